Context: an optimization exercise on an open-source flow, tuned for small area. The choices shown serve that exercise and are no tape-out recipe.
Function was checked by simulation only, so behaviour that the tests miss may differ from the original.
Runs are listed by start time; runs that overlapped did not see each other's results, and the first one shown may already differ from the original design.
Not every run is shown, and edits may drop behaviour that the tests do not exercise.
Power is estimated from default activity; no workload was simulated.

==> flow/design.v <==
package asym_fifo_pkg;
    function automatic int clog2(input int value);
        clog2 = $clog2(value);
    endfunction
    function automatic int minOf(input int a, input int b);
        minOf = (a < b) ? a : b;
    endfunction
    function automatic int maxOf(input int a, input int b);
        maxOf = (a > b) ? a : b;
    endfunction
    function automatic int calcMinW(input int widthW, input int widthR);
        calcMinW = (widthW < widthR) ? widthW : widthR;
    endfunction
    function automatic int calcUnits(input int width, input int widthW, input int widthR);
        calcUnits = width / ((widthW < widthR) ? widthW : widthR);
    endfunction
    function automatic int calcDmin(input int depthW, input int widthW, input int widthR);
        calcDmin = depthW * widthW / ((widthW < widthR) ? widthW : widthR);
    endfunction
endpackage
module asym_sdp_ram
#(
    parameter int WIDTHW = 8,
    parameter int WIDTHR = 32,
    parameter int DMIN   = 1024
) (
    input  logic                   clk,
    input  logic                   wrEn,
    input  logic [asym_fifo_pkg::clog2(DMIN)-1:0] wrAddr,
    input  logic [WIDTHW-1:0]      wrData,
    input  logic                   rdEn,
    input  logic [asym_fifo_pkg::clog2(DMIN)-1:0] rdAddr,
    output logic [WIDTHR-1:0]      rdData
);
    localparam int MINW = asym_fifo_pkg::calcMinW(WIDTHW, WIDTHR);
    localparam int UW   = asym_fifo_pkg::calcUnits(WIDTHW, WIDTHW, WIDTHR);
    localparam int UR   = asym_fifo_pkg::calcUnits(WIDTHR, WIDTHW, WIDTHR);
    localparam int AW   = asym_fifo_pkg::clog2(DMIN);
    logic [MINW-1:0] mem [DMIN];
    logic [AW-1:0]   wrLaneAddr [UW];
    logic [AW-1:0]   rdLaneAddr [UR];
    for (genvar g = 0; g < UW; g++) begin : gWrLane
        assign wrLaneAddr[g] = wrAddr + AW'(g);
    end
    for (genvar g = 0; g < UR; g++) begin : gRdLane
        assign rdLaneAddr[g] = rdAddr + AW'(g);
    end
    always_ff @(posedge clk) begin
        if (wrEn) begin
            for (int i = 0; i < UW; i++) begin
                mem[wrLaneAddr[i]] <= wrData[i*MINW +: MINW];
            end
        end
        if (rdEn) begin
            for (int i = 0; i < UR; i++) begin
                rdData[i*MINW +: MINW] <= mem[rdLaneAddr[i]];
            end
        end
    end
endmodule
module asymmetric_fifo_sync
#(
    parameter int WIDTHW     = 8,
    parameter int WIDTHR     = 32,
    parameter int DEPTHW     = 256,
    parameter int BIG_ENDIAN = 0,
    parameter int AFULL_THR  = 4
) (
    input  logic              clk,
    input  logic              rstn,
    input  logic              clr,
    input  logic              wr_en,
    input  logic [WIDTHW-1:0] din,
    output logic              full,
    output logic              almost_full,
    output logic              overflow,
    input  logic              rd_en,
    output logic [WIDTHR-1:0] dout,
    output logic              dout_valid,
    output logic              empty,
    output logic              underflow,
    output logic [asym_fifo_pkg::clog2(asym_fifo_pkg::calcDmin(DEPTHW, WIDTHW, WIDTHR)):0] level
);
    localparam int MINW = asym_fifo_pkg::calcMinW(WIDTHW, WIDTHR);
    localparam int UW   = asym_fifo_pkg::calcUnits(WIDTHW, WIDTHW, WIDTHR);
    localparam int UR   = asym_fifo_pkg::calcUnits(WIDTHR, WIDTHW, WIDTHR);
    localparam int DMIN = asym_fifo_pkg::calcDmin(DEPTHW, WIDTHW, WIDTHR);
    localparam int AW   = asym_fifo_pkg::clog2(DMIN);
    localparam int PW   = AW + 1;
    localparam logic [PW-1:0] UW_P   = PW'(UW);
    localparam logic [PW-1:0] UR_P   = PW'(UR);
    localparam logic [PW-1:0] DMIN_P = PW'(DMIN);
    localparam logic [31:0]   AFULL_LIM = 32'((AFULL_THR + 1) * UW);
    logic [PW-1:0]     wrPtr, rdPtr, wrPtrNext, rdPtrNext;
    logic [PW-1:0]     levelNext, freeNext;
    logic              wrAccept, rdAccept, doutLoaded;
    logic [WIDTHW-1:0] ramWrData;
    logic [WIDTHR-1:0] ramRdData, ramRdOrdered;
    always_comb begin
        wrAccept  = wr_en & ~full & ~clr;
        rdAccept  = rd_en & ~empty & ~clr;
        wrPtrNext = wrPtr;
        rdPtrNext = rdPtr;
        if (clr) begin
            wrPtrNext = '0;
            rdPtrNext = '0;
        end else begin
            if (wrAccept) wrPtrNext = wrPtr + UW_P;
            if (rdAccept) rdPtrNext = rdPtr + UR_P;
        end
        levelNext = wrPtrNext - rdPtrNext;
        freeNext  = DMIN_P - levelNext;
    end
    always_ff @(posedge clk or negedge rstn) begin
        if (!rstn) begin
            wrPtr       <= '0;
            rdPtr       <= '0;
            level       <= '0;
            full        <= 1'b0;
            almost_full <= 1'b0;
            empty       <= 1'b1;
            overflow    <= 1'b0;
            underflow   <= 1'b0;
            dout_valid  <= 1'b0;
            doutLoaded  <= 1'b0;
        end else begin
            wrPtr       <= wrPtrNext;
            rdPtr       <= rdPtrNext;
            level       <= levelNext;
            full        <= freeNext < UW_P;
            almost_full <= 32'(freeNext) < AFULL_LIM;
            empty       <= levelNext < UR_P;
            overflow    <= wr_en & full & ~clr;
            underflow   <= rd_en & empty & ~clr;
            dout_valid  <= rdAccept;
            doutLoaded  <= doutLoaded | rdAccept;
        end
    end
    for (genvar g = 0; g < UW; g++) begin : gWrOrder
        localparam int SRC = (BIG_ENDIAN != 0) ? (UW - 1 - g) : g;
        assign ramWrData[g*MINW +: MINW] = din[SRC*MINW +: MINW];
    end
    for (genvar g = 0; g < UR; g++) begin : gRdOrder
        localparam int SRC = (BIG_ENDIAN != 0) ? (UR - 1 - g) : g;
        assign ramRdOrdered[g*MINW +: MINW] = ramRdData[SRC*MINW +: MINW];
    end
    asym_sdp_ram #(
        .WIDTHW (WIDTHW),
        .WIDTHR (WIDTHR),
        .DMIN   (DMIN)
    ) uRam (
        .clk    (clk),
        .wrEn   (wrAccept),
        .wrAddr (wrPtr[AW-1:0]),
        .wrData (ramWrData),
        .rdEn   (rdAccept),
        .rdAddr (rdPtr[AW-1:0]),
        .rdData (ramRdData)
    );
    assign dout = doutLoaded ? ramRdOrdered : '0;
endmodule
==> flow/run.sh <==
#!/bin/bash
# synth_recipe.tcl (not shown) runs the flow's synth.tcl, then flattens the netlist and writes it again
# the make line also repeats each setting of config.mk as NAME=value (left out here)
make -C /OpenROAD-flow-scripts/flow DESIGN_CONFIG=/design/flow/config.mk WORK_HOME=/design/flow/orfs CLKGATE_MAP_FILE= SYNTH_SCRIPT=/design/flow/synth_recipe.tcl finish
==> flow/config.mk <==
export PLATFORM = sky130hd
export DESIGN_NAME = asymmetric_fifo_sync
export DESIGN_NICKNAME = asymmetric_fifo_sync
export VERILOG_FILES = /design/flow/design.v
export SDC_FILE = /design/flow/constraint.sdc
export NUM_CORES = 4
export LEC_CHECK = 0
export CAP_MARGIN = 20
export CORE_MARGIN = 2
export CORE_UTILIZATION = 30
export SLEW_MARGIN = 20
==> flow/constraint.sdc <==
create_clock -name core_clock -period 7.0 [get_ports {clk}]
set_input_delay 1.4000 -clock core_clock [delete_from_list [all_inputs] [get_ports {clk}]]
set_output_delay 1.4000 -clock core_clock [all_outputs]
set_load 0.01 [all_outputs]
==> results.json, run 1 <==
{
  "grt_max_degree": 209,
  "synth_edf_count": 2080,
  "post_synth_and_or_nand_nor_area_fraction_pct": 5.187,
  "syn_area_per_cell_um2": 17.09,
  "critPathKind": "reg -> reg",
  "syn_nets": 7695,
  "rsz0062_at_grt": "no",
  "cellPowerDensity_nw_per_um2": 215.4,
  "route.detailed.drc": 0,
  "worst_path_max_delay_cell": "nor3_1",
  "synth_comb_area_leader": "multiplexers",
  "dpl.hpwl_um": 353000,
  "gp_congestion": 0.9848,
  "dp_slack_ps": 1478,
  "setup_slack_ps": 1471,
  "cp.arrival_ps": 6160,
  "critPathMaxStageDelay_ps": 940,
  "clock-sinks": 2114,
  "ant_nets": 0,
  "cap_violations": 0,
  "utilization_pct": 33.97,
  "crit-reg2reg-launch": "rdPtr[1]",
  "setup_tns_ps": 0,
  "hold_buffers": 0,
  "yosys_warnings": 4,
  "async_flop_share_pct": 1.608,
  "cts_tree": "built",
  "cts_root_buf": "clkbuf_16",
  "vias_per_cell": 6.730,
  "fin_crit_sh_pct": 78.98,
  "yosysTopAreaCellShare_pct": 47.71,
  "synth_fa_ha_area_share_pct": 0.2064,
  "clk_pin_slew_worst_paths_ps": 60,
  "postSynthCellCount": 7661,
  "layout_min_cycle_time_ps": 5529,
  "maxSlewHeadroom_pct": 9.772,
  "drv_slew": 0,
  "die_h_um": 664.6,
  "fin_skew_ps": 93.20,
  "status": "no timing/DRC/antenna violations",
  "r2r_cells": 12,
  "hold_slack_ps": 506.1,
  "grt_pass1_wl_um": 720900,
  "grt_overflow_total": 0,
  "globalRouteTotalUtil_pct": 23.18,
  "crit_top_cell": "buf_4",
  "synth_compound_area_share_pct": 3.229,
  "fmax_ghz": 0.1809,
  "insertion_delay_ps": 990,
  "synth_top_area_cell": "edfxtp_1",
  "grt_pass1_vias": 85721,
  "die_area_um2": 441700,
  "post_cts_buffers": 0,
  "ys.flop_type": "edfxtp_1",
  "synth_seq_cells": 2114,
  "first_pass_iters": 8,
  "hold_path.class": "reg -> reg",
  "antenna_found_initial": 48,
  "cts-resized-gates": 0,
  "layout_common_cells": "mux4_2, edfxtp_1, nand2_1, nor2_1, buf_4",
  "synth_mux_area_share_pct": 39.90,
  "core_um2": 434500,
  "port_buffers": 59,
  "hold_viol_final": 0,
  "io_pins": 60,
  "crit_path_end_kind": "flop",
  "vias": 91668,
  "whs_path_depth": 2,
  "power_mw": 31.79,
  "synth.area.top_cells": "edfxtp_1, mux4_2, mux2i_1, nand2_1, nor2_1",
  "ys_seq_area_share_pct": 48.36,
  "ys_types": 76,
  "num_rows": 242,
  "cp_max_fo": 25,
  "start_util_pct": 30.13,
  "cp_cell_sequence": "inv_6 -> ha_4 -> a21oi_1 -> xnor2_2 -> buf_4 -> nor2_4 -> buf_4 -> a32oi_1 -> nand4_1 -> a31oi_1 -> nor3_1 -> a41oi_1",
  "min_to": "underflow",
  "cts-htree-levels": 4,
  "syn_area_um2": 130900,
  "dr.first_iter.drc_count": 17052,
  "max-vdd-ir-drop_v": 0.0002037,
  "cp-start-kind": "flop",
  "cts.path.max_buffers": 4,
  "die-width_um": 664.6,
  "r2r_end": "uRam.rdData[25]",
  "final_common_cell": "mux4_2",
  "synth_xor_xnor_area_share_pct": 0.3546,
  "finalSetupViolCount": 0,
  "avgRoutedWirePerCell_um": 38.85,
  "wl_um": 529100,
  "drive_above_1_share_pct": 39.35,
  "power_leakage_nw": 42.50,
  "worst_slew_pin_slew_ps": 1353,
  "area_delta_synth_final_pct": 12.74,
  "hp-start": "empty",
  "regToRegSetupSlack_ps": 1470,
  "numCtsBuffers": 236,
  "nets": 7654,
  "worstPathRequired_ps": 7630
}
## kinds of logic after synthesis
kind of cell               Yosys count
muxes                             2514
buffers and inverters              771
AOI/OAI and AO/OA                  600
DFF                               2114
and+or+nand+nor                   1588
adders and majority gates           21
xor gates and xnor gates            53
## per-layer routing
layer / up-vias / wire (µm) / global-route usage, %
met3: 1620 / 80300 / 8.784
li1: 33142 / - / -
met1: 47877 / 177500 / 28.81
met5: - / 501 / 0
met4: 46 / 40740 / 14.92
met2: 8983 / 230100 / 33.84
## synthesized netlist by cell type, types with 12 or more instances
library cell / instances
o21ai_0: 61
a22oi_1: 18
nor2b_1: 12
nor2_1: 456
buf_4: 96
a221o_1: 20
o211ai_1: 27
a2111oi_0: 12
mux4_2: 2159
a32oi_1: 29
a221oi_1: 29
nand2_1: 714
o221ai_1: 24
o22ai_1: 58
a211oi_1: 47
edfxtp_1: 2080
mux2i_1: 314
mux2_2: 41
nor3_1: 42
nand3_1: 178
nand2b_1: 19
xor2_1: 15
buf_2: 287
nand4_1: 45
a311oi_1: 17
dfrtp_1: 33
inv_1: 27
clkbuf_1: 278
and2_1: 63
a21oi_1: 106
buf_1: 78
ha_1: 20
xnor2_1: 38
a31oi_1: 76
## critical path: cells and delay by family, from the launching register on
| kind | cells | cell delay [ps] |
|---|---|---|
| buffers and inverters | 3 | 1020 |
| DFF | 1 | 640 |
| and+or+nand+nor | 3 | 1920 |
| xor gates and xnor gates | 1 | 190 |
| adders and majority gates | 1 | 260 |
| AOI/OAI and AO/OA | 4 | 1120 |
## metrics by stage
stage	instances	area, µm²
final	13620	147600
after global routing	13584	147500
after global placement	13108	139300
after detailed placement	13112	139400
after CTS	13550	147300
after floorplan	7661	130900
## flip-flops by register name (all words and copies together), names as in the netlist
| signal | count |
|---|---|
| doutLoaded | 1 |
| full | 1 |
| empty | 1 |
| uRam.mem | 2048 |
| rdPtr | 9 |
| level | 9 |
| dout_valid | 1 |
| wrPtr | 9 |
| underflow | 1 |
| almost_full | 1 |
| uRam.rdData | 32 |
| overflow | 1 |
## power breakdown
part,switching [mW],total [mW],internal [mW]
sequential,0.0950,14.1,14.0
combinational,3.24,4.57,1.33
clock,5.58,13.1,7.57
## layout make-up
class	count	area [µm²]
fillers	40822	286900
multi-input cells	4776	64480
flip-flops and latches	2114	63330
well taps	5734	7174
clock buffers	276	6076
repair buffers	461	4373
clock inverters	162	1863
diodes	66	165.2
inverters	31	131.4
## how the worst max path moves through the flow
stage,from,end,slack [ps],depth (start not counted)
finish,rdPtr[1],uRam.rdData[25],1470,12
global route,rdPtr[0],uRam.rdData[20],1570,7
CTS,rdPtr[0],uRam.rdData[20],1780,7
detailed placement,clr,full,1480,13
global placement,wr_en,almost_full,1380,15
floorplan,rdPtr[0],uRam.rdData[10],2390,19
==> run 2, diff against run 1 <==
==> flow/design.v (replaced) <==
package asym_fifo_pkg;
    function automatic int clog2(input int value);
        clog2 = $clog2(value);
    endfunction
    function automatic int minOf(input int a, input int b);
        minOf = (a < b) ? a : b;
    endfunction
    function automatic int maxOf(input int a, input int b);
        maxOf = (a > b) ? a : b;
    endfunction
    function automatic int calcMinW(input int widthW, input int widthR);
        calcMinW = (widthW < widthR) ? widthW : widthR;
    endfunction
    function automatic int calcUnits(input int width, input int widthW, input int widthR);
        calcUnits = width / ((widthW < widthR) ? widthW : widthR);
    endfunction
    function automatic int calcDmin(input int depthW, input int widthW, input int widthR);
        calcDmin = depthW * widthW / ((widthW < widthR) ? widthW : widthR);
    endfunction
endpackage
module fifo_byte (
    input  logic       clk,
    input  logic       hold,
    input  logic       we,
    input  logic [7:0] d,
    output logic [7:0] q
);
    always_ff @(posedge clk) begin
        q <= (q & {8{hold}}) | (d & {8{we}});
    end
endmodule
module fifo_rd3 (
    input  logic [2:0] a,
    input  logic [2:0] s,
    output logic       y_n
);
    assign y_n = ~|(a & s);
endmodule
module asym_sdp_ram (
    input  logic         clk,
    input  logic [63:0]  wsel,
    input  logic [3:0]   laneEn,
    input  logic [7:0]   din,
    input  logic [63:0]  rsel,
    output logic [31:0]  rdData
);
    logic [7:0]  dinL [4];
    logic [31:0] mem  [64];
    for (genvar l = 0; l < 4; l++) begin : gLane
        assign dinL[l] = din & {8{laneEn[l]}};
    end
    for (genvar w = 0; w < 64; w++) begin : gWord
        for (genvar l = 0; l < 4; l++) begin : gByte
            fifo_byte uByte (
                .clk  (clk),
                .hold (~(wsel[w] & laneEn[l])),
                .we   (wsel[w]),
                .d    (dinL[l]),
                .q    (mem[w][l*8 +: 8])
            );
        end
    end
    for (genvar b = 0; b < 32; b++) begin : gBit
        logic [20:0] leaf_n;
        for (genvar g = 0; g < 21; g++) begin : gLeaf
            fifo_rd3 uLeaf (
                .a   ({mem[3*g+2][b], mem[3*g+1][b], mem[3*g][b]}),
                .s   (rsel[3*g+2 -: 3]),
                .y_n (leaf_n[g])
            );
        end
        assign rdData[b] = ~&leaf_n | (mem[63][b] & rsel[63]);
    end
endmodule
module asymmetric_fifo_sync
#(
    parameter int WIDTHW     = 8,
    parameter int WIDTHR     = 32,
    parameter int DEPTHW     = 256,
    parameter int BIG_ENDIAN = 0,
    parameter int AFULL_THR  = 4
) (
    input  logic              clk,
    input  logic              rstn,
    input  logic              clr,
    input  logic              wr_en,
    input  logic [WIDTHW-1:0] din,
    output logic              full,
    output logic              almost_full,
    output logic              overflow,
    input  logic              rd_en,
    output logic [WIDTHR-1:0] dout,
    output logic              dout_valid,
    output logic              empty,
    output logic              underflow,
    output logic [asym_fifo_pkg::clog2(asym_fifo_pkg::calcDmin(DEPTHW, WIDTHW, WIDTHR)):0] level
);
    logic [5:0]  rdPtr;
    logic [5:0]  wrWord;
    logic        wrAccept, rdAccept;
    logic [63:0] wsel, rsel;
    logic [3:0]  laneEn;
    logic [31:0] rdData;
    assign full        = level[8];
    assign almost_full = level[8] | (&level[7:2]);
    assign empty       = ~|level[8:2];
    assign wrAccept = wr_en & ~full & ~clr;
    assign rdAccept = rd_en & ~empty & ~clr;
    assign wrWord = rdPtr + level[7:2];
    always_comb begin
        for (int w = 0; w < 64; w++) begin
            wsel[w] = (wrWord == 6'(w));
            rsel[w] = (rdPtr == 6'(w));
        end
        for (int l = 0; l < 4; l++) begin
            laneEn[l] = wrAccept & (level[1:0] == 2'(l));
        end
    end
    always_ff @(posedge clk or negedge rstn) begin
        if (!rstn) begin
            rdPtr      <= '0;
            level      <= '0;
            overflow   <= 1'b0;
            underflow  <= 1'b0;
            dout_valid <= 1'b0;
            dout       <= '0;
        end else begin
            if (clr) begin
                level <= '0;
            end else begin
                level <= level + {8'd0, wrAccept} - {6'd0, rdAccept, 2'd0};
            end
            if (rdAccept) begin
                rdPtr <= rdPtr + 6'd1;
                dout  <= rdData;
            end
            overflow   <= wr_en & full & ~clr;
            underflow  <= rd_en & empty & ~clr;
            dout_valid <= rdAccept;
        end
    end
    asym_sdp_ram uRam (
        .clk    (clk),
        .wsel   (wsel),
        .laneEn (laneEn),
        .din    (din),
        .rsel   (rsel),
        .rdData (rdData)
    );
endmodule
--- a/flow/config.mk
+++ b/flow/config.mk
@@ -11 +11,2 @@
 export SLEW_MARGIN = 20
+export SYNTH_HIERARCHICAL = 1
==> results.json, run 2 <==
{
  "gp_congestion": 0.9349,
  "setup_slack_ps": 2019,
  "avgRoutedWirePerCell_um": 28.65,
  "wl_um": 278900,
  "synth_top_area_cell": "dfxtp_1",
  "utilization_pct": 33.73,
  "die-width_um": 508.9,
  "antenna_found_initial": 18,
  "insertion_delay_ps": 890,
  "async_flop_share_pct": 2.383,
  "crit_start": "rdPtr[1]",
  "fin_skew_ps": 40.01,
  "grt_overflow_total": 0,
  "grt_pass1_wl_um": 403900,
  "postSynthCellCount": 6311,
  "vias": 61187,
  "port_buffers": 59,
  "synth_seq_cells": 2098,
  "syn_area_um2": 76480,
  "hold_slack_ps": 481.5,
  "maxSlewHeadroom_pct": 7.646,
  "dp_slack_ps": 1935,
  "cts-resized-gates": 0,
  "cap_violations": 0,
  "hold_viol_final": 0,
  "critical_path_depth": 10,
  "finalSetupViolCount": 0,
  "rsz0062_at_grt": "no",
  "clock-sinks": 2098,
  "first_pass_iters": 14,
  "cts_root_buf": "clkbuf_16",
  "whs_path_depth": 1,
  "cts-htree-levels": 4,
  "worst_slew_pin_slew_ps": 1373,
  "die_area_um2": 259000,
  "area_delta_synth_final_pct": 11.90,
  "cp.arrival_ps": 5720,
  "core_um2": 253700,
  "final_cell_area_um2": 85580,
  "drv_slew": 0,
  "worst-path-buf-inv": 2,
  "synth_common_cells": "a22o_1, dfxtp_1, a222oi_1, nand2_1, buf_2",
  "ys_types": 53,
  "hold_buffers": 0,
  "max-vdd-ir-drop_v": 0.0003082,
  "nets": 6230,
  "start_util_pct": 30.14,
  "r2r_end": "dout[25]",
  "worst_path_max_delay_cell": "nor4_1",
  "power_mw": 31.02,
  "fmax_ghz": 0.2008,
  "cts.path.max_buffers": 3,
  "ant_nets": 0,
  "globalRouteTotalUtil_pct": 20.47,
  "yosysTopAreaCellShare_pct": 53.61,
  "dpl_cell_area_um2": 78680,
  "synth_edf_count": 0,
  "worstPathRequired_ps": 7740,
  "crit_top_cell": "nand2_1",
  "fin_crit_sh_pct": 71.16,
  "regToRegSetupSlack_ps": 2020,
  "cp-endpoint": "dout[25]",
  "grt_pass1_vias": 58418,
  "synth.area.top_cells": "dfxtp_1, a22o_1, a222oi_1, buf_6, buf_2",
  "route.detailed.drc": 0,
  "cts_tree": "built",
  "grt_max_degree": 65,
  "fill_cells": 25021,
  "critPathMaxStageDelay_ps": 1230,
  "fin_cells": 9734,
  "dpl.cell_count": 9356,
  "dr.first_iter.drc_count": 10849,
  "status": "no timing/DRC/antenna violations",
  "num_rows": 185,
  "yosys_warnings": 12,
  "cp-start-kind": "flop",
  "largest_reg_flops": 2048,
  "layout_min_cycle_time_ps": 4981,
  "numCtsBuffers": 198,
  "vias_per_cell": 6.286,
  "syn_nets": 6349,
  "setup_tns_ps": 0,
  "r2r_cells": 10,
  "dpl.hpwl_um": 176200,
  "die_h_um": 508.9,
  "cp_top_family": "simple AND/OR/NAND/NOR gates",
  "cp_max_fo": 32,
  "cp_cell_sequence": "inv_1 -> ha_1 -> nand2_1 -> nor2_2 -> buf_4 -> a222oi_1 -> nand4_1 -> nor4_1 -> nand2_1 -> mux2_2",
  "crit-reg2reg-launch": "rdPtr[1]",
  "ys_seq_area_share_pct": 55.25,
  "cellPowerDensity_nw_per_um2": 362.4,
  "critPathKind": "reg -> reg",
  "drive_above_1_share_pct": 11.94,
  "clk_pin_slew_worst_paths_ps": 70,
  "crit_path_end_kind": "flop",
  "io_pins": 60,
  "post_cts_buffers": 0,
  "power_leakage_nw": 31.35,
  "layout_common_cells": "a22o_1, dfxtp_1, a222oi_1, nand2_1, clkbuf_16",
  "ys.flop_type": "dfxtp_1",
  "hold_path.class": "reg -> reg",
  "syn_area_per_cell_um2": 12.12
}
run 2: final cells by class:
cell class              count  area, µm²  area share, %
flip-flops and latches   2098      42250          49.37
multi-input cells        3630      30150          35.23
diodes                     11      27.53        0.03217
clock inverters            79       1026          1.199
well taps                3366       4212          4.921
clock buffers             286       5798          6.775
repair buffers            250       2059          2.407
inverters                  14      52.55        0.06141
run 2: modules after synthesis (local to each module, per instance):
| module | flip-flops and latches | cell area [µm²] | copies in the design | cells inside |
|---|---|---|---|---|
| asym_sdp_ram | 0 | 3147 | 1 | 611 |
| fifo_rd3 | 0 | 10.01 | 672 | 1 |
| fifo_byte | 8 | 246.5 | 256 | 18 |
| asymmetric_fifo_sync | 50 | 3502 | 1 | 420 |
run 2: cell families (layout without fill, tap and decap cells):
| kind of cell | after synthesis | after routing | synth area share (%) |
|---|---|---|---|
| AOI/OAI and AO/OA | 2782 | 2782 | 33.05 |
| xor gates and xnor gates | 15 | 15 | 0.1718 |
| adders and majority gates | 25 | 25 | 0.4188 |
| buffers and inverters | 583 | 629 | 5.921 |
| DFF | 2098 | 2098 | 55.25 |
| muxes | 37 | 37 | 0.5415 |
| other | 0 | 11 | 0 |
| and+or+nand+nor | 771 | 771 | 4.648 |
run 2: worst min-delay path by stage:
| stage | endpoint | slack [ps] | startpoint |
|---|---|---|---|
| 6_report | uRam.gWord[31].gByte[1].uByte.q[5] | 480 | uRam.gWord[31].gByte[1].uByte.q[5] |
| 5_1_grt | uRam.gWord[55].gByte[0].uByte.q[5] | 490 | uRam.gWord[55].gByte[0].uByte.q[5] |
| 4_1_cts | uRam.gWord[15].gByte[0].uByte.q[5] | 480 | uRam.gWord[15].gByte[0].uByte.q[5] |
| 3_5_place_dp | uRam.gWord[60].gByte[3].uByte.q[5] | 460 | uRam.gWord[60].gByte[3].uByte.q[5] |
| 3_3_place_gp | uRam.gWord[36].gByte[0].uByte.q[5] | 460 | uRam.gWord[36].gByte[0].uByte.q[5] |
| 2_1_floorplan | uRam.gWord[0].gByte[0].uByte.q[5] | 450 | uRam.gWord[0].gByte[0].uByte.q[5] |
run 2: power by group:
group,switching (mW),internal (mW),total [mW]
logic,3.41,1.93,5.33
registers,0.945,13.4,14.4
clock network,4.84,6.45,11.3
run 2: layer usage:
layer	track usage, %	vias up	part of all wire [%]
met5	0.2037	-	0.068
met4	11.96	18	5.9
met3	4.655	597	9.7
met2	30.55	3616	44
met1	26.96	31088	41
li1	-	25868	-
==> run 3, diff against run 2 <==
--- a/flow/config.mk
+++ b/flow/config.mk
@@ -9,3 +9,6 @@
 export CORE_MARGIN = 2
-export CORE_UTILIZATION = 30
+export CORE_UTILIZATION = 65
+export CTS_BUF_LIST = sky130_fd_sc_hd__clkbuf_8
+export CTS_CLUSTER_DIAMETER = 40
+export CTS_CLUSTER_SIZE = 24
 export SLEW_MARGIN = 20
==> results.json, run 3 <==
{
  "status": "no timing/DRC/antenna violations",
  "ys.flop_type": "dfxtp_1",
  "wl_um": 259100,
  "io_pins": 60,
  "fin_skew_ps": 47.54,
  "antenna_found_initial": 9,
  "core_um2": 116500,
  "power_leakage_nw": 30.32,
  "worstPathRequired_ps": 7890,
  "numCtsBuffers": 202,
  "async_flop_share_pct": 2.383,
  "layout_min_cycle_time_ps": 4753,
  "r2r_cells": 8,
  "cts_tree": "built",
  "globalRouteTotalUtil_pct": 41.38,
  "drive_above_1_share_pct": 12.41,
  "p_comb_share_pct": 18.6,
  "hold_path.class": "reg -> reg",
  "syn_area_per_cell_um2": 12.12,
  "cts-htree-levels": 4,
  "syn_nets": 6349,
  "synth.area.top_cells": "dfxtp_1, a22o_1, a222oi_1, buf_6, buf_2",
  "gp_congestion": 0.9572,
  "insertion_delay_ps": 1000,
  "max-vdd-ir-drop_v": 0.0003097,
  "clock-sinks": 2098,
  "r2r_end": "dout[8]",
  "route.detailed.drc": 0,
  "cts_root_buf": "clkbuf_8",
  "avgRoutedWirePerCell_um": 32.88,
  "grt_pass1_vias": 57609,
  "setup_tns_ps": 0,
  "layout_common_cells": "a22o_1, dfxtp_1, a222oi_1, nand2_1, clkbuf_8",
  "vias_per_cell": 7.764,
  "port_buffers": 59,
  "rsz0062_at_grt": "no",
  "fin_crit_sh_pct": 67.91,
  "grt_pass1_wl_um": 380100,
  "cts.path.max_buffers": 3,
  "crit-reg2reg-launch": "rdPtr[5]",
  "ant_nets": 0,
  "syn_area_um2": 76480,
  "register_area_um2": 42250,
  "synth_seq_cells": 2098,
  "vias": 61182,
  "cp-endpoint": "dout[8]",
  "finalSetupViolCount": 0,
  "start_util_pct": 65.63,
  "num_rows": 125,
  "synth_common_cells": "a22o_1, dfxtp_1, a222oi_1, nand2_1, buf_2",
  "area_delta_synth_final_pct": 6.261,
  "clkPwrFrac_pct": 30.8,
  "die-width_um": 347.0,
  "cp.arrival_ps": 5640,
  "drv_slew": 0,
  "cp-start-kind": "flop",
  "critPathKind": "reg -> reg",
  "p_sw_share_pct": 31.86,
  "fill_cells": 8557,
  "p_seq_share_pct": 50.5,
  "maxSlewHeadroom_pct": 10.96,
  "first_pass_iters": 13,
  "hold_buffers": 0,
  "regToRegSetupSlack_ps": 2250,
  "dr.first_iter.drc_count": 11379,
  "clk_pin_slew_worst_paths_ps": 90,
  "cp_max_fo": 32,
  "worst_slew_pin_slew_ps": 1323,
  "crit_start": "rdPtr[5]",
  "yosysTopAreaCellShare_pct": 53.61,
  "cts-resized-gates": 0,
  "power_mw": 28.38,
  "yosys_warnings": 12,
  "synth_edf_count": 0,
  "multi_input_area_um2": 30270,
  "dpl.hpwl_um": 157100,
  "crit_path_end_kind": "flop",
  "die_area_um2": 120400,
  "fmax_ghz": 0.2104,
  "postSynthCellCount": 6311,
  "die_h_um": 347.0,
  "grt_overflow_total": 0,
  "largest_reg_flops": 2048,
  "p_sw_mw": 9.043,
  "nets": 6213,
  "internal_power_mw": 19.34,
  "cap_violations": 0,
  "hold_viol_final": 0,
  "ys_seq_area_share_pct": 55.25,
  "cellPowerDensity_nw_per_um2": 349.2,
  "synth_top_area_cell": "dfxtp_1",
  "grt_max_degree": 72,
  "post_cts_buffers": 0,
  "ys_types": 53
}
run 3: cell counts after synthesis:
No cell type changed its count.
run 3: power groups by stage:
stage | clock network [mW] | registers, mW | logic [mW]
floorplan | 0 | 14.3 | 3.35
detailed placement | 0 | 14.5 | 5.12
global route | 9.26 | 14.5 | 5.53
finish | 8.75 | 14.3 | 5.29
global placement | 0 | 14.5 | 5.03
CTS | 8.78 | 14.3 | 5.13
run 3: worst max-delay path: stages, from the launching register on:
cell and delay (ps):
dfrtp_1 490, nand2b_1 890, nor2_2 30, buf_4 310
a222oi_1 540, nand4_1 550, nor4_1 1210, nand2_1 260
mux2_2 350
run 3: logic make-up after synthesis:
family                     after synthesis  synth area share, %
buffers and inverters                  583                5.921
xor gates and xnor gates                15               0.1718
AOI/OAI and AO/OA                     2782                33.05
muxes                                   37               0.5415
DFF                                   2098                55.25
and+or+nand+nor                        771                4.648
adders and majority gates               25               0.4188
run 3: through the flow:
step                      worst slack, ps  std cells  cell area [µm²]  hold slack, ps  utilization (%)
after floorplan                      3094       6311            76480           448.8                -
after global placement               2022       7495            76360           461.5            65.53
after detailed placement             1979       7495            76370           463.7            65.54
after CTS                            2270       7872            81230           489.1            69.71
after global routing                 2202       7875            81250           499.5            69.73
final                                2247       7880            81260           487.6            69.74
run 3: cell type report:
cell class / count / share of cell area (%)
Sequential cell: 2098 / 51.99
Clock inverter: 154 / 2.203
Tap cell: 1524 / 2.346
Multi-Input combinational cell: 3630 / 37.25
Inverter: 14 / 0.06467
Antenna cell: 8 / 0.02463
Clock buffer: 223 / 3.777
Timing Repair Buffer: 229 / 2.340
run 3: worst min-delay path by stage:
stage / start / end / slack (ps) / cells past startpoint
2_1_floorplan: uRam.gWord[0].gByte[0].uByte.q[5] / uRam.gWord[0].gByte[0].uByte.q[5] / 450 / 1
3_3_place_gp: uRam.gWord[47].gByte[3].uByte.q[5] / uRam.gWord[47].gByte[3].uByte.q[5] / 460 / 1
3_5_place_dp: uRam.gWord[48].gByte[0].uByte.q[5] / uRam.gWord[48].gByte[0].uByte.q[5] / 460 / 1
4_1_cts: uRam.gWord[49].gByte[2].uByte.q[5] / uRam.gWord[49].gByte[2].uByte.q[5] / 490 / 1
5_1_grt: uRam.gWord[17].gByte[1].uByte.q[3] / uRam.gWord[17].gByte[1].uByte.q[3] / 500 / 1
6_report: uRam.gWord[36].gByte[3].uByte.q[5] / uRam.gWord[36].gByte[3].uByte.q[5] / 490 / 1
run 3: per-layer routing:
layer | track usage (%) | vias to the layer above | wire, µm
li1 | - | 25842 | -
met1 | 55.76 | 30474 | 101700
met2 | 60.50 | 4170 | 111100
met3 | 11.04 | 692 | 31440
met4 | 22.72 | 4 | 14850
met5 | 0 | - | 27
run 3: modules after synthesis (local to each module, per instance):
module | flops+latches | cell area, µm² | copies in the design | cells inside
fifo_byte | 8 | 246.5 | 256 | 18
asym_sdp_ram | 0 | 3147 | 1 | 611
fifo_rd3 | 0 | 10.01 | 672 | 1
asymmetric_fifo_sync | 50 | 3502 | 1 | 420
==> run 4, diff against run 3 <==
==> flow/flow/run.sh (new file) <==
#!/bin/bash
set -o pipefail
cp standard.sh standard_sh.txt
export CTS_ARGS="-sink_clustering_enable -repair_clock_nets -dont_use_dummy_load -sink_clustering_size 24 -sink_clustering_max_diameter 40 -buf_list sky130_fd_sc_hd__clkbuf_8"
bash standard.sh > standard.log 2>&1
==> flow/standard.sh (new file) <==
#!/bin/bash
# synth_recipe.tcl (not shown) runs the flow's synth.tcl, then flattens the netlist and writes it again
# the make line also repeats each setting of config.mk as NAME=value (left out here)
make -C /OpenROAD-flow-scripts/flow DESIGN_CONFIG=/design/flow/config.mk WORK_HOME=/design/flow/orfs CLKGATE_MAP_FILE= SYNTH_SCRIPT=/design/flow/synth_recipe.tcl "${@:-finish}"
removed: flow/run.sh
==> results.json, run 4 <==
{
  "ant_nets": 0,
  "dpl_cell_area_um2": 76370,
  "core_um2": 116500,
  "dr.first_iter.drc_count": 11063,
  "cellPowerDensity_nw_per_um2": 329.1,
  "synth_top_area_cell": "dfxtp_1",
  "cts_root_buf": "clkbuf_8",
  "grtUsageMet3_pct": 11.22,
  "die-width_um": 347.0,
  "power_mw": 26.06,
  "syn_area_um2": 76480,
  "cp_cell_sequence": "nand2b_1 -> nor2_2 -> buf_4 -> a222oi_1 -> nand4_1 -> nor4_2 -> nand2_1 -> mux2_2",
  "hp-start": "uRam.gWord[1].gByte[1].uByte.q[5]",
  "cts_tree": "built",
  "status": "no timing/DRC/antenna violations",
  "synth_fa_ha_area_share_pct": 0.4188,
  "insertion_delay_ps": 970,
  "globalRouteTotalUtil_pct": 41.23,
  "synth_compound_area_share_pct": 33.05,
  "r2r_end": "dout[6]",
  "clock-sinks": 2098,
  "rsz0062_at_grt": "no",
  "synth_common_cells": "a22o_1, dfxtp_1, a222oi_1, nand2_1, buf_2",
  "hold_path.class": "reg -> reg",
  "port_buffers": 59,
  "fin_cells": 7700,
  "num_rows": 125,
  "internal_power_mw": 17.90,
  "grt_busiest_layer": "met2",
  "fill_cells": 8797,
  "yosysTopAreaCellShare_pct": 53.61,
  "cp-start-kind": "flop",
  "hold_viol_final": 0,
  "avgRoutedWirePerCell_um": 33.54,
  "min_to": "uRam.gWord[1].gByte[1].uByte.q[5]",
  "route.detailed.drc": 0,
  "crit-reg2reg-launch": "rdPtr[4]",
  "vias": 60631,
  "synth.area.top_cells": "dfxtp_1, a22o_1, a222oi_1, buf_6, buf_2",
  "grt_overflow_total": 0,
  "maxSlewHeadroom_pct": 10.35,
  "synth_xor_xnor_area_share_pct": 0.1718,
  "first_pass_iters": 12,
  "die_h_um": 347.0,
  "setup_tns_ps": 0,
  "start_util_pct": 65.63,
  "p_seq_share_pct": 55.1,
  "largest_reg_flops": 2048,
  "synth_mux_area_share_pct": 0.5415,
  "worst_path_max_delay_cell": "nor4_2",
  "antenna_found_initial": 8,
  "cts.path.max_buffers": 3,
  "syn_area_per_cell_um2": 12.12,
  "numCtsBuffers": 202,
  "p_sw_mw": 8.153,
  "ys.flop_type": "dfxtp_1",
  "grt_use_met1_pct": 55.53,
  "drv_slew": 0,
  "ys_types": 53,
  "power_leakage_nw": 29.35,
  "grt_pass1_vias": 57403,
  "fin_crit_sh_pct": 70.54,
  "synth_seq_cells": 2098,
  "synth_edf_count": 0,
  "cp_max_fo": 32,
  "cts-resized-gates": 0,
  "layout_common_cells": "a22o_1, dfxtp_1, a222oi_1, nand2_1, clkbuf_8",
  "layout_min_cycle_time_ps": 4938,
  "regToRegSetupSlack_ps": 2060,
  "die_area_um2": 120400,
  "grt_pass1_wl_um": 378500,
  "fin_skew_ps": 70.93,
  "dpl.cell_count": 7495,
  "postSynthCellCount": 6311,
  "worstPathRequired_ps": 7780,
  "io_pins": 60,
  "critPathMaxStageDelay_ps": 1240,
  "cp.arrival_ps": 5720,
  "crit_path_end_kind": "flop",
  "utilization_pct": 67.95,
  "yosys_warnings": 12,
  "post_synth_and_or_nand_nor_area_fraction_pct": 4.648,
  "cts-htree-levels": 4,
  "critPathKind": "reg -> reg",
  "syn_nets": 6349,
  "post_cts_buffers": 0,
  "wl_um": 258300,
  "hold_buffers": 0,
  "drive_above_1_share_pct": 10.08,
  "cap_violations": 0,
  "final_cell_area_um2": 79170,
  "max-vdd-ir-drop_v": 0.0002916,
  "worst_slew_pin_slew_ps": 1332,
  "grt_max_degree": 72,
  "gp_congestion": 0.9572,
  "clk_pin_slew_worst_paths_ps": 80,
  "nets": 6213,
  "vias_per_cell": 7.874,
  "clkPwrFrac_pct": 24.7,
  "grt_use_met2_pct": 60.03,
  "whs_path_depth": 1,
  "ys_seq_area_share_pct": 55.25,
  "synth_comb_area_leader": "compound AO/OA/AOI/OAI gates",
  "async_flop_share_pct": 2.383,
  "finalSetupViolCount": 0,
  "p_comb_share_pct": 20.3,
  "p_sw_share_pct": 31.29,
  "r2r_cells": 8,
  "area_delta_synth_final_pct": 3.526,
  "fmax_ghz": 0.2025,
  "dpl.hpwl_um": 157100
}
run 4: stage by stage:
stage | hold slack (ps) | worst slack, ps
after floorplan | 448.8 | 3094
after global placement | 461.5 | 2022
after detailed placement | 463.7 | 1979
after CTS | 483.5 | 2279
after global routing | 493.6 | 2100
final | 482.9 | 2062
run 4: how the worst max path moves through the flow:
stage                   from                                 end  slack, ps  depth (start not counted)
CTS                 level[3]  uRam.gWord[19].gByte[2].uByte.q[5]       2280                          8
detailed placement       clr  uRam.gWord[31].gByte[3].uByte.q[3]       1980                          7
global placement         clr   uRam.gWord[4].gByte[3].uByte.q[3]       2020                          7
floorplan                clr   uRam.gWord[0].gByte[2].uByte.q[2]       3090                          7
finish              rdPtr[4]                             dout[6]       2060                          8
global route        rdPtr[4]                             dout[6]       2100                          8
run 4: cells by family after synthesis:
| kind of cell | count (synthesis) |
|---|---|
| buf+inv | 583 |
| compound gates | 2782 |
| xor+xnor | 15 |
| flops | 2098 |
| mux | 37 |
| simple gates | 771 |
| fa+ha+maj | 25 |
run 4: worst max-delay path: cells and delay by family (launching register included):
kind	cells	cell delay [ps]
AND/OR/NAND/NOR	5	3020
AO/OA/AOI/OAI	1	530
flip-flops	1	490
multiplexers	1	390
buffers and inverters	1	300
run 4: per-module statistics from Yosys, one instance, submodules excluded:
| module | flops+latches | area, µm² | times used | cells |
|---|---|---|---|---|
| asym_sdp_ram | 0 | 3147 | 1 | 611 |
| asymmetric_fifo_sync | 50 | 3502 | 1 | 420 |
| fifo_byte | 8 | 246.5 | 256 | 18 |
| fifo_rd3 | 0 | 10.01 | 672 | 1 |
run 4: cell type report:
type | count | area (µm²) | share of cell area, %
flip-flops and latches | 2098 | 42250 | 53.37
multi-input cells | 3630 | 30270 | 38.24
clock buffers | 202 | 2780 | 3.512
well taps | 1524 | 1907 | 2.408
repair buffers | 229 | 1902 | 2.402
inverters | 14 | 52.55 | 0.06637
diodes | 3 | 7.507 | 0.009482
run 4: power groups by stage:
stage / registers [mW] / logic, mW / clock network [mW]
floorplan: 14.3 / 3.35 / 0
global placement: 14.5 / 5.03 / 0
detailed placement: 14.5 / 5.12 / 0
CTS: 14.3 / 5.13 / 6.46
global route: 14.5 / 5.52 / 6.91
finish: 14.3 / 5.28 / 6.43
run 4: routing by layer:
layer / vias to the layer above / wire (µm)
met3: 684 / 31020
met4: 6 / 14790
met2: 4077 / 111000
li1: 25624 / -
met1: 30240 / 101400
met5: - / 41
==> run 5, diff against run 4 <==
--- a/flow/design.v
+++ b/flow/design.v
@@ -31,2 +31,15 @@
 endmodule
+module fifo_obyte (
+    input  logic       clk,
+    input  logic       rstn,
+    input  logic       hold,
+    input  logic       ld,
+    input  logic [7:0] d,
+    output logic [7:0] q
+);
+    always_ff @(posedge clk or negedge rstn) begin
+        if (!rstn) q <= '0;
+        else       q <= (q & {8{hold}}) | (d & {8{ld}});
+    end
+endmodule
 module fifo_rd3 (
@@ -40,4 +53,4 @@
     input  logic         clk,
-    input  logic [63:0]  wsel,
     input  logic [3:0]   laneEn,
+    input  logic         shift,
     input  logic [7:0]   din,
@@ -46,8 +59,13 @@
 );
-    logic [7:0]  dinL [4];
-    logic [31:0] mem  [64];
+    logic [31:0] mem [64];
     for (genvar l = 0; l < 4; l++) begin : gLane
-        assign dinL[l] = din & {8{laneEn[l]}};
+        fifo_byte uByte (
+            .clk  (clk),
+            .hold (~laneEn[l]),
+            .we   (laneEn[l]),
+            .d    (din),
+            .q    (mem[0][l*8 +: 8])
+        );
     end
-    for (genvar w = 0; w < 64; w++) begin : gWord
+    for (genvar w = 1; w < 64; w++) begin : gWord
         for (genvar l = 0; l < 4; l++) begin : gByte
@@ -55,5 +73,5 @@
                 .clk  (clk),
-                .hold (~(wsel[w] & laneEn[l])),
-                .we   (wsel[w]),
-                .d    (dinL[l]),
+                .hold (~shift),
+                .we   (shift),
+                .d    (mem[w-1][l*8 +: 8]),
                 .q    (mem[w][l*8 +: 8])
@@ -97,6 +115,5 @@
 );
-    logic [5:0]  rdPtr;
-    logic [5:0]  wrWord;
     logic        wrAccept, rdAccept;
-    logic [63:0] wsel, rsel;
+    logic [7:0]  levelDec;
+    logic [63:0] rsel;
     logic [3:0]  laneEn;
@@ -108,7 +125,6 @@
     assign rdAccept = rd_en & ~empty & ~clr;
-    assign wrWord = rdPtr + level[7:2];
+    assign levelDec = level[7:0] - 8'd1;
     always_comb begin
         for (int w = 0; w < 64; w++) begin
-            wsel[w] = (wrWord == 6'(w));
-            rsel[w] = (rdPtr == 6'(w));
+            rsel[w] = (levelDec[7:2] == 6'(w));
         end
@@ -120,3 +136,2 @@
         if (!rstn) begin
-            rdPtr      <= '0;
             level      <= '0;
@@ -125,3 +140,2 @@
             dout_valid <= 1'b0;
-            dout       <= '0;
         end else begin
@@ -132,6 +146,2 @@
             end
-            if (rdAccept) begin
-                rdPtr <= rdPtr + 6'd1;
-                dout  <= rdData;
-            end
             overflow   <= wr_en & full & ~clr;
@@ -141,6 +151,16 @@
     end
+    for (genvar l = 0; l < 4; l++) begin : gDout
+        fifo_obyte uDout (
+            .clk  (clk),
+            .rstn (rstn),
+            .hold (~rdAccept),
+            .ld   (rdAccept),
+            .d    (rdData[l*8 +: 8]),
+            .q    (dout[l*8 +: 8])
+        );
+    end
     asym_sdp_ram uRam (
         .clk    (clk),
-        .wsel   (wsel),
         .laneEn (laneEn),
+        .shift  (laneEn[0]),
         .din    (din),
==> flow/flow/run.sh (replaced) <==
#!/bin/bash
set -o pipefail
cp standard.sh standard_sh.txt
export CTS_ARGS="-sink_clustering_enable -repair_clock_nets -dont_use_dummy_load -sink_clustering_size 18 -sink_clustering_max_diameter 50 -buf_list sky130_fd_sc_hd__clkbuf_8"
bash standard.sh > standard.log 2>&1
==> results.json, run 5 <==
{
  "status": "no timing/DRC/antenna violations",
  "ys_types": 55,
  "hold_viol_final": 0,
  "layout_common_cells": "a22o_1, dfxtp_1, a222oi_1, clkbuf_8, nand4_1",
  "dp_slack_ps": 2061,
  "critPathMaxStageDelay_ps": 810,
  "grt_pass1_vias": 50090,
  "grt_max_degree": 246,
  "wl_um": 199800,
  "die_area_um2": 117300,
  "post_cts_buffers": 0,
  "rsz0062_at_grt": "no",
  "num_rows": 124,
  "whs_path_depth": 1,
  "max-vdd-ir-drop_v": 0.0005047,
  "synth_top_area_cell": "dfxtp_1",
  "setup_tns_ps": 0,
  "hold_path.class": "reg -> reg",
  "globalRouteTotalUtil_pct": 32.40,
  "yosysTopAreaCellShare_pct": 55.04,
  "numCtsBuffers": 160,
  "ant_nets": 0,
  "cp.arrival_ps": 5360,
  "r2r_cells": 12,
  "cts-resized-gates": 0,
  "finalSetupViolCount": 0,
  "setup_slack_ps": 2352,
  "vias": 54443,
  "cp-start-kind": "flop",
  "ys_seq_area_share_pct": 56.52,
  "yosys_warnings": 11,
  "route.detailed.drc": 0,
  "insertion_delay_ps": 900,
  "layout_min_cycle_time_ps": 4648,
  "cts_tree": "built",
  "io_pins": 60,
  "grt_pass1_wl_um": 299100,
  "worstPathRequired_ps": 7720,
  "antenna_found_initial": 2,
  "fin_skew_ps": 78.27,
  "async_flop_share_pct": 2.103,
  "drive_above_1_share_pct": 6.522,
  "syn_area_per_cell_um2": 12.68,
  "die_h_um": 342.5,
  "largest_reg_flops": 2016,
  "regToRegSetupSlack_ps": 2350,
  "clk_pin_slew_worst_paths_ps": 110,
  "dr.first_iter.drc_count": 9380,
  "core_um2": 114000,
  "vias_per_cell": 7.589,
  "ys.flop_type": "dfxtp_1",
  "synth.area.top_cells": "dfxtp_1, a22o_1, a222oi_1, buf_6, buf_2",
  "cp_cell_sequence": "inv_1 -> ha_1 -> xnor2_1 -> and3_1 -> a31oi_1 -> nor2_2 -> buf_4 -> a222oi_1 -> nand4_1 -> nor4_1 -> nand2_1 -> a22o_1",
  "power_leakage_nw": 28.21,
  "start_util_pct": 65.32,
  "cts-htree-levels": 4,
  "crit_path_end_kind": "flop",
  "worst_slew_pin_slew_ps": 1162,
  "fin_crit_sh_pct": 66.40,
  "clock-sinks": 2092,
  "synth_edf_count": 0,
  "port_buffers": 59,
  "cts.path.max_buffers": 3,
  "postSynthCellCount": 5876,
  "first_pass_iters": 13,
  "synth_seq_cells": 2092,
  "cellPowerDensity_nw_per_um2": 298.1,
  "gp_congestion": 0.8583,
  "avgRoutedWirePerCell_um": 27.85,
  "maxSlewHeadroom_pct": 22.56,
  "synth_common_cells": "a22o_1, dfxtp_1, a222oi_1, buf_6, buf_2",
  "grt_overflow_total": 0,
  "dpl.hpwl_um": 117100,
  "syn_nets": 5907,
  "hold_buffers": 0,
  "area_delta_synth_final_pct": 2.005,
  "drv_slew": 0,
  "synth.most_common_cell": "a22o_1",
  "r2r_end": "gDout[0].uDout.q[2]",
  "critPathKind": "reg -> reg",
  "fmax_ghz": 0.2151,
  "syn_area_um2": 74490,
  "hp-start": "uRam.gWord[27].gByte[0].uByte.q[6]",
  "die-width_um": 342.5,
  "cp_max_fo": 32,
  "cap_violations": 0,
  "power_mw": 22.65,
  "fill_cells": 8792,
  "min_to": "uRam.gWord[28].gByte[0].uByte.q[6]",
  "worst_path_max_delay_cell": "a31oi_1",
  "nets": 5691,
  "hold_slack_ps": 468.2,
  "cts_root_buf": "clkbuf_8",
  "final_common_cell": "a22o_1",
  "crit-reg2reg-launch": "level[4]"
}
[run 5: worst max-delay path by stage]
| stage | from | to | cells past startpoint |
|---|---|---|---|
| floorplan | clr | uRam.gWord[10].gByte[0].uByte.q[5] | 5 |
| global placement | clr | uRam.gWord[21].gByte[1].uByte.q[2] | 7 |
| detailed placement | clr | uRam.gWord[19].gByte[1].uByte.q[7] | 7 |
| CTS | level[4] | empty | 6 |
| global route | level[4] | gDout[0].uDout.q[2] | 12 |
| finish | level[4] | gDout[0].uDout.q[2] | 12 |
[run 5: worst max-delay path: cells and delay by family (launching register included)]
kind,cells,cell delay (ps)
compound gates,3,1430
xor+xnor,1,180
fa+ha+maj,1,320
buf+inv,2,640
flops,1,660
simple gates,5,1270
[run 5: cell type report]
class	count	area [µm²]	share of cell area, %
tap	1512	1892	2.490
antenna	4	10.01	0.01317
multi-input combinational	3229	28160	37.06
inverter	19	78.83	0.1037
sequential	2092	42100	55.41
clock buffer	160	2202	2.898
timing repair buffer	158	1541	2.029
[run 5: kinds of logic after synthesis]
family | after synthesis | synth area share, %
xor+xnor | 7 | 0.08230
flops | 2092 | 56.52
simple gates | 390 | 2.753
compound gates | 2812 | 34.37
mux | 2 | 0.02855
buf+inv | 555 | 5.951
fa+ha+maj | 18 | 0.3023
[run 5: per-module statistics from Yosys (local to each module, per instance)]
module                flops+latches  cell area (µm²)
asym_sdp_ram                      0             1844
asymmetric_fifo_sync             12             1675
fifo_obyte                        8            286.5
fifo_byte                         8            246.5
fifo_rd3                          0            10.01
[run 5: power by group]
group	internal, mW	total [mW]	switching (mW)
combinational	1.14	3.75	2.61
sequential	12.6	13.2	0.672
clock	2.05	5.65	3.60
[run 5: metal layers]
| metal | global-route usage, % | vias up | share of wire [%] |
|---|---|---|---|
| met4 | 16.60 | 0 | 5.3 |
| met2 | 49.99 | 2333 | 46 |
| met1 | 45.02 | 27550 | 41 |
| met3 | 3.939 | 389 | 7.7 |
| li1 | - | 24171 | - |
| met5 | 0 | - | 0 |
[run 5: through the flow]
stage / utilization [%] / instance area (µm²) / std cells
4_1_cts: 66.63 / 75980 / 7170
6_report: 66.63 / 75990 / 7174
2_1_floorplan: - / 74520 / 5876
5_1_grt: 66.63 / 75990 / 7174
3_5_place_dp: 64.70 / 73770 / 7010
3_3_place_gp: 64.70 / 73770 / 7010
==> run 6, diff against run 5 <==
--- a/flow/config.mk
+++ b/flow/config.mk
@@ -9,6 +9,3 @@
 export CORE_MARGIN = 2
-export CORE_UTILIZATION = 65
-export CTS_BUF_LIST = sky130_fd_sc_hd__clkbuf_8
-export CTS_CLUSTER_DIAMETER = 40
-export CTS_CLUSTER_SIZE = 24
+export CORE_UTILIZATION = 85
 export SLEW_MARGIN = 20
==> results.json, run 6 <==
{
  "status": "no timing/DRC/antenna violations",
  "first_pass_iters": 13,
  "dpl_cell_area_um2": 73400,
  "clkPwrFrac_pct": 23.8,
  "nets": 5677,
  "hp-start": "uRam.gWord[15].gByte[0].uByte.q[1]",
  "drive_above_1_share_pct": 6.290,
  "p_seq_share_pct": 59.5,
  "final_cell_area_um2": 75390,
  "fin_crit_sh_pct": 66.12,
  "synth_top_area_cell": "dfxtp_1",
  "avgRoutedWirePerCell_um": 28.94,
  "globalRouteTotalUtil_pct": 41.76,
  "die_area_um2": 90020,
  "worst_slew_pin_slew_ps": 1149,
  "whs_path_depth": 1,
  "internal_power_mw": 15.59,
  "synth.area.top_cells": "dfxtp_1, a22o_1, a222oi_1, buf_6, buf_2",
  "largest_reg_flops": 2016,
  "p_comb_share_pct": 16.6,
  "io_pins": 60,
  "dpl.hpwl_um": 118900,
  "hold_path.class": "reg -> reg",
  "crit_path_end_kind": "output pin",
  "p_sw_mw": 6.742,
  "synth_edf_count": 0,
  "critPathKind": "reg -> out",
  "cp-start-kind": "flop",
  "fmax_ghz": 0.2161,
  "hold_buffers": 0,
  "crit-reg2reg-launch": "level[4]",
  "clock-sinks": 2092,
  "yosys_warnings": 11,
  "grtUsageMet3_pct": 7.566,
  "gp_congestion": 0.9485,
  "vias": 56167,
  "cts_tree": "built",
  "drv_slew": 0,
  "hold_viol_final": 0,
  "setup_tns_ps": 0,
  "p_sw_share_pct": 30.20,
  "synth_seq_cells": 2092,
  "clk_pin_slew_worst_paths_ps": 100,
  "vias_per_cell": 8.260,
  "ys_seq_area_share_pct": 56.52,
  "post_cts_buffers": 0,
  "setup_slack_ps": 2372,
  "grt_pass1_wl_um": 298600,
  "r2r_end": "gDout[2].uDout.q[0]",
  "maxSlewHeadroom_pct": 23.19,
  "grt_max_degree": 227,
  "synth.most_common_cell": "a22o_1",
  "layout_common_cells": "a22o_1, dfxtp_1, a222oi_1, clkbuf_8, nand4_1",
  "max-vdd-ir-drop_v": 0.0005636,
  "layout_min_cycle_time_ps": 4628,
  "finalSetupViolCount": 0,
  "yosysTopAreaCellShare_pct": 55.04,
  "num_rows": 108,
  "rsz0062_at_grt": "no",
  "r2r_cells": 12,
  "area_delta_synth_final_pct": 1.199,
  "grt_use_met2_pct": 63.50,
  "dr.first_iter.drc_count": 11463,
  "ys.flop_type": "dfxtp_1",
  "cts-resized-gates": 0,
  "power_leakage_nw": 28.12,
  "syn_area_per_cell_um2": 12.68,
  "cts-htree-levels": 4,
  "syn_area_um2": 74490,
  "grt_overflow_total": 0,
  "grt_pass1_vias": 52816,
  "min_to": "uRam.gWord[16].gByte[0].uByte.q[1]",
  "fill_cells": 4346,
  "cap_violations": 0,
  "dpl.cell_count": 6655,
  "ys_types": 55,
  "cts.path.max_buffers": 3,
  "cp.arrival_ps": 3230,
  "die-width_um": 300.0,
  "fin_skew_ps": 55.91,
  "grt_use_met1_pct": 53.56,
  "dp_slack_ps": 2090,
  "numCtsBuffers": 144,
  "cellPowerDensity_nw_per_um2": 296.2,
  "antenna_found_initial": 1,
  "cp_max_fo": 14,
  "syn_nets": 5907,
  "synth_common_cells": "a22o_1, dfxtp_1, a222oi_1, buf_6, buf_2",
  "port_buffers": 59,
  "final_common_cell": "a22o_1",
  "route.detailed.drc": 0,
  "async_flop_share_pct": 2.103,
  "cts_root_buf": "clkbuf_8",
  "core_um2": 86750,
  "die_h_um": 300.0,
  "insertion_delay_ps": 850,
  "worstPathRequired_ps": 5600,
  "grt_busiest_layer": "met2",
  "regToRegSetupSlack_ps": 2390,
  "ant_nets": 0,
  "postSynthCellCount": 5876,
  "fin_cells": 6800,
  "start_util_pct": 85.87,
  "wl_um": 196800
}
## run 6: cell counts after synthesis
No cell type changed its count.
## run 6: power by group through the flow
stage	Sequential [mW]	Clock, mW	Combinational (mW)
3_5_place_dp	13.5	0	3.59
3_3_place_gp	13.5	0	3.50
4_1_cts	13.2	5.34	3.61
6_report	13.3	5.32	3.71
5_1_grt	13.3	5.77	3.91
2_1_floorplan	13.3	0	3.20
## run 6: per-stage QoR
step	hold slack, ps	power, mW	utilization, %
3_5_place_dp	471.8	17.10	84.61
4_1_cts	461.5	22.19	86.89
6_report	466.7	22.33	86.90
5_1_grt	480.5	23.02	86.90
3_3_place_gp	468.7	16.96	84.60
2_1_floorplan	456.4	16.47	-
## run 6: worst max-delay path: stages, from the launching register on
cell and delay [ps]:
dfrtp_1 600, inv_1 350, ha_1 270, nand2_1 60, or4_1 500, inv_1 80
clkdlybuf4s50_1 540
## run 6: kinds of logic after synthesis
kind of cell,after synthesis,synth area share (%)
adder cells (fa/ha/maj),18,0.3023
flip-flops,2092,56.52
AO/OA/AOI/OAI,2812,34.37
XOR/XNOR,7,0.08230
multiplexers,2,0.02855
buffers and inverters,555,5.951
AND/OR/NAND/NOR,390,2.753
## run 6: modules after synthesis (local to each module, per instance)
module                area [µm²]  copies in the design  flip-flops and latches  cells
fifo_obyte                 286.5                     4                       8     18
fifo_byte                  246.5                   256                       8     18
asymmetric_fifo_sync        1675                     1                      12    228
asym_sdp_ram                1844                     1                       0    296
fifo_rd3                   10.01                   672                       0      1
## run 6: area by class of cell
type | instances | area [µm²] | area share, %
Antenna cell | 1 | 2.502 | 0.003319
Timing Repair Buffer | 160 | 1610 | 2.136
Sequential cell | 2092 | 42100 | 55.85
Tap cell | 1155 | 1445 | 1.917
Clock buffer | 144 | 1982 | 2.629
Inverter | 19 | 78.83 | 0.1046
Multi-Input combinational cell | 3229 | 28170 | 37.36
## run 6: worst max path at each step
| stage | slack (ps) | cells past startpoint | from | to |
|---|---|---|---|---|
| 2_1_floorplan | -8370 | 5 | clr | uRam.gWord[10].gByte[0].uByte.q[5] |
| 3_3_place_gp | 2150 | 7 | clr | uRam.gLane[0].uByte.q[5] |
| 3_5_place_dp | 2090 | 7 | clr | uRam.gWord[15].gByte[1].uByte.q[7] |
| 4_1_cts | 2340 | 6 | level[4] | empty |
| 5_1_grt | 2250 | 6 | level[4] | empty |
| 6_report | 2370 | 6 | level[4] | empty |
## run 6: metal layers
layer / routed length [µm] / share of wire [%]
met1: 71480 / 36
met3: 20680 / 11
met4: 15780 / 8.0
met5: 0 / 0
met2: 88820 / 45
==> run 7, diff against run 6 <==
--- a/flow/design.v
+++ b/flow/design.v
@@ -51,2 +51,14 @@
 endmodule
+module fifo_nand4 (input logic [3:0] a, output logic y);
+    assign y = ~&a;
+endmodule
+module fifo_nand3 (input logic [2:0] a, output logic y);
+    assign y = ~&a;
+endmodule
+module fifo_nand2 (input logic [1:0] a, output logic y);
+    assign y = ~&a;
+endmodule
+module fifo_nor2 (input logic [1:0] a, output logic y);
+    assign y = ~|a;
+endmodule
 module asym_sdp_ram (
@@ -81,3 +93,5 @@
     for (genvar b = 0; b < 32; b++) begin : gBit
-        logic [20:0] leaf_n;
+        logic [21:0] leaf_n;
+        logic [5:0]  part;
+        logic [2:0]  part_n;
         for (genvar g = 0; g < 21; g++) begin : gLeaf
@@ -89,3 +103,13 @@
         end
-        assign rdData[b] = ~&leaf_n | (mem[63][b] & rsel[63]);
+        fifo_nand2 uLeaf63 (.a({mem[63][b], rsel[63]}), .y(leaf_n[21]));
+        fifo_nand4 uP0 (.a(leaf_n[3:0]),   .y(part[0]));
+        fifo_nand4 uP1 (.a(leaf_n[7:4]),   .y(part[1]));
+        fifo_nand4 uP2 (.a(leaf_n[11:8]),  .y(part[2]));
+        fifo_nand4 uP3 (.a(leaf_n[15:12]), .y(part[3]));
+        fifo_nand3 uP4 (.a(leaf_n[18:16]), .y(part[4]));
+        fifo_nand3 uP5 (.a(leaf_n[21:19]), .y(part[5]));
+        fifo_nor2  uQ0 (.a(part[1:0]),     .y(part_n[0]));
+        fifo_nor2  uQ1 (.a(part[3:2]),     .y(part_n[1]));
+        fifo_nor2  uQ2 (.a(part[5:4]),     .y(part_n[2]));
+        fifo_nand3 uOut (.a(part_n),       .y(rdData[b]));
     end
==> results.json, run 7 <==
{
  "critical_path_depth": 12,
  "syn_area_per_cell_um2": 12.53,
  "drive_above_1_share_pct": 5.693,
  "worst_slew_pin_slew_ps": 1290,
  "synth_top_area_cell": "dfxtp_1",
  "ys.flop_type": "dfxtp_1",
  "worstPathRequired_ps": 7780,
  "fin_crit_sh_pct": 74.24,
  "dp_slack_ps": 1903,
  "port_buffers": 59,
  "vias_per_cell": 8.300,
  "globalRouteTotalUtil_pct": 42.92,
  "grt_overflow_total": 0,
  "cts_tree": "built",
  "post_synth_and_or_nand_nor_area_fraction_pct": 3.227,
  "synth.area.top_cells": "dfxtp_1, a22o_1, a222oi_1, buf_6, buf_2",
  "insertion_delay_ps": 890,
  "grt_pass1_vias": 52415,
  "fmax_ghz": 0.1924,
  "antenna_found_initial": 5,
  "r2r_end": "gDout[0].uDout.q[4]",
  "start_util_pct": 85.73,
  "syn_nets": 5968,
  "gp_congestion": 0.9260,
  "synth_mux_area_share_pct": 0.01514,
  "die-width_um": 299.8,
  "crit_start": "level[4]",
  "die_area_um2": 89880,
  "max-vdd-ir-drop_v": 0.0003377,
  "synth_xor_xnor_area_share_pct": 0.08243,
  "cts_root_buf": "clkbuf_8",
  "area_delta_synth_final_pct": 1.376,
  "finalSetupViolCount": 0,
  "synth_fa_ha_area_share_pct": 0.3028,
  "maxSlewHeadroom_pct": 13.82,
  "clk_pin_slew_worst_paths_ps": 110,
  "drv_slew": 0,
  "status": "no timing/DRC/antenna violations",
  "cp_cell_sequence": "inv_1 -> ha_1 -> nand2_1 -> or3_4 -> nand4_2 -> nor2_2 -> buf_4 -> a222oi_1 -> nand4_1 -> nor2_1 -> nand3_1 -> a22o_1",
  "ys_types": 53,
  "cp_max_fo": 23,
  "route.detailed.drc": 0,
  "crit_path_end_kind": "flop",
  "ant_nets": 0,
  "wl_um": 204000,
  "cts-resized-gates": 0,
  "avgRoutedWirePerCell_um": 29.71,
  "layout_min_cycle_time_ps": 5197,
  "setup_tns_ps": 0,
  "crit-reg2reg-launch": "level[4]",
  "cp_top_family": "simple AND/OR/NAND/NOR gates",
  "r2r_cells": 12,
  "cp-start-kind": "flop",
  "yosysTopAreaCellShare_pct": 55.12,
  "cp-endpoint": "gDout[0].uDout.q[4]",
  "numCtsBuffers": 146,
  "synth.most_common_cell": "a22o_1",
  "cts.path.max_buffers": 3,
  "synth_edf_count": 0,
  "die_h_um": 299.8,
  "num_rows": 108,
  "worst_path_max_delay_cell": "nor2_1",
  "ys_seq_area_share_pct": 56.60,
  "cts-htree-levels": 4,
  "rsz0062_at_grt": "no",
  "hold_viol_final": 0,
  "hold_buffers": 0,
  "post_cts_buffers": 0,
  "setup_slack_ps": 1803,
  "vias": 56995,
  "critPathKind": "reg -> reg",
  "largest_reg_flops": 2016,
  "synth_common_cells": "a22o_1, dfxtp_1, a222oi_1, buf_6, buf_2",
  "worst-path-buf-inv": 2,
  "dpl.hpwl_um": 116500,
  "yosys_warnings": 11,
  "hold_path.class": "reg -> reg",
  "register_area_um2": 42100,
  "layout_common_cells": "a22o_1, dfxtp_1, a222oi_1, clkbuf_8, nand4_1",
  "synth_compound_area_share_pct": 33.86,
  "regToRegSetupSlack_ps": 1800,
  "grt_pass1_wl_um": 304000,
  "first_pass_iters": 14,
  "cellPowerDensity_nw_per_um2": 304.0,
  "fin_skew_ps": 70.00,
  "grt_max_degree": 272,
  "final_common_cell": "a22o_1",
  "cp.arrival_ps": 5980,
  "nets": 5742,
  "fill_cells": 4337,
  "core_um2": 86750,
  "power_leakage_nw": 28.03,
  "syn_area_um2": 74380,
  "multi_input_area_um2": 28160,
  "synth_seq_cells": 2092,
  "dr.first_iter.drc_count": 13204,
  "postSynthCellCount": 5937,
  "async_flop_share_pct": 2.103,
  "critPathMaxStageDelay_ps": 950,
  "synth_comb_area_leader": "compound AO/OA/AOI/OAI gates",
  "io_pins": 60,
  "clock-sinks": 2092,
  "cap_violations": 0
}
## run 7: cell types whose count changed in the layout (fill, tap and decap cells not counted), sizes merged, moves of 2 or more
cell,previous run,this run
a211oi,32,0
a31oi,3,0
buf,102,100
clkbuf,144,146
diode,1,3
nand2,80,49
nand3,37,100
nor2,80,179
nor3b,2,5
nor4,35,3
## run 7: report_power, final
part           internal, mW  leakage, nW  switching [mW]
registers              12.7         17.1           0.771
logic                  1.24         9.86            2.78
clock network          1.88         1.05            3.55
## run 7: kinds of logic after synthesis
kind of cell | count (synthesis)
AOI/OAI and AO/OA | 2780
xor gates and xnor gates | 7
adders and majority gates | 18
buffers and inverters | 551
DFF | 2092
muxes | 1
and+or+nand+nor | 488
## run 7: layout make-up
class / count / area share [%]
multi-input cells: 3294 / 37.34
clock buffers: 146 / 2.665
well taps: 1155 / 1.917
diodes: 3 / 0.009957
inverters: 19 / 0.1045
repair buffers: 158 / 2.126
flip-flops and latches: 2092 / 55.84
## run 7: worst min-delay path by stage
stage / from / end / slack (ps) / cells past startpoint
after floorplan: uRam.gWord[63].gByte[0].uByte.q[0] / uRam.gWord[63].gByte[0].uByte.q[0] / 460 / 1
after global placement: uRam.gWord[63].gByte[1].uByte.q[5] / uRam.gWord[63].gByte[1].uByte.q[5] / 470 / 1
after detailed placement: uRam.gWord[63].gByte[3].uByte.q[1] / uRam.gWord[63].gByte[3].uByte.q[1] / 470 / 1
after CTS: uRam.gWord[45].gByte[3].uByte.q[7] / uRam.gWord[46].gByte[3].uByte.q[7] / 420 / 1
after global routing: uRam.gWord[45].gByte[3].uByte.q[7] / uRam.gWord[46].gByte[3].uByte.q[7] / 450 / 1
final: uRam.gWord[45].gByte[3].uByte.q[7] / uRam.gWord[46].gByte[3].uByte.q[7] / 440 / 1
## run 7: per-module statistics from Yosys, one instance, submodules excluded
module	flip-flops and latches	times used	cells
fifo_byte	8	256	18
fifo_rd3	0	672	1
asymmetric_fifo_sync	12	1	228
fifo_nor2	0	96	1
asym_sdp_ram	0	1	5
fifo_nand3	0	96	1
fifo_nand4	0	128	1
fifo_nand2	0	32	1
fifo_obyte	8	4	18
## run 7: routing by layer
| metal | share of wire, % | global-route usage, % | vias to the layer above |
|---|---|---|---|
| met5 | 0.0064 | 0 | - |
| met4 | 6.8 | 29.32 | 2 |
| met3 | 13 | 11.68 | 690 |
| met2 | 43 | 61.86 | 3916 |
| met1 | 37 | 56.65 | 28075 |
| li1 | - | - | 24312 |
## run 7: metrics by stage
stage	util [%]	total power [mW]	cell area, µm²	hold WS (ps)	cells
after floorplan	-	16.73	74400	455.5	5937
after detailed placement	84.35	17.50	73180	470.9	6710
final	86.91	22.92	75400	439.8	6867
after CTS	86.67	22.67	75190	415.9	6856
after global routing	86.91	23.56	75400	449.1	6866
after global placement	84.34	17.30	73170	466.8	6709
==> run 8, diff against run 7 <==
==> flow/flow/run.sh (replaced) <==
#!/bin/bash
set -o pipefail
cp standard.sh standard_sh.txt
export BUFFER_PORTS_ARGS="-buffer_cell sky130_fd_sc_hd__buf_1"
export CTS_ARGS="-sink_clustering_enable -repair_clock_nets -dont_use_dummy_load -sink_clustering_size 18 -sink_clustering_max_diameter 50 -buf_list sky130_fd_sc_hd__clkbuf_8"
bash standard.sh > standard.log 2>&1
==> results.json, run 8 <==
{
  "setup_tns_ps": 0,
  "avgRoutedWirePerCell_um": 29.22,
  "first_pass_iters": 17,
  "drv_slew": 0,
  "dpl_cell_area_um2": 72880,
  "final_cell_area_um2": 74930,
  "power_mw": 22.69,
  "maxSlewHeadroom_pct": 21.62,
  "numCtsBuffers": 144,
  "synth_edf_count": 0,
  "synth_common_cells": "a22o_1, dfxtp_1, a222oi_1, buf_6, buf_2",
  "ys.flop_type": "dfxtp_1",
  "clk_pin_slew_worst_paths_ps": 100,
  "cp_max_fo": 16,
  "gp_congestion": 0.9397,
  "yosysTopAreaCellShare_pct": 55.12,
  "post_cts_buffers": 0,
  "critPathKind": "reg -> reg",
  "synth.area.top_cells": "dfxtp_1, a22o_1, a222oi_1, buf_6, buf_2",
  "grt_pass1_wl_um": 302100,
  "worstPathRequired_ps": 7770,
  "globalRouteTotalUtil_pct": 42.41,
  "layout_common_cells": "a22o_1, dfxtp_1, a222oi_1, clkbuf_8, nand4_1",
  "ant_nets": 0,
  "hp-start": "uRam.gWord[50].gByte[3].uByte.q[4]",
  "status": "no timing/DRC/antenna violations",
  "crit_path_end_kind": "flop",
  "crit_start": "level[3]",
  "layout_min_cycle_time_ps": 4891,
  "wl_um": 200700,
  "regToRegSetupSlack_ps": 2110,
  "die-width_um": 299.8,
  "grt_max_degree": 290,
  "utilization_pct": 86.37,
  "port_buffers": 59,
  "register_area_um2": 42100,
  "worst_slew_pin_slew_ps": 1176,
  "area_delta_synth_final_pct": 0.7402,
  "power_leakage_nw": 27.88,
  "fin_crit_sh_pct": 69.88,
  "cts.path.max_buffers": 3,
  "grt_overflow_total": 0,
  "io_pins": 60,
  "vias": 56719,
  "fill_cells": 4469,
  "hold_buffers": 0,
  "vias_per_cell": 8.260,
  "start_util_pct": 85.73,
  "grt_use_met1_pct": 58.72,
  "async_flop_share_pct": 2.103,
  "final_common_cell": "a22o_1",
  "fin_cells": 6867,
  "rsz0062_at_grt": "no",
  "multi_input_area_um2": 28120,
  "cap_violations": 0,
  "cts-htree-levels": 4,
  "syn_area_per_cell_um2": 12.53,
  "ys_types": 53,
  "synth_seq_cells": 2092,
  "syn_area_um2": 74380,
  "cp-start-kind": "flop",
  "grt_use_met2_pct": 61.71,
  "dpl.hpwl_um": 116600,
  "grt_busiest_layer": "met2",
  "die_h_um": 299.8,
  "postSynthCellCount": 5937,
  "syn_nets": 5968,
  "r2r_cells": 12,
  "grt_pass1_vias": 51677,
  "ys_seq_area_share_pct": 56.60,
  "max-vdd-ir-drop_v": 0.0002800,
  "crit-reg2reg-launch": "level[3]",
  "route.detailed.drc": 0,
  "cp.arrival_ps": 5660,
  "core_um2": 86750,
  "fmax_ghz": 0.2044,
  "largest_reg_flops": 2016,
  "cp-endpoint": "gDout[2].uDout.q[2]",
  "die_area_um2": 89880,
  "dpl.cell_count": 6719,
  "cts_root_buf": "clkbuf_8",
  "nets": 5743,
  "cts-resized-gates": 0,
  "dr.first_iter.drc_count": 13028,
  "synth.most_common_cell": "a22o_1",
  "hold_path.class": "reg -> reg",
  "drive_above_1_share_pct": 5.709,
  "insertion_delay_ps": 870,
  "antenna_found_initial": 5,
  "r2r_end": "gDout[2].uDout.q[2]",
  "num_rows": 108,
  "cellPowerDensity_nw_per_um2": 302.8,
  "hold_viol_final": 0,
  "fin_skew_ps": 46.99,
  "yosys_warnings": 11,
  "finalSetupViolCount": 0,
  "cts_tree": "built",
  "clock-sinks": 2092,
  "synth_top_area_cell": "dfxtp_1",
  "grtUsageMet3_pct": 9.798
}
[run 8: cell counts after synthesis]
No cell type changed its count.
[run 8: modules after synthesis, one instance, submodules excluded]
module	copies in the design	flops+latches	cells	cell area, µm²
fifo_nand4	128	0	1	6.256
fifo_byte	256	8	18	246.5
fifo_obyte	4	8	18	286.5
fifo_nor2	96	0	1	3.754
asymmetric_fifo_sync	1	12	228	1623
fifo_nand3	96	0	1	5.005
fifo_nand2	32	0	1	3.754
fifo_rd3	672	0	1	10.01
asym_sdp_ram	1	0	5	18.77
[run 8: kinds of logic (layout without fill, tap and decap cells)]
| kind of cell | Yosys count | in the layout | synth area share (%) |
|---|---|---|---|
| AO/OA/AOI/OAI | 2780 | 2780 | 33.86 |
| flip-flops | 2092 | 2092 | 56.60 |
| buffers and inverters | 551 | 324 | 5.910 |
| AND/OR/NAND/NOR | 488 | 488 | 3.227 |
| adder cells (fa/ha/maj) | 18 | 18 | 0.3028 |
| XOR/XNOR | 7 | 7 | 0.08243 |
| multiplexers | 1 | 1 | 0.01514 |
| other | 0 | 2 | 0 |
[run 8: layout make-up]
cell class                 instances  share of cell area, %
multi-input combinational       3294                  37.54
sequential                      2092                  56.19
inverter                          19                 0.1052
clock buffer                     144                  2.645
tap                             1155                  1.929
timing repair buffer             161                  1.590
antenna                            2               0.006680
[run 8: how the worst min path moves through the flow]
stage                                              end  slack (ps)  depth (start not counted)
floorplan           uRam.gWord[63].gByte[0].uByte.q[0]         460                          1
global placement    uRam.gWord[63].gByte[1].uByte.q[5]         470                          1
detailed placement  uRam.gWord[63].gByte[3].uByte.q[5]         470                          1
CTS                 uRam.gWord[51].gByte[3].uByte.q[4]         460                          1
global route        uRam.gWord[51].gByte[3].uByte.q[4]         480                          1
finish              uRam.gWord[51].gByte[3].uByte.q[4]         470                          1
[run 8: layer usage]
metal / share of wire, % / wire, µm
met5: 0.0090 / 18
met4: 5.6 / 11140
met3: 12 / 24930
met2: 44 / 87750
met1: 38 / 76820
[run 8: per-stage QoR]
step           hold WS, ps  setup WS, ps
2_1_floorplan        455.5         -8354
3_3_place_gp         466.3          2250
3_5_place_dp         470.0          2200
4_1_cts              460.1          2253
5_1_grt              480.0          2082
6_report             473.6          2109
[run 8: where the power goes]
| group | internal (mW) | total [mW] | switching [mW] |
|---|---|---|---|
| combinational | 1.14 | 3.87 | 2.74 |
| clock | 1.85 | 5.35 | 3.49 |
| sequential | 12.7 | 13.5 | 0.764 |
[run 8: critical path, cell delays in order, from the launching register on]
cell and delay, ps:
dfrtp_1 610, inv_1 280, ha_1 270, nand2_1 140, o21ai_1 300, nand4_2 690
nor2_2 1160, buf_4 460, a222oi_1 120, nand4_1 260, nor2_1 220, nand3_1 150
a22o_1 120
==> run 9, diff against run 8 <==
--- a/flow/design.v
+++ b/flow/design.v
@@ -140,3 +140,7 @@
     logic        wrAccept, rdAccept;
-    logic [7:0]  levelDec;
+    logic [5:0]  rdIdx;
+    logic [8:0]  levelNext;
+    logic        carry, up, dn;
+    logic [6:0]  tUp, tDn;
+    logic [5:0]  borrow;
     logic [63:0] rsel;
@@ -149,6 +153,30 @@
     assign rdAccept = rd_en & ~empty & ~clr;
-    assign levelDec = level[7:0] - 8'd1;
+    always_comb begin
+        borrow[0] = (level[1:0] == 2'd0);
+        for (int i = 1; i < 6; i++) begin
+            borrow[i] = borrow[i-1] & ~level[i+1];
+        end
+        for (int i = 0; i < 6; i++) begin
+            rdIdx[i] = level[i+2] ^ borrow[i];
+        end
+    end
+    always_comb begin
+        levelNext[0] = level[0] ^ wrAccept;
+        levelNext[1] = level[1] ^ (level[0] & wrAccept);
+        carry        = level[1] & level[0] & wrAccept;
+        up           = carry & ~rdAccept;
+        dn           = rdAccept & ~carry;
+        tUp[0]       = up;
+        tDn[0]       = dn;
+        for (int i = 1; i < 7; i++) begin
+            tUp[i] = tUp[i-1] & level[i+1];
+            tDn[i] = tDn[i-1] & ~level[i+1];
+        end
+        for (int i = 0; i < 7; i++) begin
+            levelNext[i+2] = level[i+2] ^ (tUp[i] | tDn[i]);
+        end
+    end
     always_comb begin
         for (int w = 0; w < 64; w++) begin
-            rsel[w] = (levelDec[7:2] == 6'(w));
+            rsel[w] = (rdIdx == 6'(w));
         end
@@ -168,3 +196,3 @@
             end else begin
-                level <= level + {8'd0, wrAccept} - {6'd0, rdAccept, 2'd0};
+                level <= levelNext;
             end
--- a/flow/config.mk
+++ b/flow/config.mk
@@ -10,2 +10,3 @@
 export CORE_UTILIZATION = 85
+export PLACE_DENSITY = 0.95
 export SLEW_MARGIN = 20
==> results.json, run 9 <==
{
  "grt_max_degree": 273,
  "dpl_cell_area_um2": 72490,
  "cp.arrival_ps": 5630,
  "vias": 55478,
  "finalSetupViolCount": 0,
  "yosys_warnings": 11,
  "gp_congestion": 0.8555,
  "status": "no timing/DRC/antenna violations",
  "hold_path.class": "reg -> reg",
  "cts_tree": "built",
  "register_area_um2": 42100,
  "max-vdd-ir-drop_v": 0.0004716,
  "worst_slew_pin_slew_ps": 1182,
  "worst-path-buf-inv": 2,
  "die_h_um": 299.1,
  "start_util_pct": 85.57,
  "syn_area_um2": 74000,
  "clk_pin_slew_worst_paths_ps": 100,
  "avgRoutedWirePerCell_um": 26.66,
  "hold_viol_final": 0,
  "dpl.hpwl_um": 105800,
  "final_cell_area_um2": 74480,
  "cts_root_buf": "clkbuf_8",
  "cp_top_family": "simple AND/OR/NAND/NOR gates",
  "fill_cells": 4259,
  "fin_crit_sh_pct": 69.96,
  "power_leakage_nw": 27.57,
  "insertion_delay_ps": 870,
  "grt_pass1_vias": 50580,
  "fmax_ghz": 0.2042,
  "p_seq_share_pct": 55.0,
  "drive_above_1_share_pct": 5.233,
  "numCtsBuffers": 142,
  "syn_nets": 5911,
  "p_comb_share_pct": 23.4,
  "hp-start": "uRam.gWord[60].gByte[2].uByte.q[1]",
  "crit_path_end_kind": "flop",
  "dpl.cell_count": 6649,
  "grt_pass1_wl_um": 281300,
  "ys.flop_type": "dfxtp_1",
  "cp_cell_sequence": "inv_1 -> ha_1 -> ha_1 -> ha_1 -> ha_1 -> ha_1 -> nand2b_1 -> nor2_2 -> buf_4 -> a222oi_1 -> nand3_1 -> nor2_1 -> nand3_1 -> a22o_1",
  "hold_buffers": 0,
  "grt_overflow_total": 0,
  "crit_start": "level[2]",
  "largest_reg_flops": 2016,
  "port_buffers": 59,
  "r2r_end": "gDout[1].uDout.q[1]",
  "ys_types": 39,
  "critPathMaxStageDelay_ps": 840,
  "ys_seq_area_share_pct": 56.89,
  "yosysTopAreaCellShare_pct": 55.40,
  "final_common_cell": "a22o_1",
  "globalRouteTotalUtil_pct": 38.36,
  "crit-reg2reg-launch": "level[2]",
  "ant_nets": 0,
  "area_delta_synth_final_pct": 0.6441,
  "num_rows": 108,
  "fin_skew_ps": 50.02,
  "post_cts_buffers": 0,
  "critPathKind": "reg -> reg",
  "internal_power_mw": 15.94,
  "cts.path.max_buffers": 3,
  "io_pins": 60,
  "vias_per_cell": 8.166,
  "whs_path_depth": 1,
  "layout_common_cells": "a22o_1, dfxtp_1, a222oi_1, clkbuf_8, nand4_1",
  "cts-htree-levels": 4,
  "regToRegSetupSlack_ps": 2100,
  "rsz0062_at_grt": "no",
  "cp-start-kind": "flop",
  "worst_path_max_delay_cell": "nand2b_1",
  "synth.area.top_cells": "dfxtp_1, a22o_1, a222oi_1, buf_6, buf_2",
  "synth_edf_count": 0,
  "drv_slew": 0,
  "synth_top_area_cell": "dfxtp_1",
  "synth_seq_cells": 2092,
  "postSynthCellCount": 5890,
  "synth_common_cells": "a22o_1, dfxtp_1, a222oi_1, buf_2, buf_6",
  "p_sw_mw": 8.630,
  "crit_top_cell": "ha_1",
  "p_sw_share_pct": 35.12,
  "clock-sinks": 2092,
  "cp_max_fo": 32,
  "first_pass_iters": 14,
  "die_area_um2": 89440,
  "synth.most_common_cell": "a22o_1",
  "maxSlewHeadroom_pct": 21.01,
  "nets": 5660,
  "syn_area_per_cell_um2": 12.56,
  "fin_cells": 6794,
  "cts-resized-gates": 0,
  "dr.first_iter.drc_count": 11860,
  "power_mw": 24.57,
  "min_to": "uRam.gWord[61].gByte[2].uByte.q[1]",
  "worstPathRequired_ps": 7740,
  "setup_tns_ps": 0,
  "route.detailed.drc": 0,
  "r2r_cells": 14,
  "async_flop_share_pct": 2.103,
  "multi_input_area_um2": 27920,
  "wl_um": 181100,
  "die-width_um": 299.1,
  "cap_violations": 0,
  "layout_min_cycle_time_ps": 4898,
  "core_um2": 86480,
  "utilization_pct": 86.12,
  "clkPwrFrac_pct": 21.6,
  "antenna_found_initial": 4,
  "cellPowerDensity_nw_per_um2": 329.9
}
run 9: kinds of logic after synthesis:
group | count (synthesis) | synth area share (%)
AOI/OAI and AO/OA | 2757 | 33.76
xor gates and xnor gates | 5 | 0.05919
adders and majority gates | 8 | 0.1353
buffers and inverters | 543 | 5.877
DFF | 2092 | 56.89
muxes | 6 | 0.08791
and+or+nand+nor | 479 | 3.190
run 9: metal layers:
layer	vias to the layer above	wire length, µm	GRT usage [%]
met3	427	19750	7.654
met5	-	23	0
met2	3414	82930	58.48
met1	27538	72600	53.86
met4	4	5822	16.05
li1	24095	-	-
run 9: power by group through the flow:
| stage | Sequential (mW) | Combinational, mW | Clock, mW |
|---|---|---|---|
| floorplan | 13.5 | 4.33 | 0 |
| global placement | 13.7 | 5.37 | 0 |
| detailed placement | 13.7 | 5.53 | 0 |
| CTS | 13.5 | 5.56 | 5.32 |
| global route | 13.6 | 5.98 | 5.75 |
| finish | 13.5 | 5.75 | 5.31 |
run 9: area by class of cell:
cell class              instances  area share [%]
multi-input cells            3255           37.49
well taps                    1155           1.940
clock buffers                 142           2.624
inverters                      11         0.06048
repair buffers                137           1.352
flip-flops and latches       2092           56.52
diodes                          2        0.006720
run 9: worst register-to-register path, cell delays in order, from the launching register on:
cell	delay [ps]
dfrtp_1	600
inv_1	130
ha_1	230
ha_1	180
ha_1	180
ha_1	180
ha_1	370
nand2b_1	840
nor2_2	90
buf_4	320
a222oi_1	470
nand3_1	170
nor2_1	420
nand3_1	350
a22o_1	280
run 9: Yosys stat by module, one instance, submodules excluded:
| module | copies in the design | flip-flops and latches | cells inside | area, µm² |
|---|---|---|---|---|
| fifo_nor2 | 96 | 0 | 1 | 3.754 |
| asym_sdp_ram | 1 | 0 | 5 | 18.77 |
| fifo_rd3 | 672 | 0 | 1 | 10.01 |
| fifo_obyte | 4 | 8 | 18 | 286.5 |
| asymmetric_fifo_sync | 1 | 12 | 181 | 1251 |
| fifo_nand3 | 96 | 0 | 1 | 5.005 |
| fifo_nand2 | 32 | 0 | 1 | 3.754 |
| fifo_nand4 | 128 | 0 | 1 | 6.256 |
| fifo_byte | 256 | 8 | 18 | 246.5 |
run 9: how the worst max path moves through the flow:
| stage | endpoint | cells past startpoint |
|---|---|---|
| 2_1_floorplan | uRam.gWord[10].gByte[1].uByte.q[5] | 6 |
| 3_5_place_dp | uRam.gWord[43].gByte[3].uByte.q[0] | 8 |
| 5_1_grt | gDout[0].uDout.q[2] | 15 |
| 6_report | gDout[1].uDout.q[1] | 14 |
| 4_1_cts | gDout[1].uDout.q[1] | 14 |
| 3_3_place_gp | uRam.gWord[36].gByte[3].uByte.q[0] | 8 |
run 9: through the flow:
stage	setup slack (ps)	hold slack, ps
floorplan	-1818	455.5
global placement	1685	466.3
detailed placement	1539	470.0
CTS	2259	472.8
global route	2032	495.5
finish	2102	471.8
==> run 10, diff against run 9 <==
--- a/flow/config.mk
+++ b/flow/config.mk
@@ -9,4 +9,4 @@
 export CORE_MARGIN = 2
-export CORE_UTILIZATION = 85
-export PLACE_DENSITY = 0.95
+export CORE_UTILIZATION = 70
+export PLACE_DENSITY = 0.9
 export SLEW_MARGIN = 20
==> results.json, run 10 <==
{
  "globalRouteTotalUtil_pct": 32.59,
  "met1_length_um": 75280,
  "r2r_end": "gDout[2].uDout.q[7]",
  "port_buffers": 59,
  "syn_area_per_cell_um2": 12.56,
  "fin_skew_ps": 102.1,
  "fin_cells": 7047,
  "cp.arrival_ps": 5870,
  "insertion_delay_ps": 870,
  "grt_max_degree": 271,
  "layout_min_cycle_time_ps": 5126,
  "avgRoutedWirePerCell_um": 26.42,
  "dpl.hpwl_um": 105800,
  "cp_top_family": "simple AND/OR/NAND/NOR gates",
  "antenna_found_initial": 5,
  "cellPowerDensity_nw_per_um2": 329.5,
  "async_flop_share_pct": 2.103,
  "crit_path_end_kind": "flop",
  "cp_cell_sequence": "inv_1 -> ha_1 -> ha_1 -> ha_1 -> ha_1 -> ha_1 -> xnor2_1 -> nand2_1 -> nor2_2 -> buf_4 -> a222oi_1 -> nand4_1 -> nor2_1 -> nand3_1 -> a22o_1",
  "cp-endpoint": "gDout[2].uDout.q[7]",
  "cts.path.max_buffers": 3,
  "synth_edf_count": 0,
  "critPathKind": "reg -> reg",
  "final_cell_area_um2": 74770,
  "num_rows": 119,
  "cp-start-kind": "flop",
  "worst_path_max_delay_cell": "nand2_1",
  "wl_um": 186200,
  "layout_common_cells": "a22o_1, dfxtp_1, a222oi_1, clkbuf_8, nand4_1",
  "ant_nets": 0,
  "final_common_cell": "a22o_1",
  "cts-htree-levels": 4,
  "dpl_cell_area_um2": 72780,
  "die-width_um": 329.1,
  "hold_slack_ps": 442.9,
  "crit-reg2reg-launch": "level[2]",
  "cap_violations": 0,
  "synth_top_area_cell": "dfxtp_1",
  "cts_root_buf": "clkbuf_8",
  "drive_above_1_share_pct": 5.485,
  "dp_slack_ps": 2063,
  "route.detailed.drc": 0,
  "numCtsBuffers": 144,
  "grt_pass1_vias": 50286,
  "cp_max_fo": 32,
  "synth.area.top_cells": "dfxtp_1, a22o_1, a222oi_1, buf_6, buf_2",
  "vias": 55269,
  "highest_layer": "met5",
  "finalSetupViolCount": 0,
  "yosysTopAreaCellShare_pct": 55.40,
  "grt_pass1_wl_um": 285600,
  "critPathMaxStageDelay_ps": 820,
  "die_h_um": 329.1,
  "ys.flop_type": "dfxtp_1",
  "die_area_um2": 108300,
  "fin_crit_sh_pct": 73.23,
  "drv_slew": 0,
  "gp_congestion": 0.8544,
  "hold_path.class": "reg -> reg",
  "hold_viol_final": 0,
  "post_cts_buffers": 0,
  "maxSlewHeadroom_pct": 10.11,
  "setup_slack_ps": 1874,
  "ys_seq_area_share_pct": 56.89,
  "synth_common_cells": "a22o_1, dfxtp_1, a222oi_1, buf_2, buf_6",
  "syn_area_um2": 74000,
  "critical_path_depth": 15,
  "synth_seq_cells": 2092,
  "hold_buffers": 0,
  "largest_reg_flops": 2016,
  "dpl.cell_count": 6899,
  "cts-resized-gates": 0,
  "worst-path-buf-inv": 2,
  "clock-sinks": 2092,
  "fmax_ghz": 0.1951,
  "core_um2": 105100,
  "synth.most_common_cell": "a22o_1",
  "wl_met3_um": 20260,
  "crit_top_cell": "ha_1",
  "max-vdd-ir-drop_v": 0.0006169,
  "clk_pin_slew_worst_paths_ps": 100,
  "syn_nets": 5911,
  "power_mw": 24.64,
  "io_pins": 60,
  "power_leakage_nw": 27.65,
  "first_pass_iters": 13,
  "vias_per_cell": 7.843,
  "worst_slew_pin_slew_ps": 1348,
  "nets": 5675,
  "cts_tree": "built",
  "ys_types": 39,
  "area_delta_synth_final_pct": 1.040,
  "rsz0062_at_grt": "no",
  "crit_start": "level[2]",
  "r2r_cells": 15,
  "wl_met2_um": 84240,
  "start_util_pct": 70.40,
  "postSynthCellCount": 5890,
  "grt_overflow_total": 0,
  "dr.first_iter.drc_count": 11126,
  "regToRegSetupSlack_ps": 1870,
  "status": "no timing/DRC/antenna violations",
  "yosys_warnings": 11,
  "worstPathRequired_ps": 7750
}
==> run 10: changes by cell type in the layout (fill, tap and decap cells not counted) <==
cell      change
diode_2       +2
nor2_2       +20
nor2_4       -20
buf_16        -1
buf_4        +15
buf_12        -1
clkbuf_8      +2
==> run 10: power breakdown <==
part	switching, mW	internal (mW)	total [mW]	leakage (nW)
clock	3.52	1.85	5.37	1.04
combinational	4.39	1.35	5.74	9.48
sequential	0.776	12.8	13.5	17.1
total	8.68	16.0	24.6	27.7
==> run 10: how the worst min path moves through the flow <==
| stage | end | cells past startpoint | slack, ps | start |
|---|---|---|---|---|
| 6_report | uRam.gWord[14].gByte[2].uByte.q[3] | 1 | 440 | uRam.gWord[13].gByte[2].uByte.q[3] |
| 5_1_grt | uRam.gWord[14].gByte[2].uByte.q[3] | 1 | 470 | uRam.gWord[13].gByte[2].uByte.q[3] |
| 4_1_cts | uRam.gWord[14].gByte[2].uByte.q[3] | 1 | 440 | uRam.gWord[13].gByte[2].uByte.q[3] |
| 3_5_place_dp | uRam.gWord[63].gByte[1].uByte.q[4] | 1 | 470 | uRam.gWord[63].gByte[1].uByte.q[4] |
| 3_3_place_gp | uRam.gWord[63].gByte[2].uByte.q[4] | 1 | 470 | uRam.gWord[63].gByte[2].uByte.q[4] |
| 2_1_floorplan | uRam.gWord[63].gByte[0].uByte.q[0] | 1 | 460 | uRam.gWord[63].gByte[0].uByte.q[0] |
==> run 10: metal layers <==
metal	global-route usage, %	vias to the layer above
met2	49.85	3038
met1	45.37	27740
met4	12.61	4
met5	0	-
li1	-	24079
met3	7.064	408
==> run 10: per-module statistics from Yosys, one instance, submodules excluded, excerpt <==
| module | cells inside | flops+latches | cell area (µm²) |
|---|---|---|---|
| asymmetric_fifo_sync | 181 | 12 | 1251 |
| fifo_byte | 18 | 8 | 246.5 |
| fifo_nand3 | 1 | 0 | 5.005 |
| fifo_nor2 | 1 | 0 | 3.754 |
| fifo_obyte | 18 | 8 | 286.5 |
| fifo_rd3 | 1 | 0 | 10.01 |
==> run 10: cell type report <==
class	count	area, µm²
flip-flops and latches	2092	42100
fillers	7144	30340
diodes	4	10.01
inverters	11	45.04
repair buffers	150	1072
well taps	1391	1740
multi-input cells	3255	27820
clock buffers	144	1982
==> run 10: metrics by stage <==
stage | utilization (%) | setup TNS, ps
after CTS | 71.12 | 0
final | 71.13 | 0
after floorplan | - | -3619570
after global routing | 71.13 | 0
after detailed placement | 69.23 | 0
after global placement | 69.23 | 0
==> run 10: cells by family after synthesis <==
logic type	count (synthesis)	synth area share, %
adder cells (fa/ha/maj)	8	0.1353
XOR/XNOR	5	0.05919
flip-flops	2092	56.89
AND/OR/NAND/NOR	479	3.190
multiplexers	6	0.08791
buffers and inverters	543	5.877
AO/OA/AOI/OAI	2757	33.76
==> run 10: worst reg2reg max path, cell delays in order, from the launching register on <==
cell	delay (ps)
dfrtp_1	580
inv_1	120
ha_1	220
ha_1	190
ha_1	190
ha_1	210
ha_1	240
xnor2_1	180
nand2_1	820
nor2_2	90
buf_4	360
a222oi_1	490
nand4_1	330
nor2_1	610
nand3_1	190
a22o_1	210
==> run 11, diff against run 10 <==
==> flow/flow/run.sh (replaced) <==
#!/bin/bash
set -o pipefail
cp standard.sh standard_sh.txt
export BUFFER_PORTS_ARGS="-buffer_cell sky130_fd_sc_hd__buf_1"
export CTS_ARGS="-sink_clustering_enable -repair_clock_nets -dont_use_dummy_load -sink_clustering_size 20 -sink_clustering_max_diameter 60 -buf_list sky130_fd_sc_hd__clkbuf_8"
bash standard.sh > standard.log 2>&1
--- a/flow/config.mk
+++ b/flow/config.mk
@@ -9,4 +9,4 @@
 export CORE_MARGIN = 2
-export CORE_UTILIZATION = 70
-export PLACE_DENSITY = 0.9
+export CORE_UTILIZATION = 85
+export PLACE_DENSITY = 0.95
 export SLEW_MARGIN = 20
==> results.json, run 11 <==
{
  "status": "no timing/DRC/antenna violations",
  "die_h_um": 299.1,
  "clkPwrFrac_pct": 20.4,
  "cp.arrival_ps": 5550,
  "globalRouteTotalUtil_pct": 38.37,
  "hold_buffers": 0,
  "syn_nets": 5911,
  "io_pins": 60,
  "cellPowerDensity_nw_per_um2": 326.5,
  "first_pass_iters": 13,
  "final_cell_area_um2": 74190,
  "cp-start-kind": "input port",
  "dr.first_iter.drc_count": 12084,
  "cp_top_family": "buffers and inverters",
  "cp_cell_sequence": "buf_1 -> nor3b_4 -> and2_4 -> clkinvlp_4 -> buf_12 -> buf_12 -> a22o_1",
  "p_sw_share_pct": 35.32,
  "grt_max_degree": 273,
  "dpl.cell_count": 6649,
  "crit_path_end_kind": "flop",
  "cts-resized-gates": 0,
  "synth_common_cells": "a22o_1, dfxtp_1, a222oi_1, buf_2, buf_6",
  "antenna_found_initial": 3,
  "route.detailed.drc": 0,
  "maxSlewHeadroom_pct": 17.23,
  "synth.area.top_cells": "dfxtp_1, a22o_1, a222oi_1, buf_6, buf_2",
  "ys.flop_type": "dfxtp_1",
  "worst_path_max_delay_cell": "clkinvlp_4",
  "cts_tree": "built",
  "layout_common_cells": "a22o_1, dfxtp_1, a222oi_1, nand4_1, clkbuf_8",
  "die-width_um": 299.1,
  "insertion_delay_ps": 830,
  "port_buffers": 59,
  "wl_um": 181100,
  "syn_area_per_cell_um2": 12.56,
  "synth_seq_cells": 2092,
  "area_delta_synth_final_pct": 0.2502,
  "ys_seq_area_share_pct": 56.89,
  "vias_per_cell": 8.160,
  "final_common_cell": "a22o_1",
  "post_cts_buffers": 0,
  "power_leakage_nw": 27.42,
  "finalSetupViolCount": 0,
  "core_um2": 86480,
  "vias": 55262,
  "cap_violations": 0,
  "grt_overflow_total": 0,
  "cts.path.max_buffers": 3,
  "critPathMaxStageDelay_ps": 1000,
  "num_rows": 108,
  "clk_pin_slew_worst_paths_ps": 110,
  "utilization_pct": 85.79,
  "worst-path-buf-inv": 4,
  "drive_above_1_share_pct": 4.879,
  "internal_power_mw": 15.67,
  "drv_slew": 0,
  "largest_reg_flops": 2016,
  "worstPathRequired_ps": 7690,
  "yosysTopAreaCellShare_pct": 55.40,
  "avgRoutedWirePerCell_um": 26.74,
  "cts_root_buf": "clkbuf_8",
  "clock-sinks": 2092,
  "critPathKind": "in -> reg",
  "fmax_ghz": 0.2058,
  "fin_skew_ps": 62.31,
  "worst_slew_pin_slew_ps": 1242,
  "synth_edf_count": 0,
  "rsz0062_at_grt": "no",
  "dpl_cell_area_um2": 72490,
  "grt_pass1_wl_um": 282100,
  "ys_types": 39,
  "async_flop_share_pct": 2.103,
  "ant_nets": 0,
  "max-vdd-ir-drop_v": 0.0004676,
  "p_comb_share_pct": 23.8,
  "hold_viol_final": 0,
  "crit_top_cell": "buf_12",
  "synth_top_area_cell": "dfxtp_1",
  "dpl.hpwl_um": 105800,
  "numCtsBuffers": 121,
  "postSynthCellCount": 5890,
  "cts-htree-levels": 3,
  "hold_path.class": "reg -> reg",
  "p_seq_share_pct": 55.8,
  "yosys_warnings": 11,
  "gp_congestion": 0.8555,
  "die_area_um2": 89440,
  "syn_area_um2": 74000,
  "layout_min_cycle_time_ps": 4858,
  "nets": 5639,
  "fin_crit_sh_pct": 69.41,
  "cp_max_fo": 249,
  "fin_cells": 6772,
  "grt_pass1_vias": 50433,
  "start_util_pct": 85.57,
  "synth.most_common_cell": "a22o_1",
  "p_sw_mw": 8.555
}
-- run 11: path summary, 6_finish.rpt --
kind	slack [ps]	endpoint	cells after the start	from
worst max-delay path	2140	uRam.gWord[38].gByte[1].uByte.q[7]	7	clr
max in group asynchronous	5800	overflow	2	rstn
worst min register to register	460	uRam.gWord[23].gByte[0].uByte.q[3]	1	uRam.gWord[22].gByte[0].uByte.q[3]
worst min-delay path	460	uRam.gWord[23].gByte[0].uByte.q[3]	1	uRam.gWord[22].gByte[0].uByte.q[3]
worst max register to register	2210	gDout[0].uDout.q[2]	14	level[2]
min in group asynchronous	710	gDout[1].uDout.q[0]	2	rstn
-- run 11: modules after synthesis (local to each module, per instance), excerpt --
module / flip-flops and latches / cells / times used / cell area, µm²
fifo_rd3: 0 / 1 / 672 / 10.01
fifo_nand3: 0 / 1 / 96 / 5.005
fifo_byte: 8 / 18 / 256 / 246.5
fifo_obyte: 8 / 18 / 4 / 286.5
fifo_nor2: 0 / 1 / 96 / 3.754
fifo_nand2: 0 / 1 / 32 / 3.754
fifo_nand4: 0 / 1 / 128 / 6.256
asymmetric_fifo_sync: 12 / 181 / 1 / 1251
-- run 11: cell type report --
cell class                 instances  area, µm²
timing repair buffer             137       1007
clock buffer                     121       1665
tap                             1155       1445
sequential                      2092      42100
multi-input combinational       3255      27920
inverter                          11      45.04
fill                            4340      12290
antenna                            1      2.502
-- run 11: kinds of logic (layout without fill, tap and decap cells) --
| group | after synthesis | count (layout) | share of synthesized area [%] |
|---|---|---|---|
| compound gates | 2757 | 2757 | 33.76 |
| flops | 2092 | 2092 | 56.89 |
| buf+inv | 543 | 269 | 5.877 |
| simple gates | 479 | 479 | 3.190 |
| fa+ha+maj | 8 | 8 | 0.1353 |
| mux | 6 | 6 | 0.08791 |
| xor+xnor | 5 | 5 | 0.05919 |
| other cells | 0 | 1 | 0 |
-- run 11: per-layer routing --
layer | GRT usage, % | vias up | part of all wire (%)
met5 | 0 | - | 0.013
met4 | 15.74 | 4 | 3.4
met2 | 59.28 | 3389 | 46
met3 | 6.690 | 468 | 11
met1 | 53.97 | 27338 | 40
li1 | - | 24063 | -
-- run 11: power by group through the flow --
| stage | clock network, mW | logic, mW | registers (mW) |
|---|---|---|---|
| 2_1_floorplan | 0 | 4.33 | 13.5 |
| 3_3_place_gp | 0 | 5.37 | 13.7 |
| 3_5_place_dp | 0 | 5.53 | 13.7 |
| 4_1_cts | 4.97 | 5.56 | 13.5 |
| 5_1_grt | 5.38 | 5.98 | 13.6 |
| 6_report | 4.95 | 5.76 | 13.5 |
-- run 11: per-stage QoR --
stage                     hold WS, ps  TNS [ps]  setup slack, ps  total power, mW
after floorplan                 455.5  -3619570            -1818            17.87
after global placement          466.3         0             1685            19.03
after detailed placement        470.0         0             1539            19.26
after CTS                       460.2         0             2329            24.01
after global routing            471.2         0             1956            24.97
final                           464.3         0             2142            24.22
==> run 12, diff against run 11 <==
--- a/flow/design.v
+++ b/flow/design.v
@@ -63,2 +63,9 @@
 endmodule
+module fifo_wl (
+    input  logic a_n,
+    input  logic b_n,
+    output logic y
+);
+    assign y = ~(a_n | b_n);
+endmodule
 module asym_sdp_ram (
@@ -68,3 +75,4 @@
     input  logic [7:0]   din,
-    input  logic [63:0]  rsel,
+    input  logic [7:0]   rHi_n,
+    input  logic [7:0]   rLo_n,
     output logic [31:0]  rdData
@@ -72,2 +80,8 @@
     logic [31:0] mem [64];
+    logic [1:0]  rsel [64];
+    for (genvar w = 0; w < 64; w++) begin : gRwl
+        for (genvar c = 0; c < 2; c++) begin : gCopy
+            fifo_wl uRwl (.a_n(rHi_n[w/8]), .b_n(rLo_n[w%8]), .y(rsel[w][c]));
+        end
+    end
     for (genvar l = 0; l < 4; l++) begin : gLane
@@ -99,3 +113,3 @@
                 .a   ({mem[3*g+2][b], mem[3*g+1][b], mem[3*g][b]}),
-                .s   (rsel[3*g+2 -: 3]),
+                .s   ({rsel[3*g+2][b/16], rsel[3*g+1][b/16], rsel[3*g][b/16]}),
                 .y_n (leaf_n[g])
@@ -103,3 +117,3 @@
         end
-        fifo_nand2 uLeaf63 (.a({mem[63][b], rsel[63]}), .y(leaf_n[21]));
+        fifo_nand2 uLeaf63 (.a({mem[63][b], rsel[63][b/16]}), .y(leaf_n[21]));
         fifo_nand4 uP0 (.a(leaf_n[3:0]),   .y(part[0]));
@@ -145,3 +159,3 @@
     logic [5:0]  borrow;
-    logic [63:0] rsel;
+    logic [7:0]  rHi_n, rLo_n;
     logic [3:0]  laneEn;
@@ -179,4 +193,5 @@
     always_comb begin
-        for (int w = 0; w < 64; w++) begin
-            rsel[w] = (rdIdx == 6'(w));
+        for (int i = 0; i < 8; i++) begin
+            rHi_n[i] = (rdIdx[5:3] != 3'(i));
+            rLo_n[i] = (rdIdx[2:0] != 3'(i));
         end
@@ -218,3 +233,4 @@
         .din    (din),
-        .rsel   (rsel),
+        .rHi_n  (rHi_n),
+        .rLo_n  (rLo_n),
         .rdData (rdData)
==> results.json, run 12 <==
{
  "final_common_cell": "a22o_1",
  "critPathMaxStageDelay_ps": 1040,
  "fill_cells": 4396,
  "worst_path_max_delay_cell": "nor2_2",
  "fin_crit_sh_pct": 73.51,
  "worstPathRequired_ps": 7750,
  "drv_slew": 0,
  "dr.first_iter.drc_count": 11587,
  "first_pass_iters": 12,
  "r2r_cells": 14,
  "synth_top_area_cell": "dfxtp_1",
  "route.detailed.drc": 0,
  "area_delta_synth_final_pct": 0.5786,
  "status": "no timing/DRC/antenna violations",
  "whs_path_depth": 1,
  "hold_viol_final": 0,
  "num_rows": 108,
  "crit_top_cell": "ha_1",
  "layout_common_cells": "a22o_1, dfxtp_1, a222oi_1, nor2_1, clkbuf_8",
  "grt_max_degree": 306,
  "finalSetupViolCount": 0,
  "synth.area.top_cells": "dfxtp_1, a22o_1, a222oi_1, buf_6, buf_2",
  "io_pins": 60,
  "hold_path.class": "reg -> reg",
  "min_to": "uRam.gWord[6].gByte[0].uByte.q[5]",
  "worst_slew_pin_slew_ps": 1258,
  "vias": 54478,
  "layout_min_cycle_time_ps": 5146,
  "yosysTopAreaCellShare_pct": 55.28,
  "yosys_warnings": 12,
  "fmax_ghz": 0.1943,
  "rsz0062_at_grt": "no",
  "syn_area_um2": 74160,
  "cp_max_fo": 16,
  "start_util_pct": 85.62,
  "syn_nets": 5962,
  "cts-resized-gates": 0,
  "critPathKind": "reg -> reg",
  "multi_input_area_um2": 27890,
  "die-width_um": 299.4,
  "cellPowerDensity_nw_per_um2": 318.7,
  "die_h_um": 299.4,
  "cts_root_buf": "clkbuf_8",
  "cp-start-kind": "flop",
  "cp_cell_sequence": "inv_1 -> ha_1 -> ha_1 -> ha_1 -> ha_1 -> ha_1 -> xnor2_1 -> nand3_1 -> nor2_2 -> a222oi_1 -> nand4_1 -> nor2_1 -> nand3_1 -> a22o_1",
  "power_leakage_nw": 27.73,
  "clk_pin_slew_worst_paths_ps": 110,
  "core_um2": 86620,
  "grt_pass1_vias": 48784,
  "crit_path_end_kind": "flop",
  "maxSlewHeadroom_pct": 16.16,
  "dpl.cell_count": 6729,
  "hp-start": "uRam.gWord[5].gByte[0].uByte.q[5]",
  "largest_reg_flops": 2016,
  "async_flop_share_pct": 2.103,
  "synth_common_cells": "a22o_1, dfxtp_1, a222oi_1, buf_6, buf_2",
  "cap_violations": 0,
  "max-vdd-ir-drop_v": 0.0005385,
  "fin_skew_ps": 48.85,
  "die_area_um2": 89630,
  "regToRegSetupSlack_ps": 1850,
  "grt_overflow_total": 0,
  "syn_area_per_cell_um2": 12.48,
  "clock-sinks": 2092,
  "cp.arrival_ps": 5900,
  "avgRoutedWirePerCell_um": 24.52,
  "synth_edf_count": 0,
  "crit-reg2reg-launch": "level[2]",
  "hold_slack_ps": 478.5,
  "synth.most_common_cell": "a22o_1",
  "globalRouteTotalUtil_pct": 35.25,
  "vias_per_cell": 7.925,
  "insertion_delay_ps": 850,
  "gp_congestion": 0.8306,
  "ys_seq_area_share_pct": 56.77,
  "register_area_um2": 42100,
  "post_cts_buffers": 0,
  "r2r_end": "gDout[1].uDout.q[6]",
  "synth_seq_cells": 2092,
  "wl_um": 168600,
  "hold_buffers": 0,
  "postSynthCellCount": 5941,
  "antenna_found_initial": 3,
  "cts.path.max_buffers": 3,
  "drive_above_1_share_pct": 5.230,
  "fin_cells": 6874,
  "grt_pass1_wl_um": 263700,
  "port_buffers": 59,
  "cts-htree-levels": 4,
  "ys.flop_type": "dfxtp_1",
  "cts_tree": "built",
  "ant_nets": 0,
  "numCtsBuffers": 130,
  "nets": 5740,
  "ys_types": 38,
  "dpl.hpwl_um": 104500
}
## run 12: cell types whose count changed after synthesis, sizes merged, moves of 3 or more
| cell | delta |
|---|---|
| nor2 | +64 |
| clkbuf | -5 |
| nand2 | -4 |
| nand3 | -4 |
| or3 | +4 |
| buf | -3 |
| nand3b | +3 |
## run 12: worst max-delay path by stage
| stage | from | end | slack, ps | depth (start not counted) |
|---|---|---|---|---|
| after floorplan | clr | uRam.gWord[10].gByte[1].uByte.q[5] | -1680 | 5 |
| after global placement | clr | uRam.gWord[11].gByte[1].uByte.q[5] | 1760 | 6 |
| after detailed placement | clr | uRam.gWord[1].gByte[1].uByte.q[5] | 1590 | 6 |
| after CTS | level[2] | gDout[1].uDout.q[6] | 2170 | 14 |
| after global routing | level[2] | gDout[1].uDout.q[6] | 1770 | 14 |
| final | level[2] | gDout[1].uDout.q[6] | 1850 | 14 |
## run 12: cell families after synthesis
group | share of synthesized area, %
buffers and inverters | 5.809
XOR/XNOR | 0.05906
flip-flops | 56.77
AO/OA/AOI/OAI | 33.70
adder cells (fa/ha/maj) | 0.1350
multiplexers | 0.05905
AND/OR/NAND/NOR | 3.472
## run 12: where the power goes
group	internal [mW]	switching [mW]	total, mW
sequential	12.8	0.788	13.6
combinational	1.37	3.74	5.11
clock	1.68	3.40	5.08
total	15.8	7.93	23.8
## run 12: per-layer routing
metal,vias to the layer above,GRT usage (%),part of all wire (%)
met5,-,0,0
met4,0,9.643,1.9
met3,282,5.603,9.0
met2,2788,55.65,47
met1,27069,50.81,42
li1,24339,-,-
## run 12: per-module statistics from Yosys, one instance, submodules excluded, a selection
module | cells inside | area, µm² | flops+latches
asym_sdp_ram | 5 | 18.77 | 0
asymmetric_fifo_sync | 104 | 928.4 | 12
fifo_nor2 | 1 | 3.754 | 0
fifo_obyte | 18 | 286.5 | 8
fifo_nand4 | 1 | 6.256 | 0
fifo_wl | 1 | 3.754 | 0
fifo_byte | 18 | 246.5 | 8
## run 12: cell type report
class	count	area share, %
clock buffers	130	2.399
multi-input cells	3313	37.39
diodes	2	0.006710
inverters	12	0.06542
repair buffers	170	1.756
well taps	1155	1.937
flip-flops and latches	2092	56.44
## run 12: through the flow
| step | power (mW) | TNS, ps | setup WS [ps] | util, % | instance area, µm² |
|---|---|---|---|---|---|
| 3_5_place_dp | 18.55 | 0 | 1592 | 83.67 | 72470 |
| 6_report | 23.77 | 0 | 1854 | 86.12 | 74590 |
| 4_1_cts | 23.44 | 0 | 2171 | 85.73 | 74260 |
| 2_1_floorplan | 17.81 | -3338150 | -1679 | - | 74180 |
| 5_1_grt | 24.61 | 0 | 1768 | 86.11 | 74590 |
| 3_3_place_gp | 18.29 | 0 | 1756 | 83.66 | 72470 |
## run 12: worst max-delay path, delay by kind of cell (launching register included)
family | cells | cell delay [ps]
AOI/OAI and AO/OA | 2 | 410
xor gates and xnor gates | 1 | 410
adders and majority gates | 5 | 980
buffers and inverters | 1 | 90
DFF | 1 | 650
and+or+nand+nor | 5 | 2540
==> run 13, diff against run 12 <==
==> flow/flow/run.sh (replaced) <==
#!/bin/bash
set -o pipefail
cp standard.sh standard_sh.txt
export BUFFER_PORTS_ARGS="-buffer_cell sky130_fd_sc_hd__buf_1"
export CTS_ARGS="-sink_clustering_enable -repair_clock_nets -dont_use_dummy_load -sink_clustering_size 18 -sink_clustering_max_diameter 60 -buf_list sky130_fd_sc_hd__clkbuf_8"
bash standard.sh > standard.log 2>&1
==> results.json, run 13 <==
{
  "wl_met3_um": 13950,
  "start_util_pct": 85.62,
  "avgRoutedWirePerCell_um": 24.57,
  "whs_path_depth": 1,
  "synth_seq_cells": 2092,
  "cp_cell_sequence": "inv_1 -> ha_1 -> ha_1 -> ha_1 -> ha_1 -> ha_1 -> xnor2_1 -> nand3_1 -> nor2_2 -> a222oi_1 -> nand4_1 -> nor2_1 -> nand3_1 -> a22o_1",
  "cts_tree": "built",
  "fin_skew_ps": 38.70,
  "die-width_um": 299.4,
  "numCtsBuffers": 135,
  "fin_crit_sh_pct": 73.19,
  "port_buffers": 59,
  "cellPowerDensity_nw_per_um2": 319.4,
  "core_um2": 86620,
  "worstPathRequired_ps": 7800,
  "drive_above_1_share_pct": 5.232,
  "grt_pass1_vias": 48969,
  "largest_reg_flops": 2016,
  "die_area_um2": 89630,
  "first_pass_iters": 15,
  "crit_path_end_kind": "flop",
  "insertion_delay_ps": 880,
  "yosys_warnings": 12,
  "route.detailed.drc": 0,
  "clock-sinks": 2092,
  "vias": 54519,
  "crit_top_cell": "ha_1",
  "final_common_cell": "a22o_1",
  "synth_edf_count": 0,
  "dpl.hpwl_um": 104500,
  "globalRouteTotalUtil_pct": 35.45,
  "synth_common_cells": "a22o_1, dfxtp_1, a222oi_1, buf_6, buf_2",
  "ant_nets": 0,
  "cp_max_fo": 16,
  "io_pins": 60,
  "nets": 5738,
  "area_delta_synth_final_pct": 0.6073,
  "grt_max_degree": 306,
  "wl_um": 168800,
  "dp_slack_ps": 1592,
  "cts-resized-gates": 0,
  "r2r_cells": 14,
  "critPathMaxStageDelay_ps": 1090,
  "met1_length_um": 72550,
  "drv_slew": 0,
  "ys_types": 38,
  "hold_path.class": "reg -> reg",
  "setup_slack_ps": 1877,
  "postSynthCellCount": 5941,
  "antenna_found_initial": 5,
  "grt_overflow_total": 0,
  "finalSetupViolCount": 0,
  "max-vdd-ir-drop_v": 0.0004972,
  "cp-start-kind": "flop",
  "power_leakage_nw": 27.73,
  "synth.most_common_cell": "a22o_1",
  "hold_buffers": 0,
  "cts-htree-levels": 4,
  "regToRegSetupSlack_ps": 1880,
  "syn_area_per_cell_um2": 12.48,
  "die_h_um": 299.4,
  "setup_tns_ps": 0,
  "cts.path.max_buffers": 3,
  "synth.area.top_cells": "dfxtp_1, a22o_1, a222oi_1, buf_6, buf_2",
  "rsz0062_at_grt": "no",
  "fmax_ghz": 0.1952,
  "syn_area_um2": 74160,
  "status": "no timing/DRC/antenna violations",
  "num_rows": 108,
  "dpl.cell_count": 6729,
  "clk_pin_slew_worst_paths_ps": 100,
  "maxSlewHeadroom_pct": 15.41,
  "wl_met2_um": 78870,
  "vias_per_cell": 7.933,
  "gp_congestion": 0.8306,
  "syn_nets": 5962,
  "yosysTopAreaCellShare_pct": 55.28,
  "synth_top_area_cell": "dfxtp_1",
  "ys_seq_area_share_pct": 56.77,
  "cap_violations": 0,
  "worst_slew_pin_slew_ps": 1264,
  "cp.arrival_ps": 5920,
  "hold_viol_final": 0,
  "layout_min_cycle_time_ps": 5123,
  "post_cts_buffers": 0,
  "worst_path_max_delay_cell": "nor2_2",
  "ys.flop_type": "dfxtp_1",
  "async_flop_share_pct": 2.103,
  "layout_common_cells": "a22o_1, dfxtp_1, a222oi_1, nor2_1, clkbuf_8",
  "fin_cells": 6872,
  "dr.first_iter.drc_count": 11000,
  "utilization_pct": 86.14,
  "cts_root_buf": "clkbuf_8",
  "highest_layer": "met5",
  "grt_pass1_wl_um": 264700,
  "critPathKind": "reg -> reg"
}
run 13: cell count changes in the layout (fill, tap and decap cells not counted), sizes merged:
cell / previous run / this run
clkbuf: 131 / 136
buf: 169 / 162
run 13: final timing paths:
kind	end	from
worst max-delay path	gDout[1].uDout.q[6]	level[2]
worst min-delay path	uRam.gWord[2].gByte[3].uByte.q[6]	uRam.gWord[1].gByte[3].uByte.q[6]
min in group asynchronous	gDout[2].uDout.q[1]	rstn
max in group asynchronous	gDout[1].uDout.q[4]	rstn
worst max register to register	gDout[1].uDout.q[6]	level[2]
worst min register to register	uRam.gWord[2].gByte[3].uByte.q[6]	uRam.gWord[1].gByte[3].uByte.q[6]
run 13: critical path, delay by kind of cell, from the launching register on:
family          cells  cell delay [ps]
simple gates        5             2570
fa+ha+maj           5              990
flops               1              610
xor+xnor            1              430
compound gates      2              380
buf+inv             1               90
run 13: area by class of cell:
class	instances	area, µm²
Antenna cell	2	5.005
Clock buffer	135	1858
Fill cell	4374	12010
Inverter	12	48.80
Multi-Input combinational cell	3313	27900
Sequential cell	2092	42100
Tap cell	1155	1445
Timing Repair Buffer	163	1257
run 13: metrics by stage:
stage          area (µm²)  hold WS, ps  power [mW]
6_report            74610        481.2       23.83
4_1_cts             74330        482.6       23.52
2_1_floorplan       74180        455.5       17.81
3_3_place_gp        72470        467.2       18.29
5_1_grt             74610        512.0       24.69
3_5_place_dp        72470        471.4       18.55
run 13: cells by family (layout without fill, tap and decap cells):
logic type                 Yosys count  count (layout)  synth area share [%]
xor gates and xnor gates             5               5               0.05906
buffers and inverters              536             310                 5.809
adders and majority gates            8               8                0.1350
muxes                                4               4               0.05905
other                                0               2                     0
and+or+nand+nor                    538             538                 3.472
AOI/OAI and AO/OA                 2758            2758                 33.70
DFF                               2092            2092                 56.77
run 13: Yosys stat by module (local to each module, per instance):
module | cells inside | times used | flip-flops and latches
fifo_nand3 | 1 | 96 | 0
fifo_obyte | 18 | 4 | 8
fifo_nor2 | 1 | 96 | 0
fifo_rd3 | 1 | 672 | 0
fifo_byte | 18 | 256 | 8
asymmetric_fifo_sync | 104 | 1 | 12
fifo_nand2 | 1 | 32 | 0
fifo_nand4 | 1 | 128 | 0
fifo_wl | 1 | 128 | 0
asym_sdp_ram | 5 | 1 | 0
run 13: where the power goes:
part           total [mW]  internal (mW)  leakage [nW]  switching [mW]
logic                5.08           1.36          9.62            3.73
clock network        5.18           1.74         0.971            3.43
registers            13.6           12.8          17.1           0.779
run 13: routing by layer:
metal	track usage [%]	vias up
li1	-	24306
met1	51.23	27166
met2	55.80	2736
met3	5.537	307
met4	9.881	4
met5	0	-

-- afterwards: timing with drivers on the ports --
The flow's constraints put no driver on any port. The routed layouts listed below were extracted and timed again, unchanged, in two steps.
Step 1 (the two cells are an assumption about what drives the block):
set clk [get_ports {clk}]
set_driving_cell -lib_cell sky130_fd_sc_hd__clkbuf_16 $clk
set_driving_cell -lib_cell sky130_fd_sc_hd__buf_2 [delete_from_list [all_inputs] $clk]
Step 2 adds t to the input delays and takes it off the output delays; t is the mean of the earliest and latest rising clock arrival at the registers after step 1. Input paths then give back, and output paths get back, about the clock's delay inside the block.
Three values: ideal, step 1, step 2; two values: the first two.
run	shift t [ns]	setup WS [ns]	worst setup path at the end	clock arrival spread, ns
run 1	1.038	1.471 / 1.471 / 1.417	input to register	0.095 / 0.096
run 2	0.949	2.019 / 2.019 / 1.946	input to register	0.042 / 0.043
run 3	1.058	2.247 / 2.247 / 1.709	input to register	0.060 / 0.060
run 4	1.016	2.062 / 2.062 / 1.730	input to register	0.073 / 0.072
run 5	0.931	2.352 / 2.352 / 1.891	input to register	0.078 / 0.079
run 6	0.903	2.372 / 2.295 / 1.973	input to register	0.070 / 0.070
run 7	0.929	1.803 / 1.803 / 1.744	input to register	0.083 / 0.082
run 8	0.927	2.109 / 2.109 / 2.053	input to register	0.054 / 0.053
run 9	0.915	2.102 / 2.102 / 1.318	input to register	0.057 / 0.057
run 10	0.905	1.874 / 1.874 / 1.578	input to register	0.117 / 0.116
run 11	0.872	2.142 / 2.194 / 1.322	input to register	0.068 / 0.068
run 12	0.895	1.854 / 1.854 / 1.656	input to register	0.063 / 0.062
run 13	0.931	1.877 / 1.877 / 1.683	input to register	0.043 / 0.043
After both steps every run listed still meets setup and hold. The setup slack of run 11, which loses most, moves by +0.052 ns with the drivers and by -0.820 ns with both steps.
